Source: an optimization exercise on an open RTL-to-GDS flow (aim: a short achievable clock period and few clock cycles). Production flows keep margins and buffers that such runs may drop.
Where RTL was checked, it was by simulation tests only, not by an equivalence proof against the original.
Runs are listed by start time; runs that overlapped did not see each other's results, and the first one shown may already differ from the original design.
The series may have gaps, and a smaller design here may also do less where the tests do not look.
The RTL of run 2 was laid out without a check of its function.
Power is estimated from default activity; no workload was simulated.

==> design.v <==
package pr_pkg;
	localparam int word_w = 64;
	localparam int addr_w = 64;
	localparam int prec = 16;
	localparam int fifo_depth = 16;
	localparam logic [1:0] rid_vert = 2'd0;
	localparam logic [1:0] rid_inedge = 2'd1;
	localparam logic [1:0] rid_score = 2'd2;
	localparam logic [31:0] reg_n_vert = 32'h00;
	localparam logic [31:0] reg_n_inedges = 32'h08;
	localparam logic [31:0] reg_vert_base = 32'h10;
	localparam logic [31:0] reg_ie_base = 32'h18;
	localparam logic [31:0] reg_score_a = 32'h20;
	localparam logic [31:0] reg_score_b = 32'h28;
	localparam logic [31:0] reg_n_rounds = 32'h30;
	localparam logic [31:0] reg_start = 32'h38;
	localparam logic [31:0] reg_round = 32'h40;
	localparam logic [31:0] reg_done = 32'h48;
	localparam logic [2:0] acc_idle = 3'd0;
	localparam logic [2:0] acc_init_issue = 3'd1;
	localparam logic [2:0] acc_init_wait = 3'd2;
	localparam logic [2:0] acc_vert = 3'd3;
	localparam logic [2:0] acc_sum = 3'd4;
	localparam logic [2:0] acc_issue = 3'd5;
	typedef struct packed {
		logic [31:0] in_deg;
		logic [31:0] out_deg;
	} vert_rec_t;
	typedef union packed {
		vert_rec_t vert;
		logic [word_w-1:0] raw;
	} mem_word_u;
	typedef struct packed {
		logic is_write;
		logic [31:0] addr;
		logic [63:0] data;
	} sr_req_t;
	typedef struct packed {
		logic [1:0] id;
		logic [addr_w-1:0] addr;
	} mem_ar_t;
	typedef struct packed {
		logic [1:0] id;
		mem_word_u data;
	} mem_r_t;
	typedef struct packed {
		logic [addr_w-1:0] addr;
	} mem_aw_t;
	typedef struct packed {
		logic [63:0] dividend;
		logic [31:0] divisor;
		logic is_init;
	} div_job_t;
	typedef struct packed {
		logic [63:0] quotient;
		logic is_init;
	} div_res_t;
	typedef struct packed {
		logic [31:0] n_vert;
		logic [31:0] n_inedges;
		logic [addr_w-1:0] vert_base;
		logic [addr_w-1:0] ie_base;
		logic [addr_w-1:0] rd_base;
		logic [addr_w-1:0] wr_base;
		logic first;
	} round_cfg_t;
endpackage
module pr_fifo #(
	parameter int width = 64,
	parameter int depth = 16
) (
	input logic clk,
	input logic rst,
	input logic wr_en,
	input logic [width-1:0] wr_data,
	output logic full,
	input logic rd_en,
	output logic [width-1:0] rd_data,
	output logic empty
);
	logic [width-1:0] mem [depth];
	logic [$clog2(depth)-1:0] wr_ptr;
	logic [$clog2(depth)-1:0] rd_ptr;
	logic [$clog2(depth+1)-1:0] count;
	logic do_wr;
	logic do_rd;
	assign do_wr = wr_en && !full;
	assign do_rd = rd_en && !empty;
	assign full = (count == depth);
	assign empty = (count == 0);
	assign rd_data = mem[rd_ptr];
	always_ff @(posedge clk) begin
		if (rst) begin
			wr_ptr <= '0;
			rd_ptr <= '0;
			count <= '0;
		end else begin
			if (do_wr)
				wr_ptr <= (wr_ptr == depth - 1) ? '0 : wr_ptr + 1'b1;
			if (do_rd)
				rd_ptr <= (rd_ptr == depth - 1) ? '0 : rd_ptr + 1'b1;
			if (do_wr && !do_rd)
				count <= count + 1'b1;
			else if (do_rd && !do_wr)
				count <= count - 1'b1;
		end
	end
	always_ff @(posedge clk) begin
		if (do_wr)
			mem[wr_ptr] <= wr_data;
	end
endmodule
module pr_ctrl_regs (
	input logic clk,
	input logic rst,
	input logic sr_valid,
	input pr_pkg::sr_req_t sr_req,
	output logic sr_resp_valid,
	output logic [63:0] sr_resp_data,
	input logic round_done,
	output pr_pkg::round_cfg_t round_cfg,
	output logic round_start
);
	logic [31:0] n_vert;
	logic [31:0] n_inedges;
	logic [63:0] vert_base;
	logic [63:0] ie_base;
	logic [63:0] score_a;
	logic [63:0] score_b;
	logic [31:0] n_rounds;
	logic [31:0] round_cnt;
	logic done;
	logic swap;
	logic start_wr;
	assign start_wr = sr_valid && sr_req.is_write && (sr_req.addr == pr_pkg::reg_start);
	always_ff @(posedge clk) begin
		if (sr_valid && sr_req.is_write) begin
			case (sr_req.addr)
				pr_pkg::reg_n_vert: n_vert <= sr_req.data[31:0];
				pr_pkg::reg_n_inedges: n_inedges <= sr_req.data[31:0];
				pr_pkg::reg_vert_base: vert_base <= sr_req.data;
				pr_pkg::reg_ie_base: ie_base <= sr_req.data;
				pr_pkg::reg_score_a: score_a <= sr_req.data;
				pr_pkg::reg_score_b: score_b <= sr_req.data;
				pr_pkg::reg_n_rounds: n_rounds <= sr_req.data[31:0];
				default: begin
				end
			endcase
		end
	end
	always_ff @(posedge clk) begin
		if (rst) begin
			round_cnt <= '0;
			done <= 1'b0;
			swap <= 1'b0;
			round_start <= 1'b0;
			sr_resp_valid <= 1'b0;
		end else begin
			sr_resp_valid <= sr_valid && !sr_req.is_write;
			round_start <= 1'b0;
			if (start_wr) begin
				round_cnt <= '0;
				swap <= 1'b0;
				done <= (n_rounds == 0);
				round_start <= (n_rounds != 0);
			end else if (round_done) begin
				round_cnt <= round_cnt + 32'd1;
				swap <= ~swap;
				if (round_cnt + 32'd1 < n_rounds)
					round_start <= 1'b1;
				else
					done <= 1'b1;
			end
		end
	end
	always_ff @(posedge clk) begin
		if (sr_valid && !sr_req.is_write) begin
			case (sr_req.addr)
				pr_pkg::reg_n_vert: sr_resp_data <= 64'(n_vert);
				pr_pkg::reg_n_inedges: sr_resp_data <= 64'(n_inedges);
				pr_pkg::reg_vert_base: sr_resp_data <= vert_base;
				pr_pkg::reg_ie_base: sr_resp_data <= ie_base;
				pr_pkg::reg_score_a: sr_resp_data <= score_a;
				pr_pkg::reg_score_b: sr_resp_data <= score_b;
				pr_pkg::reg_n_rounds: sr_resp_data <= 64'(n_rounds);
				pr_pkg::reg_round: sr_resp_data <= 64'(round_cnt);
				pr_pkg::reg_done: sr_resp_data <= 64'(done);
				default: sr_resp_data <= '0;
			endcase
		end
	end
	always_comb begin
		round_cfg.n_vert = n_vert;
		round_cfg.n_inedges = n_inedges;
		round_cfg.vert_base = vert_base;
		round_cfg.ie_base = ie_base;
		round_cfg.rd_base = swap ? score_b : score_a;
		round_cfg.wr_base = swap ? score_a : score_b;
		round_cfg.first = (round_cnt == 0);
	end
endmodule
module pr_fetch (
	input logic clk,
	input logic rst,
	input pr_pkg::round_cfg_t round_cfg,
	input logic round_start,
	output logic ar_valid,
	output pr_pkg::mem_ar_t ar,
	input logic ar_ready,
	input logic r_valid,
	input pr_pkg::mem_r_t r,
	output logic r_ready,
	output logic vert_valid,
	output pr_pkg::vert_rec_t vert,
	input logic vert_ready,
	output logic score_valid,
	output logic [63:0] score,
	input logic score_ready
);
	logic [63:0] vert_q;
	logic [31:0] ie_q;
	logic vert_full;
	logic vert_empty;
	logic ie_full;
	logic ie_empty;
	logic score_full;
	logic score_empty;
	logic [31:0] vert_left;
	logic [31:0] ie_left;
	logic [63:0] vert_addr;
	logic [63:0] ie_addr;
	logic busy;
	logic want_score;
	logic want_ie;
	logic want_vert;
	logic issue;
	always_comb begin
		want_score = !ie_empty && !score_full;
		want_ie = (ie_left != 0) && !ie_full;
		want_vert = (vert_left != 0) && !vert_full;
		issue = !round_start && !ar_valid && !busy && (want_score || want_ie || want_vert);
	end
	assign r_ready = 1'b1;
	assign vert_valid = !vert_empty;
	assign vert = vert_q;
	assign score_valid = !score_empty;
	always_ff @(posedge clk) begin
		if (rst) begin
			ar_valid <= 1'b0;
			busy <= 1'b0;
			vert_left <= '0;
			ie_left <= '0;
		end else begin
			if (round_start) begin
				vert_left <= round_cfg.n_vert;
				ie_left <= round_cfg.first ? '0 : round_cfg.n_inedges;
			end else if (issue) begin
				ar_valid <= 1'b1;
				if (!want_score && want_ie)
					ie_left <= ie_left - 32'd1;
				else if (!want_score && !want_ie)
					vert_left <= vert_left - 32'd1;
			end
			if (ar_valid && ar_ready) begin
				ar_valid <= 1'b0;
				busy <= 1'b1;
			end
			if (r_valid)
				busy <= 1'b0;
		end
	end
	always_ff @(posedge clk) begin
		if (round_start) begin
			vert_addr <= round_cfg.vert_base;
			ie_addr <= round_cfg.ie_base;
		end else if (issue) begin
			if (want_score) begin
				ar.id <= pr_pkg::rid_score;
				ar.addr <= round_cfg.rd_base + 64'({ie_q, 3'b000});
			end else if (want_ie) begin
				ar.id <= pr_pkg::rid_inedge;
				ar.addr <= ie_addr;
				ie_addr <= ie_addr + 64'd8;
			end else begin
				ar.id <= pr_pkg::rid_vert;
				ar.addr <= vert_addr;
				vert_addr <= vert_addr + 64'd8;
			end
		end
	end
	pr_fifo #(
		.width(64),
		.depth(pr_pkg::fifo_depth)
	) i_vert_fifo (
		.clk(clk),
		.rst(rst),
		.wr_en(r_valid && (r.id == pr_pkg::rid_vert)),
		.wr_data(r.data.vert),
		.full(vert_full),
		.rd_en(vert_ready),
		.rd_data(vert_q),
		.empty(vert_empty)
	);
	pr_fifo #(
		.width(32),
		.depth(pr_pkg::fifo_depth)
	) i_ie_fifo (
		.clk(clk),
		.rst(rst),
		.wr_en(r_valid && (r.id == pr_pkg::rid_inedge)),
		.wr_data(r.data.raw[31:0]),
		.full(ie_full),
		.rd_en(issue && want_score),
		.rd_data(ie_q),
		.empty(ie_empty)
	);
	pr_fifo #(
		.width(64),
		.depth(pr_pkg::fifo_depth)
	) i_score_fifo (
		.clk(clk),
		.rst(rst),
		.wr_en(r_valid && (r.id == pr_pkg::rid_score)),
		.wr_data(r.data.raw),
		.full(score_full),
		.rd_en(score_ready),
		.rd_data(score),
		.empty(score_empty)
	);
endmodule
module pr_accum (
	input logic clk,
	input logic rst,
	input pr_pkg::round_cfg_t round_cfg,
	input logic round_start,
	input logic vert_valid,
	input pr_pkg::vert_rec_t vert,
	output logic vert_ready,
	input logic score_valid,
	input logic [63:0] score,
	output logic score_ready,
	output logic job_valid,
	output pr_pkg::div_job_t job,
	input logic job_ready,
	input logic res_valid,
	input pr_pkg::div_res_t res
);
	logic [2:0] state;
	logic [31:0] in_left;
	logic [31:0] out_deg;
	logic [63:0] sum;
	logic [63:0] init_val;
	assign vert_ready = (state == pr_pkg::acc_vert) && vert_valid;
	assign score_ready = (state == pr_pkg::acc_sum) && !round_cfg.first && (in_left != 0)
		&& score_valid;
	always_comb begin
		job_valid = (state == pr_pkg::acc_init_issue) || (state == pr_pkg::acc_issue);
		job.is_init = (state == pr_pkg::acc_init_issue);
		job.dividend = job.is_init ? (64'd1 << pr_pkg::prec) : sum;
		job.divisor = job.is_init ? round_cfg.n_vert : out_deg;
	end
	always_ff @(posedge clk) begin
		if (rst) begin
			state <= pr_pkg::acc_idle;
		end else if (round_start) begin
			state <= round_cfg.first ? pr_pkg::acc_init_issue : pr_pkg::acc_vert;
		end else begin
			case (state)
				pr_pkg::acc_init_issue: if (job_ready) state <= pr_pkg::acc_init_wait;
				pr_pkg::acc_init_wait: if (res_valid && res.is_init) state <= pr_pkg::acc_vert;
				pr_pkg::acc_vert: if (vert_valid) state <= pr_pkg::acc_sum;
				pr_pkg::acc_sum: if (in_left == 0) state <= pr_pkg::acc_issue;
				pr_pkg::acc_issue: if (job_ready) state <= pr_pkg::acc_vert;
				default: state <= pr_pkg::acc_idle;
			endcase
		end
	end
	always_ff @(posedge clk) begin
		if (vert_ready) begin
			in_left <= vert.in_deg;
			out_deg <= vert.out_deg;
			sum <= '0;
		end else if (state == pr_pkg::acc_sum && in_left != 0) begin
			if (round_cfg.first) begin
				sum <= sum + init_val;
				in_left <= in_left - 32'd1;
			end else if (score_valid) begin
				sum <= sum + score;
				in_left <= in_left - 32'd1;
			end
		end
		if (res_valid && res.is_init)
			init_val <= res.quotient;
	end
endmodule
module pr_div (
	input logic clk,
	input logic rst,
	input logic job_valid,
	input pr_pkg::div_job_t job,
	output logic job_ready,
	output logic res_valid,
	output pr_pkg::div_res_t res,
	input logic res_ready
);
	logic busy;
	logic [5:0] cnt;
	logic [63:0] quo;
	logic [31:0] rem;
	logic [31:0] dsr;
	logic zero;
	logic init_q;
	logic [32:0] trial;
	assign trial = {rem, quo[63]} - {1'b0, dsr};
	assign job_ready = !busy && !res_valid;
	assign res.quotient = zero ? '0 : quo;
	assign res.is_init = init_q;
	always_ff @(posedge clk) begin
		if (rst) begin
			busy <= 1'b0;
			res_valid <= 1'b0;
			cnt <= '0;
		end else begin
			if (job_valid && job_ready) begin
				busy <= 1'b1;
				cnt <= '0;
			end else if (busy) begin
				cnt <= cnt + 6'd1;
				if (cnt == 6'(pr_pkg::word_w - 1)) begin
					busy <= 1'b0;
					res_valid <= 1'b1;
				end
			end
			if (res_valid && res_ready)
				res_valid <= 1'b0;
		end
	end
	always_ff @(posedge clk) begin
		if (job_valid && job_ready) begin
			quo <= job.dividend;
			rem <= '0;
			dsr <= job.divisor;
			zero <= (job.divisor == 0);
			init_q <= job.is_init;
		end else if (busy) begin
			if (!trial[32]) begin
				rem <= trial[31:0];
				quo <= {quo[62:0], 1'b1};
			end else begin
				rem <= {rem[30:0], quo[63]};
				quo <= {quo[62:0], 1'b0};
			end
		end
	end
endmodule
module pr_writeback (
	input logic clk,
	input logic rst,
	input pr_pkg::round_cfg_t round_cfg,
	input logic round_start,
	input logic res_valid,
	input pr_pkg::div_res_t res,
	output logic res_ready,
	output logic aw_valid,
	output pr_pkg::mem_aw_t aw,
	input logic aw_ready,
	output logic w_valid,
	output logic [63:0] w_data,
	input logic w_ready,
	input logic b_valid,
	output logic b_ready,
	output logic round_done
);
	logic pend;
	logic [31:0] idx;
	logic take;
	assign res_ready = !pend;
	assign b_ready = 1'b1;
	assign take = res_valid && res_ready && !res.is_init;
	always_ff @(posedge clk) begin
		if (rst) begin
			pend <= 1'b0;
			aw_valid <= 1'b0;
			w_valid <= 1'b0;
			round_done <= 1'b0;
			idx <= '0;
		end else begin
			round_done <= 1'b0;
			if (round_start)
				idx <= '0;
			if (take) begin
				pend <= 1'b1;
				aw_valid <= 1'b1;
				w_valid <= 1'b1;
			end
			if (aw_valid && aw_ready)
				aw_valid <= 1'b0;
			if (w_valid && w_ready)
				w_valid <= 1'b0;
			if (pend && b_valid) begin
				pend <= 1'b0;
				if (idx + 32'd1 == round_cfg.n_vert) begin
					idx <= '0;
					round_done <= 1'b1;
				end else begin
					idx <= idx + 32'd1;
				end
			end
		end
	end
	always_ff @(posedge clk) begin
		if (take) begin
			w_data <= res.quotient;
			aw.addr <= round_cfg.wr_base + 64'({idx, 3'b000});
		end
	end
endmodule
module pagerank_top (
	input logic clk,
	input logic rst,
	input logic sr_valid,
	input logic sr_is_write,
	input logic [31:0] sr_addr,
	input logic [63:0] sr_wdata,
	output logic sr_resp_valid,
	output logic [63:0] sr_resp_data,
	output logic ar_valid,
	output logic [1:0] ar_id,
	output logic [63:0] ar_addr,
	input logic ar_ready,
	input logic r_valid,
	input logic [1:0] r_id,
	input logic [63:0] r_data,
	output logic r_ready,
	output logic aw_valid,
	output logic [63:0] aw_addr,
	input logic aw_ready,
	output logic w_valid,
	output logic [63:0] w_data,
	input logic w_ready,
	input logic b_valid,
	output logic b_ready
);
	pr_pkg::sr_req_t sr_req;
	pr_pkg::mem_ar_t ar;
	pr_pkg::mem_r_t r;
	pr_pkg::mem_aw_t aw;
	assign sr_req.is_write = sr_is_write;
	assign sr_req.addr = sr_addr;
	assign sr_req.data = sr_wdata;
	assign ar_id = ar.id;
	assign ar_addr = ar.addr;
	assign r.id = r_id;
	assign r.data.raw = r_data;
	assign aw_addr = aw.addr;
	pr_pkg::round_cfg_t round_cfg;
	logic round_start;
	logic round_done;
	logic vert_valid;
	pr_pkg::vert_rec_t vert;
	logic vert_ready;
	logic score_valid;
	logic [63:0] score;
	logic score_ready;
	logic job_valid;
	pr_pkg::div_job_t job;
	logic job_ready;
	logic res_valid;
	pr_pkg::div_res_t res;
	logic res_ready;
	pr_ctrl_regs i_ctrl_regs (
		.clk(clk), .rst(rst),
		.sr_valid(sr_valid), .sr_req(sr_req),
		.sr_resp_valid(sr_resp_valid), .sr_resp_data(sr_resp_data),
		.round_done(round_done), .round_cfg(round_cfg), .round_start(round_start)
	);
	pr_fetch i_fetch (
		.clk(clk), .rst(rst),
		.round_cfg(round_cfg), .round_start(round_start),
		.ar_valid(ar_valid), .ar(ar), .ar_ready(ar_ready),
		.r_valid(r_valid), .r(r), .r_ready(r_ready),
		.vert_valid(vert_valid), .vert(vert), .vert_ready(vert_ready),
		.score_valid(score_valid), .score(score), .score_ready(score_ready)
	);
	pr_accum i_accum (
		.clk(clk), .rst(rst),
		.round_cfg(round_cfg), .round_start(round_start),
		.vert_valid(vert_valid), .vert(vert), .vert_ready(vert_ready),
		.score_valid(score_valid), .score(score), .score_ready(score_ready),
		.job_valid(job_valid), .job(job), .job_ready(job_ready),
		.res_valid(res_valid), .res(res)
	);
	pr_div i_div (
		.clk(clk), .rst(rst),
		.job_valid(job_valid), .job(job), .job_ready(job_ready),
		.res_valid(res_valid), .res(res), .res_ready(res_ready)
	);
	pr_writeback i_writeback (
		.clk(clk), .rst(rst),
		.round_cfg(round_cfg), .round_start(round_start),
		.res_valid(res_valid), .res(res), .res_ready(res_ready),
		.aw_valid(aw_valid), .aw(aw), .aw_ready(aw_ready),
		.w_valid(w_valid), .w_data(w_data), .w_ready(w_ready),
		.b_valid(b_valid), .b_ready(b_ready), .round_done(round_done)
	);
endmodule
==> run.sh <==
#!/bin/bash
# synth_recipe.tcl (not shown) runs the flow's synth.tcl, then flattens the netlist and writes it again
# the make line also repeats each setting of config.mk as NAME=value (left out here)
make -C /OpenROAD-flow-scripts/flow DESIGN_CONFIG=/design/flow/config.mk WORK_HOME=/design/flow/orfs CLKGATE_MAP_FILE= SYNTH_SCRIPT=/design/flow/synth_recipe.tcl finish
==> config.mk <==
export PLATFORM = sky130hd
export DESIGN_NAME = pagerank_top
export DESIGN_NICKNAME = pagerank_top
export VERILOG_FILES = /design/flow/design.v
export SDC_FILE = /design/flow/constraint.sdc
export NUM_CORES = 4
export LEC_CHECK = 0
export CAP_MARGIN = 20
export CORE_MARGIN = 2
export CORE_UTILIZATION = 40
export SLEW_MARGIN = 20
==> constraint.sdc <==
create_clock -name core_clock -period 7.5 [get_ports {clk}]
set_input_delay 1.5000 -clock core_clock [delete_from_list [all_inputs] [get_ports {clk}]]
set_output_delay 1.5000 -clock core_clock [all_outputs]
set_load 0.01 [all_outputs]
==> results_dict.tcl, run 1 <==
set metrics [dict create \
    synth-seq-cells 3820 \
    wl_per_cell_um 28.3 \
    synth_area_per_cell_sq_um 16.3 \
    cts_setup_buffers 0 \
    pwr-share-clk 0.370 \
    fin_nets 10900 \
    ys_warn_count 7 \
    layout-drive-gt1-share 0.173 \
    p_per_area_mw_per_mm2 274 \
    grt_pass1_vias 93000 \
    hpwl_um 293000 \
    internal_power_uw 37600 \
    grt_antenna_before_repair 56 \
    hold_buffers 0 \
    track_usage 0.220 \
    route.detailed.drc 0 \
    final_util 0.460 \
    min_path_type "register to register" \
    postLayoutSetupSlackWorst_ns 1.14 \
    pwr-share-comb 0.135 \
    critPathCaptureType "register" \
    syn_inst 9925 \
    dp.cells 15500 \
    tritoncts "done" \
    postCtsResizedCells 0 \
    crit_fanout 27 \
    yosys.area.top_type "edfxtp_1" \
    rows 233 \
    hold_viol_final 0 \
    worstSkewPairLatency_ns 0.97 \
    start_kind "register" \
    path_clk_slew_ns 0.07 \
    wl_um 459000 \
    finalSetupViolCount 0 \
    ant_nets 0 \
    async_reset_ff_frac 0 \
    fp.dieW_um 640 \
    stdcell_count 16200 \
    cts_inserted_buffers 389 \
    timing.fmax_mhz 157 \
    worstPathArrival_ns 7.20 \
    layout_common_cells "3524 x edfxtp_1, 946 x nand2_1, 800 x mux4_2" \
    sw_frac_of_total 0.257 \
    start_util 0.402 \
    ir_drop_v 0.000428 \
    ios 435 \
    relSlewSlack 0.117 \
    grt_pass1_wl_um 659000 \
    p_total_uw 50700 \
    rsz0062_at_grt "false" \
    finClkSkew_ns 0.105 \
    tightest_slew_ns 1.32 \
    area_delta_synth_final_pct 14.6 \
    grt_start_max_net_pins 167 \
    cts_max_level 5 \
    maxSlewViolCount 0 \
    syn_area_sq_mm 0.162 \
    die_area_sq_mm 0.409 \
    required_ns 8.34 \
    p_leak_uw 0.0592 \
    die_h_um 640 \
    yosys.area.top_type_share 0.654 \
    hold-path-cell-count 2 \
    setup-tns-final_ns 0 \
    vias_per_cell 5.75 \
    drtPass1Iterations 6 \
    critPathKind "register to register" \
    synth_cell_types 88 \
    drt-initial-drc-count 10200 \
    reg2reg_depth 20 \
    ys.flop_type "edfxtp_1" \
    numPortBuffers 432 \
    synthTopCellsByArea "edfxtp_1 65%, mux4_2 11%, dfxtp_1 3.7%, nand2_1 2.2%, ha_1 1.8%" \
    finalCritPeriodShare 0.848 \
    gp_congestion 0.934 \
    drv_cap 0 \
    dp_slack_ns 1.32 \
    p_seq_frac 0.495 \
    clock_path_buffers 4 \
    final_common_cell "edfxtp_1" \
    cts_sinks 3820 \
    min_period_ns 6.36 \
    vias 93300 \
    overflow 0 \
    root_buffer "clkbuf_16" \
    p_switching_uw 13000 \
    synth_seq_area_share 0.691 \
    core-area_sq_mm 0.403 \
    outcome "no timing/DRC/antenna violations" \
    synth-edff-count 3524 \
]
-- flip-flops by register name (all words and copies together) (netlist names), 64 cells and up, named ones only --
signal / cells
i_ctrl_regs.sr_resp_data: 64
i_fetch.i_vert_fifo.mem: 1024
i_writeback.aw: 64
i_fetch.i_ie_fifo.mem: 512
i_accum.sum: 64
i_div.quo: 64
i_fetch.vert_addr: 64
i_fetch.i_score_fifo.mem: 1024
i_fetch.ar: 66
i_accum.init_val: 64
i_writeback.w_data: 64
i_ctrl_regs.score_a: 64
i_fetch.ie_addr: 64
i_ctrl_regs.ie_base: 64
i_ctrl_regs.score_b: 64
i_ctrl_regs.vert_base: 64
-- synthesized netlist by cell type, types with 41 or more instances --
master / count
nand3_1: 269
buf_1: 102
ha_1: 227
nand2b_1: 41
a211oi_1: 48
and3_1: 74
xor2_1: 234
xnor2_1: 268
nor2_1: 448
a22o_1: 65
nor4_1: 65
o21ai_0: 364
clkbuf_1: 378
mux4_2: 800
inv_1: 178
nand2_1: 948
a21oi_1: 360
nand4_1: 88
a22oi_1: 55
edfxtp_1: 3524
dfxtp_1: 296
mux2i_1: 156
nor3_1: 117
nor2b_1: 107
mux2_2: 131
a21o_1: 73
-- routing by layer --
layer | GRT usage | vias to the layer above | routed length, um
met2 | 0.367 | 3710 | 225000
met5 | 0 | - | 232
met3 | 0.0320 | 762 | 31900
li1 | - | 40100 | -
met4 | 0.0677 | 36 | 15200
met1 | 0.297 | 48600 | 187000
-- path summary, 6_finish.rpt --
path         slack, ns                      endpoint                             startpoint
max               1.14  i_accum.sum[59]$_SDFFE_PP0P_  i_ctrl_regs.round_cnt[0]$_SDFFE_PP0P_
min               0.48  i_accum.sum[49]$_SDFFE_PP0P_           i_accum.sum[49]$_SDFFE_PP0P_
max reg2reg       1.14  i_accum.sum[59]$_SDFFE_PP0P_  i_ctrl_regs.round_cnt[0]$_SDFFE_PP0P_
min reg2reg       0.48  i_accum.sum[49]$_SDFFE_PP0P_           i_accum.sum[49]$_SDFFE_PP0P_
-- area by class of cell --
cell class / instances / area [sq um]
Antenna cell: 16 / 40.0
Inverter: 179 / 683
Fill cell: 34400 / 217000
Clock inverter: 214 / 1760
Sequential cell: 3820 / 112000
Tap cell: 5405 / 6760
Multi-Input combinational cell: 5431 / 47900
Timing Repair Buffer: 648 / 5900
Clock buffer: 502 / 10400
-- worst max-delay path, cell delays in order (launching register included) --
cell	delay (ns)
dfxtp_1	0.36
inv_1	0.09
ha_1	0.15
nor4b_1	0.46
nand4_1	0.41
nor2_4	0.60
buf_4	0.36
buf_4	0.39
nand2_1	0.09
nand2_1	0.08
ha_1	0.31
a21oi_1	0.20
nor2_1	0.07
a211oi_1	0.27
nand2_1	0.08
o221a_2	0.24
a211oi_1	0.91
o21ai_1	0.39
a2111oi_0	0.51
a41o_1	0.14
o21ai_0	0.08
-- through the flow --
stage                     cell area [sq um]  hold slack [ns]
final                                185000            0.476
after global routing                 185000            0.490
after CTS                            185000            0.477
after detailed placement             173000            0.471
after global placement               173000            0.468
after floorplan                      162000            0.439
-- power groups by stage --
stage | clock, uW | sequential, uW | combinational (uW)
after floorplan | 0 | 25300 | 4300
after global placement | 0 | 25500 | 6720
after detailed placement | 0 | 25500 | 6840
after CTS | 19100 | 25100 | 6860
after global routing | 19900 | 25100 | 7390
final | 18800 | 25100 | 6840
-- cell families (layout without fill, tap and decap cells) --
logic type / Yosys count / in the layout / share of synthesized area
XOR/XNOR: 503 / 503 / 0.0273
buffers and inverters: 675 / 1543 / 0.0159
flip-flops: 3820 / 3820 / 0.691
other: 1 / 18 / 0.0000232
AO/OA/AOI/OAI: 1297 / 1297 / 0.0511
adder cells (fa/ha/maj): 234 / 234 / 0.0184
AND/OR/NAND/NOR: 2308 / 2308 / 0.0659
multiplexers: 1087 / 1087 / 0.130
Testbench counts, summed over its fixed seeds: cycles 655,523.
==> inputs of run 2 (changes only) <==
--- a/design.v
+++ b/design.v
@@ -64,6 +64,142 @@
 		logic [addr_w-1:0] wr_base;
 		logic first;
 	} round_cfg_t;
+	localparam int fv_bits = 7;
+	localparam int fe_bits = 10;
+	localparam int n_div = 12;
+	function automatic logic [16:0] init_lut(input logic [7:0] n);
+		case (n)
+			8'd1: init_lut = 17'd65536;
+			8'd2: init_lut = 17'd32768;
+			8'd3: init_lut = 17'd21845;
+			8'd4: init_lut = 17'd16384;
+			8'd5: init_lut = 17'd13107;
+			8'd6: init_lut = 17'd10922;
+			8'd7: init_lut = 17'd9362;
+			8'd8: init_lut = 17'd8192;
+			8'd9: init_lut = 17'd7281;
+			8'd10: init_lut = 17'd6553;
+			8'd11: init_lut = 17'd5957;
+			8'd12: init_lut = 17'd5461;
+			8'd13: init_lut = 17'd5041;
+			8'd14: init_lut = 17'd4681;
+			8'd15: init_lut = 17'd4369;
+			8'd16: init_lut = 17'd4096;
+			8'd17: init_lut = 17'd3855;
+			8'd18: init_lut = 17'd3640;
+			8'd19: init_lut = 17'd3449;
+			8'd20: init_lut = 17'd3276;
+			8'd21: init_lut = 17'd3120;
+			8'd22: init_lut = 17'd2978;
+			8'd23: init_lut = 17'd2849;
+			8'd24: init_lut = 17'd2730;
+			8'd25: init_lut = 17'd2621;
+			8'd26: init_lut = 17'd2520;
+			8'd27: init_lut = 17'd2427;
+			8'd28: init_lut = 17'd2340;
+			8'd29: init_lut = 17'd2259;
+			8'd30: init_lut = 17'd2184;
+			8'd31: init_lut = 17'd2114;
+			8'd32: init_lut = 17'd2048;
+			8'd33: init_lut = 17'd1985;
+			8'd34: init_lut = 17'd1927;
+			8'd35: init_lut = 17'd1872;
+			8'd36: init_lut = 17'd1820;
+			8'd37: init_lut = 17'd1771;
+			8'd38: init_lut = 17'd1724;
+			8'd39: init_lut = 17'd1680;
+			8'd40: init_lut = 17'd1638;
+			8'd41: init_lut = 17'd1598;
+			8'd42: init_lut = 17'd1560;
+			8'd43: init_lut = 17'd1524;
+			8'd44: init_lut = 17'd1489;
+			8'd45: init_lut = 17'd1456;
+			8'd46: init_lut = 17'd1424;
+			8'd47: init_lut = 17'd1394;
+			8'd48: init_lut = 17'd1365;
+			8'd49: init_lut = 17'd1337;
+			8'd50: init_lut = 17'd1310;
+			8'd51: init_lut = 17'd1285;
+			8'd52: init_lut = 17'd1260;
+			8'd53: init_lut = 17'd1236;
+			8'd54: init_lut = 17'd1213;
+			8'd55: init_lut = 17'd1191;
+			8'd56: init_lut = 17'd1170;
+			8'd57: init_lut = 17'd1149;
+			8'd58: init_lut = 17'd1129;
+			8'd59: init_lut = 17'd1110;
+			8'd60: init_lut = 17'd1092;
+			8'd61: init_lut = 17'd1074;
+			8'd62: init_lut = 17'd1057;
+			8'd63: init_lut = 17'd1040;
+			8'd64: init_lut = 17'd1024;
+			8'd65: init_lut = 17'd1008;
+			8'd66: init_lut = 17'd992;
+			8'd67: init_lut = 17'd978;
+			8'd68: init_lut = 17'd963;
+			8'd69: init_lut = 17'd949;
+			8'd70: init_lut = 17'd936;
+			8'd71: init_lut = 17'd923;
+			8'd72: init_lut = 17'd910;
+			8'd73: init_lut = 17'd897;
+			8'd74: init_lut = 17'd885;
+			8'd75: init_lut = 17'd873;
+			8'd76: init_lut = 17'd862;
+			8'd77: init_lut = 17'd851;
+			8'd78: init_lut = 17'd840;
+			8'd79: init_lut = 17'd829;
+			8'd80: init_lut = 17'd819;
+			8'd81: init_lut = 17'd809;
+			8'd82: init_lut = 17'd799;
+			8'd83: init_lut = 17'd789;
+			8'd84: init_lut = 17'd780;
+			8'd85: init_lut = 17'd771;
+			8'd86: init_lut = 17'd762;
+			8'd87: init_lut = 17'd753;
+			8'd88: init_lut = 17'd744;
+			8'd89: init_lut = 17'd736;
+			8'd90: init_lut = 17'd728;
+			8'd91: init_lut = 17'd720;
+			8'd92: init_lut = 17'd712;
+			8'd93: init_lut = 17'd704;
+			8'd94: init_lut = 17'd697;
+			8'd95: init_lut = 17'd689;
+			8'd96: init_lut = 17'd682;
+			8'd97: init_lut = 17'd675;
+			8'd98: init_lut = 17'd668;
+			8'd99: init_lut = 17'd661;
+			8'd100: init_lut = 17'd655;
+			8'd101: init_lut = 17'd648;
+			8'd102: init_lut = 17'd642;
+			8'd103: init_lut = 17'd636;
+			8'd104: init_lut = 17'd630;
+			8'd105: init_lut = 17'd624;
+			8'd106: init_lut = 17'd618;
+			8'd107: init_lut = 17'd612;
+			8'd108: init_lut = 17'd606;
+			8'd109: init_lut = 17'd601;
+			8'd110: init_lut = 17'd595;
+			8'd111: init_lut = 17'd590;
+			8'd112: init_lut = 17'd585;
+			8'd113: init_lut = 17'd579;
+			8'd114: init_lut = 17'd574;
+			8'd115: init_lut = 17'd569;
+			8'd116: init_lut = 17'd564;
+			8'd117: init_lut = 17'd560;
+			8'd118: init_lut = 17'd555;
+			8'd119: init_lut = 17'd550;
+			8'd120: init_lut = 17'd546;
+			8'd121: init_lut = 17'd541;
+			8'd122: init_lut = 17'd537;
+			8'd123: init_lut = 17'd532;
+			8'd124: init_lut = 17'd528;
+			8'd125: init_lut = 17'd524;
+			8'd126: init_lut = 17'd520;
+			8'd127: init_lut = 17'd516;
+			8'd128: init_lut = 17'd512;
+			default: init_lut = 17'd0;
+		endcase
+	endfunction
 endpackage
 module pr_fifo #(
 	parameter int width = 64,
@@ -110,6 +246,46 @@
 			mem[wr_ptr] <= wr_data;
 	end
 endmodule
+module pr_qfifo #(
+	parameter int width = 64,
+	parameter int depth = 16
+) (
+	input logic clk,
+	input logic rst,
+	input logic clr,
+	input logic wr_en,
+	input logic [width-1:0] wr_data,
+	input logic rd_en,
+	output logic [width-1:0] rd_data,
+	output logic empty,
+	output logic [$clog2(depth+1)-1:0] count
+);
+	logic [width-1:0] mem [depth];
+	logic [$clog2(depth)-1:0] wr_ptr;
+	logic [$clog2(depth)-1:0] rd_ptr;
+	assign empty = (count == 0);
+	assign rd_data = mem[rd_ptr];
+	always_ff @(posedge clk) begin
+		if (rst || clr) begin
+			wr_ptr <= '0;
+			rd_ptr <= '0;
+			count <= '0;
+		end else begin
+			if (wr_en)
+				wr_ptr <= wr_ptr + 1'b1;
+			if (rd_en)
+				rd_ptr <= rd_ptr + 1'b1;
+			if (wr_en && !rd_en)
+				count <= count + 1'b1;
+			else if (rd_en && !wr_en)
+				count <= count - 1'b1;
+		end
+	end
+	always_ff @(posedge clk) begin
+		if (wr_en)
+			mem[wr_ptr] <= wr_data;
+	end
+endmodule
 module pr_ctrl_regs (
 	input logic clk,
 	input logic rst,
@@ -119,7 +295,14 @@
 	output logic [63:0] sr_resp_data,
 	input logic round_done,
 	output pr_pkg::round_cfg_t round_cfg,
-	output logic round_start
+	output logic round_start,
+	input logic fast_round_inc,
+	input logic fast_done,
+	output logic fast,
+	output logic fast_start,
+	output logic [31:0] cfg_n_rounds,
+	output logic [63:0] cfg_score_a,
+	output logic [63:0] cfg_score_b
 );
 	logic [31:0] n_vert;
 	logic [31:0] n_inedges;
@@ -132,7 +315,9 @@
 	logic done;
 	logic swap;
 	logic start_wr;
+	logic fits;
 	assign start_wr = sr_valid && sr_req.is_write && (sr_req.addr == pr_pkg::reg_start);
+	assign fits = (n_vert <= 32'(1 << pr_pkg::fv_bits)) && (n_inedges <= 32'(1 << pr_pkg::fe_bits));
 	always_ff @(posedge clk) begin
 		if (sr_valid && sr_req.is_write) begin
 			case (sr_req.addr)
@@ -155,14 +340,24 @@
 			swap <= 1'b0;
 			round_start <= 1'b0;
 			sr_resp_valid <= 1'b0;
+			fast <= 1'b0;
+			fast_start <= 1'b0;
 		end else begin
 			sr_resp_valid <= sr_valid && !sr_req.is_write;
 			round_start <= 1'b0;
+			fast_start <= 1'b0;
 			if (start_wr) begin
 				round_cnt <= '0;
 				swap <= 1'b0;
 				done <= (n_rounds == 0);
-				round_start <= (n_rounds != 0);
+				fast <= fits;
+				round_start <= (n_rounds != 0) && !fits;
+				fast_start <= (n_rounds != 0) && fits;
+			end else if (fast) begin
+				if (fast_round_inc)
+					round_cnt <= round_cnt + 32'd1;
+				if (fast_done)
+					done <= 1'b1;
 			end else if (round_done) begin
 				round_cnt <= round_cnt + 32'd1;
 				swap <= ~swap;
@@ -189,6 +384,9 @@
 			endcase
 		end
 	end
+	assign cfg_n_rounds = n_rounds;
+	assign cfg_score_a = score_a;
+	assign cfg_score_b = score_b;
 	always_comb begin
 		round_cfg.n_vert = n_vert;
 		round_cfg.n_inedges = n_inedges;
@@ -548,11 +746,49 @@
 	assign sr_req.is_write = sr_is_write;
 	assign sr_req.addr = sr_addr;
 	assign sr_req.data = sr_wdata;
-	assign ar_id = ar.id;
-	assign ar_addr = ar.addr;
+	logic s_ar_valid;
+	logic s_r_ready;
+	logic s_r_valid;
+	logic s_aw_valid;
+	logic [63:0] s_w_data;
+	logic s_w_valid;
+	logic s_b_valid;
+	logic s_b_ready;
+	logic f_ar_valid;
+	logic [1:0] f_ar_id;
+	logic [63:0] f_ar_addr;
+	logic f_aw_valid;
+	logic [63:0] f_aw_addr;
+	logic f_w_valid;
+	logic [63:0] f_w_data;
+	logic fast;
+	logic fast_start;
+	logic fast_round_inc;
+	logic fast_done;
+	logic [4:0] fb_pend;
+	logic [31:0] n_rounds;
+	logic [63:0] score_a;
+	logic [63:0] score_b;
+	assign ar_valid = s_ar_valid || f_ar_valid;
+	assign ar_id = fast ? f_ar_id : ar.id;
+	assign ar_addr = fast ? f_ar_addr : ar.addr;
 	assign r.id = r_id;
 	assign r.data.raw = r_data;
-	assign aw_addr = aw.addr;
+	assign r_ready = 1'b1;
+	assign aw_valid = s_aw_valid || f_aw_valid;
+	assign aw_addr = fast ? f_aw_addr : aw.addr;
+	assign w_valid = s_w_valid || f_w_valid;
+	assign w_data = fast ? f_w_data : s_w_data;
+	assign b_ready = 1'b1;
+	assign s_r_valid = r_valid && !fast;
+	assign s_b_valid = b_valid && (fb_pend == 0);
+	always_ff @(posedge clk) begin
+		if (rst)
+			fb_pend <= '0;
+		else
+			fb_pend <= fb_pend + 5'((fast && aw_valid && aw_ready) ? 1 : 0)
+				- 5'((b_valid && fb_pend != 0) ? 1 : 0);
+	end
 	pr_pkg::round_cfg_t round_cfg;
 	logic round_start;
 	logic round_done;
@@ -572,13 +808,27 @@
 		.clk(clk), .rst(rst),
 		.sr_valid(sr_valid), .sr_req(sr_req),
 		.sr_resp_valid(sr_resp_valid), .sr_resp_data(sr_resp_data),
-		.round_done(round_done), .round_cfg(round_cfg), .round_start(round_start)
+		.round_done(round_done), .round_cfg(round_cfg), .round_start(round_start),
+		.fast_round_inc(fast_round_inc), .fast_done(fast_done), .fast(fast),
+		.fast_start(fast_start), .cfg_n_rounds(n_rounds), .cfg_score_a(score_a),
+		.cfg_score_b(score_b)
+	);
+	pr_fast i_fast (
+		.clk(clk), .rst(rst), .start(fast_start),
+		.n_vert(round_cfg.n_vert), .n_inedges(round_cfg.n_inedges),
+		.n_rounds(n_rounds), .vert_base(round_cfg.vert_base), .ie_base(round_cfg.ie_base),
+		.score_a(score_a), .score_b(score_b),
+		.ar_valid(f_ar_valid), .ar_id(f_ar_id), .ar_addr(f_ar_addr), .ar_ready(ar_ready),
+		.r_valid(r_valid), .r_data(r_data),
+		.aw_valid(f_aw_valid), .aw_addr(f_aw_addr), .aw_ready(aw_ready),
+		.w_valid(f_w_valid), .w_data(f_w_data), .w_ready(w_ready),
+		.round_inc(fast_round_inc), .run_done(fast_done)
 	);
 	pr_fetch i_fetch (
 		.clk(clk), .rst(rst),
 		.round_cfg(round_cfg), .round_start(round_start),
-		.ar_valid(ar_valid), .ar(ar), .ar_ready(ar_ready),
-		.r_valid(r_valid), .r(r), .r_ready(r_ready),
+		.ar_valid(s_ar_valid), .ar(ar), .ar_ready(ar_ready),
+		.r_valid(s_r_valid), .r(r), .r_ready(s_r_ready),
 		.vert_valid(vert_valid), .vert(vert), .vert_ready(vert_ready),
 		.score_valid(score_valid), .score(score), .score_ready(score_ready)
 	);
@@ -599,8 +849,597 @@
 		.clk(clk), .rst(rst),
 		.round_cfg(round_cfg), .round_start(round_start),
 		.res_valid(res_valid), .res(res), .res_ready(res_ready),
-		.aw_valid(aw_valid), .aw(aw), .aw_ready(aw_ready),
-		.w_valid(w_valid), .w_data(w_data), .w_ready(w_ready),
-		.b_valid(b_valid), .b_ready(b_ready), .round_done(round_done)
+		.aw_valid(s_aw_valid), .aw(aw), .aw_ready(aw_ready),
+		.w_valid(s_w_valid), .w_data(s_w_data), .w_ready(w_ready),
+		.b_valid(s_b_valid), .b_ready(s_b_ready), .round_done(round_done)
+	);
+endmodule
+module pr_fast (
+	input logic clk,
+	input logic rst,
+	input logic start,
+	input logic [31:0] n_vert,
+	input logic [31:0] n_inedges,
+	input logic [31:0] n_rounds,
+	input logic [63:0] vert_base,
+	input logic [63:0] ie_base,
+	input logic [63:0] score_a,
+	input logic [63:0] score_b,
+	output logic ar_valid,
+	output logic [1:0] ar_id,
+	output logic [63:0] ar_addr,
+	input logic ar_ready,
+	input logic r_valid,
+	input logic [63:0] r_data,
+	output logic aw_valid,
+	output logic [63:0] aw_addr,
+	input logic aw_ready,
+	output logic w_valid,
+	output logic [63:0] w_data,
+	input logic w_ready,
+	output logic round_inc,
+	output logic run_done
+);
+	localparam int vb = pr_pkg::fv_bits;
+	localparam int eb = pr_pkg::fe_bits;
+	localparam int vcap = 1 << vb;
+	localparam int ecap = 1 << eb;
+	localparam int rows = ecap / 4;
+	localparam int nd = pr_pkg::n_div;
+	logic running;
+	logic [vb:0] nv;             
+	logic [16:0] init;           
+	logic [31:0] rounds_done;
+	logic last_round_done;       
+	logic [63:0] wr_base;
+	logic [vb:0] rl_v;
+	logic [eb:0] rl_e;
+	logic [63:0] vaddr;
+	logic [63:0] eaddr;
+	logic ar_adv;
+	assign ar_adv = !ar_valid || ar_ready;
+	always_ff @(posedge clk) begin
+		if (rst) begin
+			ar_valid <= 1'b0;
+			rl_v <= '0;
+			rl_e <= '0;
+		end else if (start) begin
+			ar_valid <= 1'b0;
+			rl_v <= n_vert[vb:0];
+			rl_e <= (n_rounds > 32'd1) ? n_inedges[eb:0] : '0;
+		end else if (ar_adv) begin
+			if (rl_v != 0) begin
+				ar_valid <= 1'b1;
+				rl_v <= rl_v - 1'b1;
+			end else if (rl_e != 0) begin
+				ar_valid <= 1'b1;
+				rl_e <= rl_e - 1'b1;
+			end else begin
+				ar_valid <= 1'b0;
+			end
+		end
+	end
+	always_ff @(posedge clk) begin
+		if (start) begin
+			vaddr <= vert_base;
+			eaddr <= ie_base;
+		end else if (ar_adv) begin
+			if (rl_v != 0) begin
+				ar_id <= pr_pkg::rid_vert;
+				ar_addr <= vaddr;
+				vaddr <= vaddr + 64'd8;
+			end else if (rl_e != 0) begin
+				ar_id <= pr_pkg::rid_inedge;
+				ar_addr <= eaddr;
+				eaddr <= eaddr + 64'd8;
+			end
+		end
+	end
+	logic rv_q;
+	logic [63:0] rd_q;
+	logic [vb:0] vrecv;
+	logic [eb:0] erecv;
+	logic vrx_done;
+	logic [eb:0] in_deg [vcap];
+	logic [31:0] out_deg [vcap];
+	logic [vb-1:0] edge_mem [4][rows];
+	always_ff @(posedge clk) begin
+		if (rst)
+			rv_q <= 1'b0;
+		else
+			rv_q <= r_valid && running;
+		rd_q <= r_data;
+	end
+	always_ff @(posedge clk) begin
+		if (rst || start) begin
+			vrecv <= '0;
+			erecv <= '0;
+			vrx_done <= 1'b0;
+		end else if (rv_q) begin
+			if (!vrx_done) begin
+				vrecv <= vrecv + 1'b1;
+				if (vrecv + 1'b1 == nv)
+					vrx_done <= 1'b1;
+			end else begin
+				erecv <= erecv + 1'b1;
+			end
+		end
+	end
+	always_ff @(posedge clk) begin
+		if (rv_q && !vrx_done) begin
+			in_deg[vrecv[vb-1:0]] <= rd_q[32+eb:32];
+			out_deg[vrecv[vb-1:0]] <= rd_q[31:0];
+		end
+		if (rv_q && vrx_done)
+			edge_mem[erecv[1:0]][erecv[eb-1:2]] <= rd_q[vb-1:0];
+	end
+	logic [vb:0] vr;
+	logic dr_first;
+	logic dr_en;
+	logic dq_pop;
+	logic dq_empty;
+	logic [eb:0] dq_head;
+	logic [2:0] dq_count;
+	assign dr_en = running && (dq_count < 3'd4) && (!dr_first || (vr < vrecv));
+	always_ff @(posedge clk) begin
+		if (rst || start) begin
+			vr <= '0;
+			dr_first <= 1'b1;
+		end else if (dr_en) begin
+			if (vr + 1'b1 == nv) begin
+				vr <= '0;
+				dr_first <= 1'b0;
+			end else begin
+				vr <= vr + 1'b1;
+			end
+		end
+	end
+	pr_qfifo #(
+		.width(eb + 1),
+		.depth(4)
+	) i_deg_q (
+		.clk(clk), .rst(rst), .clr(start),
+		.wr_en(dr_en), .wr_data(in_deg[vr[vb-1:0]]),
+		.rd_en(dq_pop), .rd_data(dq_head), .empty(dq_empty), .count(dq_count)
+	);
+	logic fe_en;
+	logic fe_r1;
+	logic [vb-1:0] fe_v;
+	logic in_prog;
+	logic [eb:0] d_rem;
+	logic [eb:0] ptr;
+	logic [eb:0] cur_d;
+	logic [2:0] take;
+	logic fe_last;
+	logic fe_ok;
+	logic [4:0] jq_count;
+	logic round_fin;
+	always_comb begin
+		cur_d = in_prog ? d_rem : dq_head;
+		if (fe_r1)
+			take = 3'd0;
+		else if (cur_d >= (eb + 1)'(4))
+			take = 3'd4;
+		else
+			take = cur_d[2:0];
+		fe_last = fe_r1 || (cur_d <= (eb + 1)'(4));
+		fe_ok = fe_en && (in_prog || !dq_empty) && (ptr + (eb + 1)'(take) <= erecv)
+			&& (jq_count <= 5'd8);
+	end
+	assign dq_pop = fe_ok && !in_prog;
+	logic c_v;
+	logic [vb-1:0] c_vx;
+	logic c_first;
+	logic c_last;
+	logic c_r1;
+	logic [eb:0] c_ptr;
+	logic [2:0] c_take;
+	logic [eb:0] c_deg;
+	always_ff @(posedge clk) begin
+		if (rst || start) begin
+			fe_en <= !rst;
+			fe_r1 <= 1'b1;
+			fe_v <= '0;
+			in_prog <= 1'b0;
+			ptr <= '0;
+			c_v <= 1'b0;
+		end else begin
+			c_v <= fe_ok;
+			if (fe_ok) begin
+				ptr <= ptr + (eb + 1)'(take);
+				if (fe_last) begin
+					in_prog <= 1'b0;
+					if ((vb + 1)'(fe_v) + 1'b1 == nv) begin
+						fe_en <= 1'b0;
+						fe_v <= '0;
+						ptr <= '0;
+					end else begin
+						fe_v <= fe_v + 1'b1;
+					end
+				end else begin
+					in_prog <= 1'b1;
+					d_rem <= cur_d - (eb + 1)'(4);
+				end
+			end
+			if (round_fin && !last_round_done && (rounds_done + 32'd1 < n_rounds)) begin
+				fe_en <= 1'b1;
+				fe_r1 <= 1'b0;
+			end
+		end
+	end
+	always_ff @(posedge clk) begin
+		c_vx <= fe_v;
+		c_first <= !in_prog;
+		c_last <= fe_last;
+		c_r1 <= fe_r1;
+		c_ptr <= ptr;
+		c_take <= take;
+		c_deg <= cur_d;
+	end
+	logic s1_v;
+	logic [vb-1:0] s1_vx;
+	logic s1_first;
+	logic s1_last;
+	logic s1_r1;
+	logic [vb-1:0] s1_src [4];
+	logic [3:0] s1_lane;
+	logic [27:0] s1_prod;
+	logic [vb-1:0] bank_out [4];
+	logic [eb-3:0] row0;
+	always_comb begin
+		row0 = c_ptr[eb-1:2];
+		for (int b = 0; b < 4; b++)
+			bank_out[b] = edge_mem[b][row0 + ((2'(b) < c_ptr[1:0]) ? 1'b1 : 1'b0)];
+	end
+	always_ff @(posedge clk) begin
+		if (rst)
+			s1_v <= 1'b0;
+		else
+			s1_v <= c_v;
+		s1_vx <= c_vx;
+		s1_first <= c_first;
+		s1_last <= c_last;
+		s1_r1 <= c_r1;
+		for (int j = 0; j < 4; j++) begin
+			s1_src[j] <= bank_out[2'(c_ptr[1:0] + 2'(j))];
+			s1_lane[j] <= (3'(j) < c_take);
+		end
+		s1_prod <= 28'(c_deg) * 28'(init);
+	end
+	logic [63:0] old_s [vcap];
+	logic [63:0] new_s [vcap];
+	logic s2_v;
+	logic [vb-1:0] s2_vx;
+	logic s2_first;
+	logic s2_last;
+	logic [63:0] s2_val [4];
+	always_ff @(posedge clk) begin
+		if (rst)
+			s2_v <= 1'b0;
+		else
+			s2_v <= s1_v;
+		s2_vx <= s1_vx;
+		s2_first <= s1_first;
+		s2_last <= s1_last;
+		for (int j = 0; j < 4; j++)
+			s2_val[j] <= s1_lane[j] ? old_s[s1_src[j]] : '0;
+		if (s1_r1)
+			s2_val[0] <= 64'(s1_prod);
+	end
+	logic s3_v;
+	logic [vb-1:0] s3_vx;
+	logic s3_first;
+	logic s3_last;
+	logic [63:0] s3_sum;
+	logic [31:0] s3_od;
+	always_ff @(posedge clk) begin
+		if (rst)
+			s3_v <= 1'b0;
+		else
+			s3_v <= s2_v;
+		s3_vx <= s2_vx;
+		s3_first <= s2_first;
+		s3_last <= s2_last;
+		s3_sum <= (s2_val[0] + s2_val[1]) + (s2_val[2] + s2_val[3]);
+		s3_od <= out_deg[s2_vx];
+	end
+	logic [63:0] acc;
+	logic [63:0] acc_new;
+	logic jq_push;
+	logic jq_pop;
+	logic jq_empty;
+	logic [vb+95:0] jq_head;
+	assign acc_new = (s3_first ? 64'd0 : acc) + s3_sum;
+	assign jq_push = s3_v && s3_last;
+	always_ff @(posedge clk) begin
+		if (s3_v)
+			acc <= acc_new;
+	end
+	pr_qfifo #(
+		.width(vb + 96),
+		.depth(16)
+	) i_job_q (
+		.clk(clk), .rst(rst), .clr(start),
+		.wr_en(jq_push), .wr_data({s3_vx, s3_od, acc_new}),
+		.rd_en(jq_pop), .rd_data(jq_head), .empty(jq_empty), .count(jq_count)
+	);
+	logic n1_v;
+	logic [vb-1:0] n1_vx;
+	logic [31:0] n1_od;
+	logic [63:0] n1_x;
+	logic [6:0] n1_lz;
+	logic n2_v;
+	logic [vb-1:0] n2_vx;
+	logic [31:0] n2_od;
+	logic [63:0] n2_x;
+	logic [6:0] n2_it;
+	logic n1_load;
+	logic n2_load;
+	logic disp;
+	logic [63:0] x1;
+	logic [6:0] lz1;
+	logic [63:0] x2;
+	logic [6:0] lz2;
+	always_comb begin
+		x1 = jq_head[63:0];
+		lz1 = '0;
+		if (x1[63:32] == '0) begin
+			x1 = x1 << 32;
+			lz1 = lz1 + 7'd32;
+		end
+		if (x1[63:48] == '0) begin
+			x1 = x1 << 16;
+			lz1 = lz1 + 7'd16;
+		end
+		if (x1[63:56] == '0) begin
+			x1 = x1 << 8;
+			lz1 = lz1 + 7'd8;
+		end
+		x2 = n1_x;
+		lz2 = n1_lz;
+		if (x2[63:60] == '0) begin
+			x2 = x2 << 4;
+			lz2 = lz2 + 7'd4;
+		end
+		if (x2[63:62] == '0) begin
+			x2 = x2 << 2;
+			lz2 = lz2 + 7'd2;
+		end
+		if (x2[63] == 1'b0) begin
+			x2 = x2 << 1;
+			lz2 = lz2 + 7'd1;
+		end
+		if (x2[63] == 1'b0)
+			lz2 = 7'd64;
+	end
+	assign n2_load = n1_v && (!n2_v || disp);
+	assign n1_load = !jq_empty && (!n1_v || n2_load);
+	assign jq_pop = n1_load;
+	always_ff @(posedge clk) begin
+		if (rst || start) begin
+			n1_v <= 1'b0;
+			n2_v <= 1'b0;
+		end else begin
+			if (n1_load)
+				n1_v <= 1'b1;
+			else if (n2_load)
+				n1_v <= 1'b0;
+			if (n2_load)
+				n2_v <= 1'b1;
+			else if (disp)
+				n2_v <= 1'b0;
+		end
+	end
+	always_ff @(posedge clk) begin
+		if (n1_load) begin
+			n1_vx <= jq_head[vb+95:96];
+			n1_od <= jq_head[95:64];
+			n1_x <= x1;
+			n1_lz <= lz1;
+		end
+		if (n2_load) begin
+			n2_vx <= n1_vx;
+			n2_od <= n1_od;
+			n2_x <= x2;
+			n2_it <= 7'd64 - lz2;
+		end
+	end
+	logic [nd-1:0] u_busy;
+	logic [nd-1:0] u_done;
+	logic [6:0] u_cnt [nd];
+	logic [63:0] u_q [nd];
+	logic [31:0] u_rem [nd];
+	logic [31:0] u_d [nd];
+	logic [vb-1:0] u_vx [nd];
+	logic [nd-1:0] u_zero;
+	logic [nd-1:0] u_free;
+	logic [nd-1:0] u_pick;
+	logic [nd-1:0] u_take;
+	logic col;
+	logic [4:0] awq_count;
+	logic [4:0] wq_count;
+	assign u_free = ~(u_busy | u_done);
+	assign disp = n2_v && (u_free != '0);
+	always_comb begin
+		u_pick = '0;
+		for (int i = nd - 1; i >= 0; i--)
+			if (u_free[i])
+				u_pick = nd'(1) << i;
+		u_take = '0;
+		for (int i = nd - 1; i >= 0; i--)
+			if (u_done[i])
+				u_take = nd'(1) << i;
+		col = (u_done != '0) && (awq_count <= 5'd12) && (wq_count <= 5'd12);
+	end
+	for (genvar i = 0; i < nd; i++) begin : g_div
+		logic [32:0] trial;
+		assign trial = {u_rem[i], u_q[i][63]} - {1'b0, u_d[i]};
+		always_ff @(posedge clk) begin
+			if (rst || start) begin
+				u_busy[i] <= 1'b0;
+				u_done[i] <= 1'b0;
+			end else if (disp && u_pick[i]) begin
+				u_busy[i] <= (n2_it != 0);
+				u_done[i] <= (n2_it == 0);
+			end else if (u_busy[i]) begin
+				if (u_cnt[i] == 7'd1) begin
+					u_busy[i] <= 1'b0;
+					u_done[i] <= 1'b1;
+				end
+			end else if (col && u_take[i]) begin
+				u_done[i] <= 1'b0;
+			end
+		end
+		always_ff @(posedge clk) begin
+			if (disp && u_pick[i]) begin
+				u_q[i] <= n2_x;
+				u_rem[i] <= '0;
+				u_d[i] <= n2_od;
+				u_zero[i] <= (n2_od == 0);
+				u_vx[i] <= n2_vx;
+				u_cnt[i] <= n2_it;
+			end else if (u_busy[i]) begin
+				u_cnt[i] <= u_cnt[i] - 7'd1;
+				if (!trial[32]) begin
+					u_rem[i] <= trial[31:0];
+					u_q[i] <= {u_q[i][62:0], 1'b1};
+				end else begin
+					u_rem[i] <= {u_rem[i][30:0], u_q[i][63]};
+					u_q[i] <= {u_q[i][62:0], 1'b0};
+				end
+			end
+		end
+	end
+	logic r1_v;
+	logic [vb-1:0] r1_vx;
+	logic [63:0] r1_q;
+	logic [vb:0] res_cnt;
+	logic [63:0] sel_q;
+	logic [vb-1:0] sel_vx;
+	always_comb begin
+		sel_q = '0;
+		sel_vx = '0;
+		for (int i = 0; i < nd; i++) begin
+			if (u_take[i]) begin
+				sel_q = sel_q | (u_zero[i] ? 64'd0 : u_q[i]);
+				sel_vx = sel_vx | u_vx[i];
+			end
+		end
+	end
+	always_ff @(posedge clk) begin
+		if (rst || start) begin
+			r1_v <= 1'b0;
+			res_cnt <= '0;
+			round_fin <= 1'b0;
+		end else begin
+			r1_v <= col;
+			round_fin <= 1'b0;
+			if (r1_v) begin
+				if (res_cnt + 1'b1 == nv) begin
+					res_cnt <= '0;
+					round_fin <= 1'b1;
+				end else begin
+					res_cnt <= res_cnt + 1'b1;
+				end
+			end
+		end
+	end
+	always_ff @(posedge clk) begin
+		r1_vx <= sel_vx;
+		r1_q <= sel_q;
+	end
+	always_ff @(posedge clk) begin
+		if (r1_v)
+			new_s[r1_vx] <= r1_q;
+		if (round_fin)
+			for (int i = 0; i < vcap; i++)
+				old_s[i] <= new_s[i];
+	end
+	logic r2_v;
+	logic [63:0] r2_addr;
+	logic [63:0] r2_q;
+	logic awq_empty;
+	logic wq_empty;
+	logic [63:0] awq_head;
+	logic [63:0] wq_head;
+	logic aw_pop;
+	logic w_pop;
+	always_ff @(posedge clk) begin
+		if (rst || start)
+			r2_v <= 1'b0;
+		else
+			r2_v <= r1_v;
+		r2_addr <= wr_base + 64'({r1_vx, 3'b000});
+		r2_q <= r1_q;
+	end
+	assign aw_pop = !awq_empty && (!aw_valid || aw_ready);
+	assign w_pop = !wq_empty && (!w_valid || w_ready);
+	pr_qfifo #(
+		.width(64),
+		.depth(16)
+	) i_aw_q (
+		.clk(clk), .rst(rst), .clr(start),
+		.wr_en(r2_v), .wr_data(r2_addr),
+		.rd_en(aw_pop), .rd_data(awq_head), .empty(awq_empty), .count(awq_count)
+	);
+	pr_qfifo #(
+		.width(64),
+		.depth(16)
+	) i_w_q (
+		.clk(clk), .rst(rst), .clr(start),
+		.wr_en(r2_v), .wr_data(r2_q),
+		.rd_en(w_pop), .rd_data(wq_head), .empty(wq_empty), .count(wq_count)
 	);
+	always_ff @(posedge clk) begin
+		if (rst || start) begin
+			aw_valid <= 1'b0;
+			w_valid <= 1'b0;
+		end else begin
+			if (aw_pop)
+				aw_valid <= 1'b1;
+			else if (aw_ready)
+				aw_valid <= 1'b0;
+			if (w_pop)
+				w_valid <= 1'b1;
+			else if (w_ready)
+				w_valid <= 1'b0;
+		end
+		if (aw_pop)
+			aw_addr <= awq_head;
+		if (w_pop)
+			w_data <= wq_head;
+	end
+	always_ff @(posedge clk) begin
+		if (rst) begin
+			running <= 1'b0;
+			last_round_done <= 1'b0;
+			rounds_done <= '0;
+			round_inc <= 1'b0;
+			run_done <= 1'b0;
+		end else if (start) begin
+			running <= 1'b1;
+			last_round_done <= 1'b0;
+			rounds_done <= '0;
+			round_inc <= 1'b0;
+			run_done <= 1'b0;
+			nv <= n_vert[vb:0];
+			init <= pr_pkg::init_lut(n_vert[7:0]);
+			wr_base <= score_b;
+		end else begin
+			round_inc <= 1'b0;
+			run_done <= 1'b0;
+			if (round_fin) begin
+				round_inc <= 1'b1;
+				rounds_done <= rounds_done + 32'd1;
+				wr_base <= rounds_done[0] ? score_b : score_a;
+				if (rounds_done + 32'd1 == n_rounds)
+					last_round_done <= 1'b1;
+			end
+			if (running && last_round_done && !r1_v && !r2_v && awq_empty && wq_empty
+				&& !aw_valid && !w_valid) begin
+				running <= 1'b0;
+				run_done <= 1'b1;
+			end
+		end
+	end
 endmodule
==> results_dict.tcl, run 2 <==
set metrics [dict create \
    ys_warn_count 30 \
    error_line "ERROR: TCL interpreter returned an error: Source files actually used in the design:" \
    outcome "did not finish" \
    lastStage "1_2_yosys" \
]
==> inputs of run 3 (changes only) <==
==> design.v (replaced) <==
package pr_pkg;
	localparam int word_w = 64;
	localparam int addr_w = 64;
	localparam int prec = 16;
	localparam int fifo_depth = 16;
	localparam logic [1:0] rid_vert = 2'd0;
	localparam logic [1:0] rid_inedge = 2'd1;
	localparam logic [1:0] rid_score = 2'd2;
	localparam logic [31:0] reg_n_vert = 32'h00;
	localparam logic [31:0] reg_n_inedges = 32'h08;
	localparam logic [31:0] reg_vert_base = 32'h10;
	localparam logic [31:0] reg_ie_base = 32'h18;
	localparam logic [31:0] reg_score_a = 32'h20;
	localparam logic [31:0] reg_score_b = 32'h28;
	localparam logic [31:0] reg_n_rounds = 32'h30;
	localparam logic [31:0] reg_start = 32'h38;
	localparam logic [31:0] reg_round = 32'h40;
	localparam logic [31:0] reg_done = 32'h48;
	localparam logic [2:0] acc_idle = 3'd0;
	localparam logic [2:0] acc_init_issue = 3'd1;
	localparam logic [2:0] acc_init_wait = 3'd2;
	localparam logic [2:0] acc_vert = 3'd3;
	localparam logic [2:0] acc_sum = 3'd4;
	localparam logic [2:0] acc_issue = 3'd5;
	typedef struct packed {
		logic [31:0] in_deg;
		logic [31:0] out_deg;
	} vert_rec_t;
	typedef union packed {
		vert_rec_t vert;
		logic [word_w-1:0] raw;
	} mem_word_u;
	typedef struct packed {
		logic is_write;
		logic [31:0] addr;
		logic [63:0] data;
	} sr_req_t;
	typedef struct packed {
		logic [1:0] id;
		logic [addr_w-1:0] addr;
	} mem_ar_t;
	typedef struct packed {
		logic [1:0] id;
		mem_word_u data;
	} mem_r_t;
	typedef struct packed {
		logic [addr_w-1:0] addr;
	} mem_aw_t;
	typedef struct packed {
		logic [63:0] dividend;
		logic [31:0] divisor;
		logic is_init;
	} div_job_t;
	typedef struct packed {
		logic [63:0] quotient;
		logic is_init;
	} div_res_t;
	typedef struct packed {
		logic [31:0] n_vert;
		logic [31:0] n_inedges;
		logic [addr_w-1:0] vert_base;
		logic [addr_w-1:0] ie_base;
		logic [addr_w-1:0] rd_base;
		logic [addr_w-1:0] wr_base;
		logic first;
	} round_cfg_t;
endpackage
module pr_fifo #(
	parameter int width = 64,
	parameter int depth = 16
) (
	input logic clk,
	input logic rst,
	input logic wr_en,
	input logic [width-1:0] wr_data,
	output logic full,
	input logic rd_en,
	output logic [width-1:0] rd_data,
	output logic empty
);
	logic [width-1:0] mem [depth];
	logic [$clog2(depth)-1:0] wr_ptr;
	logic [$clog2(depth)-1:0] rd_ptr;
	logic [$clog2(depth+1)-1:0] count;
	logic do_wr;
	logic do_rd;
	assign do_wr = wr_en && !full;
	assign do_rd = rd_en && !empty;
	assign full = (count == depth);
	assign empty = (count == 0);
	assign rd_data = mem[rd_ptr];
	always_ff @(posedge clk) begin
		if (rst) begin
			wr_ptr <= '0;
			rd_ptr <= '0;
			count <= '0;
		end else begin
			if (do_wr)
				wr_ptr <= (wr_ptr == depth - 1) ? '0 : wr_ptr + 1'b1;
			if (do_rd)
				rd_ptr <= (rd_ptr == depth - 1) ? '0 : rd_ptr + 1'b1;
			if (do_wr && !do_rd)
				count <= count + 1'b1;
			else if (do_rd && !do_wr)
				count <= count - 1'b1;
		end
	end
	always_ff @(posedge clk) begin
		if (do_wr)
			mem[wr_ptr] <= wr_data;
	end
endmodule
module pr_cfifo #(
	parameter int width = 64,
	parameter int depth = 16
) (
	input logic clk,
	input logic rst,
	input logic wr_en,
	input logic [width-1:0] wr_data,
	input logic rd_en,
	output logic [width-1:0] rd_data,
	output logic empty,
	output logic [$clog2(depth+1)-1:0] count
);
	logic [width-1:0] mem [depth];
	logic [$clog2(depth)-1:0] wr_ptr;
	logic [$clog2(depth)-1:0] rd_ptr;
	assign empty = (count == 0);
	assign rd_data = mem[rd_ptr];
	always_ff @(posedge clk) begin
		if (rst) begin
			wr_ptr <= '0;
			rd_ptr <= '0;
			count <= '0;
		end else begin
			if (wr_en)
				wr_ptr <= wr_ptr + 1'b1;
			if (rd_en)
				rd_ptr <= rd_ptr + 1'b1;
			if (wr_en && !rd_en)
				count <= count + 1'b1;
			else if (rd_en && !wr_en)
				count <= count - 1'b1;
		end
	end
	always_ff @(posedge clk) begin
		if (wr_en)
			mem[wr_ptr] <= wr_data;
	end
endmodule
module pr_ctrl_regs (
	input logic clk,
	input logic rst,
	input logic sr_valid,
	input pr_pkg::sr_req_t sr_req,
	output logic sr_resp_valid,
	output logic [63:0] sr_resp_data,
	input logic round_done,
	output pr_pkg::round_cfg_t round_cfg,
	output logic round_start
);
	logic [31:0] n_vert;
	logic [31:0] n_inedges;
	logic [63:0] vert_base;
	logic [63:0] ie_base;
	logic [63:0] score_a;
	logic [63:0] score_b;
	logic [31:0] n_rounds;
	logic [31:0] round_cnt;
	logic done;
	logic swap;
	logic start_wr;
	assign start_wr = sr_valid && sr_req.is_write && (sr_req.addr == pr_pkg::reg_start);
	always_ff @(posedge clk) begin
		if (sr_valid && sr_req.is_write) begin
			case (sr_req.addr)
				pr_pkg::reg_n_vert: n_vert <= sr_req.data[31:0];
				pr_pkg::reg_n_inedges: n_inedges <= sr_req.data[31:0];
				pr_pkg::reg_vert_base: vert_base <= sr_req.data;
				pr_pkg::reg_ie_base: ie_base <= sr_req.data;
				pr_pkg::reg_score_a: score_a <= sr_req.data;
				pr_pkg::reg_score_b: score_b <= sr_req.data;
				pr_pkg::reg_n_rounds: n_rounds <= sr_req.data[31:0];
				default: begin
				end
			endcase
		end
	end
	always_ff @(posedge clk) begin
		if (rst) begin
			round_cnt <= '0;
			done <= 1'b0;
			swap <= 1'b0;
			round_start <= 1'b0;
			sr_resp_valid <= 1'b0;
		end else begin
			sr_resp_valid <= sr_valid && !sr_req.is_write;
			round_start <= 1'b0;
			if (start_wr) begin
				round_cnt <= '0;
				swap <= 1'b0;
				done <= (n_rounds == 0);
				round_start <= (n_rounds != 0);
			end else if (round_done) begin
				round_cnt <= round_cnt + 32'd1;
				swap <= ~swap;
				if (round_cnt + 32'd1 < n_rounds)
					round_start <= 1'b1;
				else
					done <= 1'b1;
			end
		end
	end
	always_ff @(posedge clk) begin
		if (sr_valid && !sr_req.is_write) begin
			case (sr_req.addr)
				pr_pkg::reg_n_vert: sr_resp_data <= 64'(n_vert);
				pr_pkg::reg_n_inedges: sr_resp_data <= 64'(n_inedges);
				pr_pkg::reg_vert_base: sr_resp_data <= vert_base;
				pr_pkg::reg_ie_base: sr_resp_data <= ie_base;
				pr_pkg::reg_score_a: sr_resp_data <= score_a;
				pr_pkg::reg_score_b: sr_resp_data <= score_b;
				pr_pkg::reg_n_rounds: sr_resp_data <= 64'(n_rounds);
				pr_pkg::reg_round: sr_resp_data <= 64'(round_cnt);
				pr_pkg::reg_done: sr_resp_data <= 64'(done);
				default: sr_resp_data <= '0;
			endcase
		end
	end
	always_comb begin
		round_cfg.n_vert = n_vert;
		round_cfg.n_inedges = n_inedges;
		round_cfg.vert_base = vert_base;
		round_cfg.ie_base = ie_base;
		round_cfg.rd_base = swap ? score_b : score_a;
		round_cfg.wr_base = swap ? score_a : score_b;
		round_cfg.first = (round_cnt == 0);
	end
endmodule
module pr_fetch (
	input logic clk,
	input logic rst,
	input pr_pkg::round_cfg_t round_cfg,
	input logic round_start,
	output logic ar_valid,
	output pr_pkg::mem_ar_t ar,
	input logic ar_ready,
	input logic r_valid,
	input pr_pkg::mem_r_t r,
	output logic r_ready,
	output logic vert_valid,
	output pr_pkg::vert_rec_t vert,
	input logic vert_ready,
	output logic score_valid,
	output logic [63:0] score,
	input logic score_ready
);
	localparam int depth = pr_pkg::fifo_depth;
	logic [63:0] vert_q;
	logic [31:0] ie_q;
	logic vert_empty;
	logic ie_empty;
	logic score_empty;
	logic [4:0] vert_cnt;
	logic [4:0] ie_cnt;
	logic [4:0] score_cnt;
	logic [4:0] out_v;
	logic [4:0] out_i;
	logic [4:0] out_s;
	logic [31:0] vert_left;
	logic [31:0] ie_left;
	logic [63:0] vert_addr;
	logic [63:0] ie_addr;
	logic adv;
	logic want_score;
	logic want_ie;
	logic want_vert;
	logic issue;
	logic rv_v;
	logic rv_i;
	logic rv_s;
	always_comb begin
		adv = !ar_valid || ar_ready;
		want_score = !ie_empty && (6'(score_cnt) + 6'(out_s) < 6'(depth));
		want_ie = (ie_left != 0) && (6'(ie_cnt) + 6'(out_i) < 6'(depth));
		want_vert = (vert_left != 0) && (6'(vert_cnt) + 6'(out_v) < 6'(depth));
		issue = !round_start && adv && (want_score || want_ie || want_vert);
		rv_v = r_valid && (r.id == pr_pkg::rid_vert);
		rv_i = r_valid && (r.id == pr_pkg::rid_inedge);
		rv_s = r_valid && (r.id == pr_pkg::rid_score);
	end
	assign r_ready = 1'b1;
	assign vert_valid = !vert_empty;
	assign vert = vert_q;
	assign score_valid = !score_empty;
	always_ff @(posedge clk) begin
		if (rst) begin
			ar_valid <= 1'b0;
			vert_left <= '0;
			ie_left <= '0;
			out_v <= '0;
			out_i <= '0;
			out_s <= '0;
		end else begin
			if (round_start) begin
				vert_left <= round_cfg.n_vert;
				ie_left <= round_cfg.first ? '0 : round_cfg.n_inedges;
			end else if (issue) begin
				if (!want_score && want_ie)
					ie_left <= ie_left - 32'd1;
				else if (!want_score && !want_ie)
					vert_left <= vert_left - 32'd1;
			end
			if (issue)
				ar_valid <= 1'b1;
			else if (adv)
				ar_valid <= 1'b0;
			out_v <= out_v + 5'(issue && !want_score && !want_ie) - 5'(rv_v);
			out_i <= out_i + 5'(issue && !want_score && want_ie) - 5'(rv_i);
			out_s <= out_s + 5'(issue && want_score) - 5'(rv_s);
		end
	end
	always_ff @(posedge clk) begin
		if (round_start) begin
			vert_addr <= round_cfg.vert_base;
			ie_addr <= round_cfg.ie_base;
		end else if (issue) begin
			if (want_score) begin
				ar.id <= pr_pkg::rid_score;
				ar.addr <= round_cfg.rd_base + 64'({ie_q, 3'b000});
			end else if (want_ie) begin
				ar.id <= pr_pkg::rid_inedge;
				ar.addr <= ie_addr;
				ie_addr <= ie_addr + 64'd8;
			end else begin
				ar.id <= pr_pkg::rid_vert;
				ar.addr <= vert_addr;
				vert_addr <= vert_addr + 64'd8;
			end
		end
	end
	pr_cfifo #(
		.width(64),
		.depth(depth)
	) i_vert_fifo (
		.clk(clk),
		.rst(rst),
		.wr_en(rv_v),
		.wr_data(r.data.vert),
		.rd_en(vert_ready),
		.rd_data(vert_q),
		.empty(vert_empty),
		.count(vert_cnt)
	);
	pr_cfifo #(
		.width(32),
		.depth(depth)
	) i_ie_fifo (
		.clk(clk),
		.rst(rst),
		.wr_en(rv_i),
		.wr_data(r.data.raw[31:0]),
		.rd_en(issue && want_score),
		.rd_data(ie_q),
		.empty(ie_empty),
		.count(ie_cnt)
	);
	pr_cfifo #(
		.width(64),
		.depth(depth)
	) i_score_fifo (
		.clk(clk),
		.rst(rst),
		.wr_en(rv_s),
		.wr_data(r.data.raw),
		.rd_en(score_ready),
		.rd_data(score),
		.empty(score_empty),
		.count(score_cnt)
	);
endmodule
module pr_accum (
	input logic clk,
	input logic rst,
	input pr_pkg::round_cfg_t round_cfg,
	input logic round_start,
	input logic vert_valid,
	input pr_pkg::vert_rec_t vert,
	output logic vert_ready,
	input logic score_valid,
	input logic [63:0] score,
	output logic score_ready,
	output logic job_valid,
	output pr_pkg::div_job_t job,
	input logic job_ready,
	input logic res_valid,
	input pr_pkg::div_res_t res
);
	logic [2:0] state;
	logic [31:0] in_left;
	logic [31:0] out_deg;
	logic [63:0] sum;
	logic [63:0] init_val;
	assign vert_ready = (state == pr_pkg::acc_vert) && vert_valid;
	assign score_ready = (state == pr_pkg::acc_sum) && !round_cfg.first && (in_left != 0)
		&& score_valid;
	always_comb begin
		job_valid = (state == pr_pkg::acc_init_issue) || (state == pr_pkg::acc_issue);
		job.is_init = (state == pr_pkg::acc_init_issue);
		job.dividend = job.is_init ? (64'd1 << pr_pkg::prec) : sum;
		job.divisor = job.is_init ? round_cfg.n_vert : out_deg;
	end
	always_ff @(posedge clk) begin
		if (rst) begin
			state <= pr_pkg::acc_idle;
		end else if (round_start) begin
			state <= round_cfg.first ? pr_pkg::acc_init_issue : pr_pkg::acc_vert;
		end else begin
			case (state)
				pr_pkg::acc_init_issue: if (job_ready) state <= pr_pkg::acc_init_wait;
				pr_pkg::acc_init_wait: if (res_valid && res.is_init) state <= pr_pkg::acc_vert;
				pr_pkg::acc_vert: if (vert_valid) state <= pr_pkg::acc_sum;
				pr_pkg::acc_sum: if (in_left == 0) state <= pr_pkg::acc_issue;
				pr_pkg::acc_issue: if (job_ready) state <= pr_pkg::acc_vert;
				default: state <= pr_pkg::acc_idle;
			endcase
		end
	end
	always_ff @(posedge clk) begin
		if (vert_ready) begin
			in_left <= vert.in_deg;
			out_deg <= vert.out_deg;
			sum <= '0;
		end else if (state == pr_pkg::acc_sum && in_left != 0) begin
			if (round_cfg.first) begin
				sum <= sum + init_val;
				in_left <= in_left - 32'd1;
			end else if (score_valid) begin
				sum <= sum + score;
				in_left <= in_left - 32'd1;
			end
		end
		if (res_valid && res.is_init)
			init_val <= res.quotient;
	end
endmodule
module pr_div (
	input logic clk,
	input logic rst,
	input logic job_valid,
	input pr_pkg::div_job_t job,
	output logic job_ready,
	output logic res_valid,
	output pr_pkg::div_res_t res,
	input logic res_ready
);
	logic busy;
	logic norm;
	logic [6:0] cnt;
	logic [63:0] quo;
	logic [31:0] rem;
	logic [31:0] dsr;
	logic zero;
	logic init_q;
	logic [32:0] trial;
	logic [63:0] nx;
	logic [6:0] lz;
	assign trial = {rem, quo[63]} - {1'b0, dsr};
	assign job_ready = !busy && !norm && !res_valid;
	assign res.quotient = zero ? '0 : quo;
	assign res.is_init = init_q;
	always_comb begin
		nx = quo;
		lz = '0;
		if (nx[63:32] == '0) begin
			nx = nx << 32;
			lz = lz + 7'd32;
		end
		if (nx[63:48] == '0) begin
			nx = nx << 16;
			lz = lz + 7'd16;
		end
		if (nx[63:56] == '0) begin
			nx = nx << 8;
			lz = lz + 7'd8;
		end
		if (nx[63:60] == '0) begin
			nx = nx << 4;
			lz = lz + 7'd4;
		end
		if (nx[63:62] == '0) begin
			nx = nx << 2;
			lz = lz + 7'd2;
		end
		if (nx[63:63] == '0) begin
			nx = nx << 1;
			lz = lz + 7'd1;
		end
		if (nx[63] == 1'b0)
			lz = 7'd64;
	end
	always_ff @(posedge clk) begin
		if (rst) begin
			busy <= 1'b0;
			norm <= 1'b0;
			res_valid <= 1'b0;
			cnt <= '0;
		end else begin
			if (job_valid && job_ready) begin
				norm <= 1'b1;
			end else if (norm) begin
				norm <= 1'b0;
				cnt <= 7'd64 - lz;
				if (lz == 7'd64)
					res_valid <= 1'b1;
				else
					busy <= 1'b1;
			end else if (busy) begin
				cnt <= cnt - 7'd1;
				if (cnt == 7'd1) begin
					busy <= 1'b0;
					res_valid <= 1'b1;
				end
			end
			if (res_valid && res_ready)
				res_valid <= 1'b0;
		end
	end
	always_ff @(posedge clk) begin
		if (job_valid && job_ready) begin
			quo <= job.dividend;
			rem <= '0;
			dsr <= job.divisor;
			zero <= (job.divisor == 0);
			init_q <= job.is_init;
		end else if (norm) begin
			quo <= nx;
		end else if (busy) begin
			if (!trial[32]) begin
				rem <= trial[31:0];
				quo <= {quo[62:0], 1'b1};
			end else begin
				rem <= {rem[30:0], quo[63]};
				quo <= {quo[62:0], 1'b0};
			end
		end
	end
endmodule
module pr_writeback (
	input logic clk,
	input logic rst,
	input pr_pkg::round_cfg_t round_cfg,
	input logic round_start,
	input logic res_valid,
	input pr_pkg::div_res_t res,
	output logic res_ready,
	output logic aw_valid,
	output pr_pkg::mem_aw_t aw,
	input logic aw_ready,
	output logic w_valid,
	output logic [63:0] w_data,
	input logic w_ready,
	input logic b_valid,
	output logic b_ready,
	output logic round_done
);
	logic [31:0] idx;
	logic [31:0] resp;
	logic take;
	assign res_ready = !aw_valid && !w_valid;
	assign b_ready = 1'b1;
	assign take = res_valid && res_ready && !res.is_init;
	always_ff @(posedge clk) begin
		if (rst) begin
			aw_valid <= 1'b0;
			w_valid <= 1'b0;
			round_done <= 1'b0;
			idx <= '0;
			resp <= '0;
		end else begin
			round_done <= 1'b0;
			if (round_start) begin
				idx <= '0;
				resp <= '0;
			end
			if (take) begin
				aw_valid <= 1'b1;
				w_valid <= 1'b1;
				idx <= idx + 32'd1;
			end
			if (aw_valid && aw_ready)
				aw_valid <= 1'b0;
			if (w_valid && w_ready)
				w_valid <= 1'b0;
			if (b_valid) begin
				if (resp + 32'd1 == round_cfg.n_vert) begin
					resp <= '0;
					round_done <= 1'b1;
				end else begin
					resp <= resp + 32'd1;
				end
			end
		end
	end
	always_ff @(posedge clk) begin
		if (take) begin
			w_data <= res.quotient;
			aw.addr <= round_cfg.wr_base + 64'({idx, 3'b000});
		end
	end
endmodule
module pagerank_top (
	input logic clk,
	input logic rst,
	input logic sr_valid,
	input logic sr_is_write,
	input logic [31:0] sr_addr,
	input logic [63:0] sr_wdata,
	output logic sr_resp_valid,
	output logic [63:0] sr_resp_data,
	output logic ar_valid,
	output logic [1:0] ar_id,
	output logic [63:0] ar_addr,
	input logic ar_ready,
	input logic r_valid,
	input logic [1:0] r_id,
	input logic [63:0] r_data,
	output logic r_ready,
	output logic aw_valid,
	output logic [63:0] aw_addr,
	input logic aw_ready,
	output logic w_valid,
	output logic [63:0] w_data,
	input logic w_ready,
	input logic b_valid,
	output logic b_ready
);
	pr_pkg::sr_req_t sr_req;
	pr_pkg::mem_ar_t ar;
	pr_pkg::mem_r_t r;
	pr_pkg::mem_aw_t aw;
	assign sr_req.is_write = sr_is_write;
	assign sr_req.addr = sr_addr;
	assign sr_req.data = sr_wdata;
	assign ar_id = ar.id;
	assign ar_addr = ar.addr;
	assign r.id = r_id;
	assign r.data.raw = r_data;
	assign aw_addr = aw.addr;
	pr_pkg::round_cfg_t round_cfg;
	logic round_start;
	logic round_done;
	logic vert_valid;
	pr_pkg::vert_rec_t vert;
	logic vert_ready;
	logic score_valid;
	logic [63:0] score;
	logic score_ready;
	logic job_valid;
	pr_pkg::div_job_t job;
	logic job_ready;
	logic res_valid;
	pr_pkg::div_res_t res;
	logic res_ready;
	pr_ctrl_regs i_ctrl_regs (
		.clk(clk), .rst(rst),
		.sr_valid(sr_valid), .sr_req(sr_req),
		.sr_resp_valid(sr_resp_valid), .sr_resp_data(sr_resp_data),
		.round_done(round_done), .round_cfg(round_cfg), .round_start(round_start)
	);
	pr_fetch i_fetch (
		.clk(clk), .rst(rst),
		.round_cfg(round_cfg), .round_start(round_start),
		.ar_valid(ar_valid), .ar(ar), .ar_ready(ar_ready),
		.r_valid(r_valid), .r(r), .r_ready(r_ready),
		.vert_valid(vert_valid), .vert(vert), .vert_ready(vert_ready),
		.score_valid(score_valid), .score(score), .score_ready(score_ready)
	);
	pr_accum i_accum (
		.clk(clk), .rst(rst),
		.round_cfg(round_cfg), .round_start(round_start),
		.vert_valid(vert_valid), .vert(vert), .vert_ready(vert_ready),
		.score_valid(score_valid), .score(score), .score_ready(score_ready),
		.job_valid(job_valid), .job(job), .job_ready(job_ready),
		.res_valid(res_valid), .res(res)
	);
	logic in_sel;
	logic out_sel;
	logic [1:0] d_job_ready;
	logic [1:0] d_res_valid;
	pr_pkg::div_res_t d_res0;
	pr_pkg::div_res_t d_res1;
	assign job_ready = d_job_ready[in_sel];
	assign res_valid = d_res_valid[out_sel];
	assign res = out_sel ? d_res1 : d_res0;
	always_ff @(posedge clk) begin
		if (rst) begin
			in_sel <= 1'b0;
			out_sel <= 1'b0;
		end else begin
			if (job_valid && job_ready)
				in_sel <= ~in_sel;
			if (res_valid && res_ready)
				out_sel <= ~out_sel;
		end
	end
	pr_div i_div0 (
		.clk(clk), .rst(rst),
		.job_valid(job_valid && !in_sel), .job(job), .job_ready(d_job_ready[0]),
		.res_valid(d_res_valid[0]), .res(d_res0), .res_ready(res_ready && !out_sel)
	);
	pr_div i_div1 (
		.clk(clk), .rst(rst),
		.job_valid(job_valid && in_sel), .job(job), .job_ready(d_job_ready[1]),
		.res_valid(d_res_valid[1]), .res(d_res1), .res_ready(res_ready && out_sel)
	);
	pr_writeback i_writeback (
		.clk(clk), .rst(rst),
		.round_cfg(round_cfg), .round_start(round_start),
		.res_valid(res_valid), .res(res), .res_ready(res_ready),
		.aw_valid(aw_valid), .aw(aw), .aw_ready(aw_ready),
		.w_valid(w_valid), .w_data(w_data), .w_ready(w_ready),
		.b_valid(b_valid), .b_ready(b_ready), .round_done(round_done)
	);
endmodule
--- a/config.mk
+++ b/config.mk
@@ -8,4 +8,6 @@
 export CAP_MARGIN = 20
 export CORE_MARGIN = 2
 export CORE_UTILIZATION = 40
+export SETUP_SLACK_MARGIN = 3.0
 export SLEW_MARGIN = 20
+export TNS_END_PERCENT = 30
==> results_dict.tcl, run 3 <==
set metrics [dict create \
    die_area_sq_mm 0.454 \
    syn_inst 12000 \
    hold-path-cell-count 2 \
    start_kind "register" \
    ys_warn_count 8 \
    core-area_sq_mm 0.448 \
    yosys.area.top_type "edfxtp_1" \
    cts_sinks 4009 \
    hpwl_um 359000 \
    tightest_slew_ns 1.15 \
    synthMuxAreaShare 0.134 \
    r2r-end "i_accum.sum[62]$_SDFFE_PP0P_" \
    sw_frac_of_total 0.272 \
    outcome "no timing/DRC/antenna violations" \
    root_buffer "clkbuf_16" \
    start_util 0.401 \
    internal_power_uw 42000 \
    layout-drive-gt1-share 0.205 \
    whs_ns 0.469 \
    async_reset_ff_frac 0 \
    track_usage 0.240 \
    ant_nets 0 \
    overflow 0 \
    fin_nets 13300 \
    synth_xor_area_frac 0.0271 \
    tritoncts "done" \
    pwr-share-clk 0.365 \
    rsz0062_at_grt "true" \
    reg_top3 "i_fetch.i_score_fifo.mem (1024), i_fetch.i_vert_fifo.mem (1024), i_fetch.i_ie_fifo.mem (512)" \
    synth_compound_area_frac 0.0784 \
    crit_fanout 5 \
    ys.flop_type "edfxtp_1" \
    fp.dieW_um 674 \
    dpl_cell_area_sq_mm 0.193 \
    finalSetupViolCount 0 \
    slowest_stage "mux4_2" \
    synthAdderAreaFrac 0.0215 \
    pwr-share-comb 0.168 \
    layout_common_cells "3622 x edfxtp_1, 935 x nand2_1, 812 x mux4_2" \
    synth_most_common_cell "edfxtp_1" \
    drt-initial-drc-count 15000 \
    route.detailed.drc 0 \
    numPortBuffers 432 \
    path_clk_slew_ns 0.06 \
    cp_cell_sequence "buf_12 -> buf_16 -> mux4_2 -> mux4_2 -> mux2_4 -> ha_4 -> fa_2 -> a211oi_4 -> o21ai_2 -> a2111oi_4 -> o31ai_4 -> o21ai_2 -> o21ba_4 -> o211ai_1 -> buf_4 -> a311oi_4 -> o311ai_2 -> o311a_1" \
    wl_per_cell_um 29.3 \
    p_leak_uw 0.0695 \
    grt_antenna_before_repair 86 \
    drv_cap 0 \
    worstSkewPairLatency_ns 1.02 \
    relSlewSlack 0.226 \
    clock_path_buffers 4 \
    min_period_ns 5.00 \
    synthTopCellsByArea "edfxtp_1 61%, mux4_2 10%, dfxtp_1 4.3%, mux2i_1 2.0%, ha_1 2.0%" \
    regArea_sq_mm 0.117 \
    hold_viol_final 0 \
    min_from "i_fetch.ie_left[27]$_SDFFE_PP0P_" \
    timing.fmax_mhz 200 \
    min_path_type "register to register" \
    yosys.area.top_type_share 0.606 \
    synth.top_cells.by_count "3622 x edfxtp_1, 957 x nand2_1, 812 x mux4_2, 684 x nor2_1, 561 x a21oi_1" \
    syn_area_sq_mm 0.180 \
    vias 114000 \
    synth_cell_types 99 \
    finalCritPeriodShare 0.667 \
    holdPathEnd "i_fetch.ie_left[27]$_SDFFE_PP0P_" \
    maxSlewViolCount 0 \
    synth-edff-count 3622 \
    critPathMaxStageDelay_ns 0.52 \
    die_h_um 674 \
    gp_congestion 0.965 \
    vias_per_cell 5.95 \
    r2r_setup_slack_ns 2.50 \
    multiInputGateArea_sq_mm 0.0624 \
    reg2reg_depth 18 \
    num-fill-cells 38400 \
    cts_max_level 5 \
    p_switching_uw 15700 \
    drtPass1Iterations 10 \
    synth_comb_area_leader "multiplexers" \
    wl_um 560000 \
    p_seq_frac 0.467 \
    synth-seq-cells 4009 \
    rows 246 \
    final_common_cell "edfxtp_1" \
    finClkSkew_ns 0.131 \
    setup-tns-final_ns 0 \
    synth_seq_area_share 0.649 \
    required_ns 8.38 \
    area_delta_synth_final_pct 17.8 \
    critPathKind "register to register" \
    grt_pass1_vias 109000 \
    worstPathArrival_ns 5.89 \
    grt_pass1_wl_um 797000 \
    critPathCaptureType "register" \
    synth_area_per_cell_sq_um 14.9 \
    synthSimpleGateAreaFrac 0.0700 \
    grt_start_max_net_pins 191 \
    fin_area_sq_mm 0.212 \
    ir_drop_v 0.000343 \
    ios 435 \
    p_per_area_mw_per_mm2 272 \
    cts_inserted_buffers 416 \
]
## run 3: how the worst max path moves through the flow
| stage | endpoint | slack (ns) | cells after the start |
|---|---|---|---|
| 3_5_place_dp | i_div0.quo[42]$_DFFE_PP_ | 1.66 | 13 |
| 6_report | i_accum.sum[62]$_SDFFE_PP0P_ | 2.50 | 18 |
| 2_1_floorplan | i_fetch.i_vert_fifo.mem[11][0]$_DFFE_PP_ | 2.08 | 3 |
| 5_1_grt | i_accum.sum[62]$_SDFFE_PP0P_ | 2.31 | 18 |
| 4_1_cts | i_accum.sum[62]$_SDFFE_PP0P_ | 2.48 | 18 |
| 3_3_place_gp | i_div0.quo[19]$_DFFE_PP_ | 1.72 | 13 |
## run 3: cells by family after synthesis
family / count (synthesis)
adder cells (fa/ha/maj): 302
other: 1
multiplexers: 1362
AO/OA/AOI/OAI: 2142
buffers and inverters: 951
AND/OR/NAND/NOR: 2721
XOR/XNOR: 555
flip-flops: 4009
## run 3: power groups by stage
stage	clock network [uW]	logic [uW]	registers, uW
4_1_cts	21400	9390	26900
5_1_grt	22200	10500	27000
3_5_place_dp	0	8840	27400
6_report	21100	9700	26900
2_1_floorplan	0	5830	27100
3_3_place_gp	0	8740	27400
## run 3: cell type report
| class | instances | share of cell area |
|---|---|---|
| Antenna cell | 20 | 0.000237 |
| Clock buffer | 532 | 0.0528 |
| Clock inverter | 242 | 0.0124 |
| Inverter | 270 | 0.00494 |
| Multi-Input combinational cell | 7090 | 0.295 |
| Sequential cell | 4009 | 0.551 |
| Tap cell | 5952 | 0.0352 |
| Timing Repair Buffer | 996 | 0.0487 |
## run 3: metrics by stage
step,utilization,worst slack (ns),total power [uW],cells
2_1_floorplan,-,2.08,32900,12000
3_3_place_gp,0.430,1.72,36100,18000
3_5_place_dp,0.430,1.66,36200,18000
4_1_cts,0.470,2.48,57600,19000
5_1_grt,0.472,2.31,59700,19100
6_report,0.472,2.50,57600,19100
## run 3: timing repair
action,CTS,global route
pin swaps,111,66
cloned,29,2
endpoints found under the setup margin,495,557
hold endpoints to repair,0,0
hold buffers,0,0
gates resized for setup,347,108
setup buffers,179,63
## run 3: metal layers
layer | up-vias | share of wire | global-route usage
li1 | 48900 | - | -
met1 | 58400 | 0.42 | 0.343
met2 | 5395 | 0.46 | 0.373
met3 | 1017 | 0.091 | 0.0468
met4 | 18 | 0.034 | 0.0701
met5 | - | 0.00022 | 0
## run 3: worst max-delay path, delay by kind of cell (launching register included)
| kind | cells | cell delay [ns] |
|---|---|---|
| AO/OA/AOI/OAI | 10 | 2.24 |
| adder cells (fa/ha/maj) | 2 | 0.54 |
| buffers and inverters | 3 | 0.45 |
| flip-flops | 1 | 0.36 |
| multiplexers | 3 | 1.31 |
Testbench counts for the RTL of run 3, summed over its fixed seeds: cycles 123,055.

## port drivers added, routing unchanged
No port has a modelled driver above. Below, the same layouts with a new extraction and two added sets of constraints. Step 1, drivers: a clkbuf_16 drives clk and a buf_2 each remaining input, both assumed. Step 2 moves the port delays by t, midway between the first and last clock arrival at a register: inputs arrive t later, outputs are due t later. That takes back most of the time a late clock gives input paths. Three values: ideal, step 1, step 2; two values: the first two.
| run | t (ns) | slack for setup (ns) | worst data-port slew with drivers (ns) |
|---|---|---|---|
| run 1 | 1.042 | 1.136 / 1.136 / 1.136 | 0.22 |
| run 3 | 1.080 | 2.495 / 2.495 / 1.908 | 0.18 |
After both steps every run listed still meets setup and hold. For run 3, which loses most, drivers alone change the setup slack by 0.000 ns; drivers and shift together by -0.587 ns.
